Context: an optimization exercise on an open-source flow, tuned for a short achievable clock period and few clock cycles. The choices shown serve that exercise and are no tape-out recipe. In this exercise RTL edits were held to simulation tests only and were not proved equivalent to the original. The runs stand in the order in which they began. Some may have run side by side, so a run need not build on the results above it, and the first need not be the original design. The series may have gaps, and a smaller design here may also do less where the tests do not look. Power is estimated from default activity; no workload was simulated.

<file path="flow/design.v">
module puf_result_uploader #(
  parameter int         ADDR_WIDTH = 13,
  parameter int         DEPTH      = 512,
  parameter logic [7:0] HDR_BYTE   = 8'hA5
) (
  input  logic                  clk_1,
  input  logic                  rst,
  input  logic                  mem_we,
  input  logic [ADDR_WIDTH-1:0] mem_waddr,
  input  logic [7:0]            mem_din,
  input  logic                  test_done,
  input  logic                  rd_start,
  output logic                  out_valid,
  input  logic                  out_ready,
  output logic [7:0]            out_data,
  output logic                  out_last,
  output logic                  armed,
  output logic                  overflow
);
  localparam int                    AW      = $clog2(DEPTH);
  localparam logic [ADDR_WIDTH-1:0] DEPTH_A = ADDR_WIDTH'(DEPTH);
  typedef enum logic [2:0] {
    CAPTURE, ARMED, HDR, LEN_H, LEN_L, PAYLOAD, CSUM, FINISH
  } state_t;
  state_t        state, state_nxt;
  logic [7:0]    mem [DEPTH];
  logic [AW-1:0] max_addr, max_nxt;
  logic          seen, seen_nxt;
  logic [15:0]   len, len_nxt;
  logic [15:0]   rd_cnt;
  logic [7:0]    rd_data;
  logic          rd_fresh;
  logic          in_range, wr_ok, accept, last_pay;
  logic [7:0]    csum;
  assign in_range = (mem_waddr < DEPTH_A);
  assign wr_ok    = (state == CAPTURE) && mem_we && in_range;
  assign accept   = out_valid && out_ready;
  assign last_pay = (rd_cnt == len - 16'd1);
  always_comb begin
    max_nxt  = max_addr;
    seen_nxt = seen;
    if (wr_ok) begin
      seen_nxt = 1'b1;
      if (mem_waddr[AW-1:0] > max_addr) max_nxt = mem_waddr[AW-1:0];
    end
    len_nxt = seen_nxt ? (16'(max_nxt) + 16'd1) : 16'd0;
  end
  always_ff @(posedge clk_1) begin
    if (wr_ok) mem[mem_waddr[AW-1:0]] <= mem_din;
    rd_data <= mem[rd_cnt[AW-1:0]];
  end
  always_ff @(posedge clk_1) begin
    if (rst) state <= CAPTURE;
    else     state <= state_nxt;
  end
  always_comb begin
    state_nxt = state;
    case (state)
      CAPTURE: if (test_done) state_nxt = ARMED;
      ARMED:   if (rd_start) state_nxt = HDR;
      HDR:     if (accept) state_nxt = LEN_H;
      LEN_H:   if (accept) state_nxt = LEN_L;
      LEN_L:   if (accept) state_nxt = (len == 16'd0) ? CSUM : PAYLOAD;
      PAYLOAD: if (accept && last_pay) state_nxt = CSUM;
      CSUM:    if (accept) state_nxt = FINISH;
      FINISH:  if (!test_done) state_nxt = CAPTURE;
      default: state_nxt = CAPTURE;
    endcase
  end
  always_comb begin
    out_valid = 1'b0;
    out_data  = 8'h00;
    out_last  = 1'b0;
    armed     = 1'b0;
    case (state)
      ARMED: armed = 1'b1;
      HDR: begin
        out_valid = 1'b1;
        out_data  = HDR_BYTE;
      end
      LEN_H: begin
        out_valid = 1'b1;
        out_data  = len[15:8];
      end
      LEN_L: begin
        out_valid = 1'b1;
        out_data  = len[7:0];
      end
      PAYLOAD: begin
        out_valid = rd_fresh;
        out_data  = rd_data;
      end
      CSUM: begin
        out_valid = 1'b1;
        out_data  = csum;
        out_last  = 1'b1;
      end
      default: ;
    endcase
  end
  always_ff @(posedge clk_1) begin
    if (rst) begin
      max_addr <= '0;
      seen     <= 1'b0;
      overflow <= 1'b0;
      len      <= 16'd0;
      rd_cnt   <= 16'd0;
      rd_fresh <= 1'b0;
      csum     <= 8'h00;
    end else begin
      rd_fresh <= 1'b1;
      case (state)
        CAPTURE: begin
          max_addr <= max_nxt;
          seen     <= seen_nxt;
          if (mem_we && !in_range) overflow <= 1'b1;
          if (test_done) begin
            len <= len_nxt;
            csum <= len_nxt[15:8] + len_nxt[7:0];
          end
        end
        ARMED: rd_cnt <= 16'd0;
        PAYLOAD: begin
          if (accept) begin
            csum <= csum + rd_data;
            if (!last_pay) begin
              rd_cnt   <= rd_cnt + 16'd1;
              rd_fresh <= 1'b0;
            end
          end
        end
        FINISH: begin
          if (!test_done) begin
            max_addr <= '0;
            seen     <= 1'b0;
            overflow <= 1'b0;
          end
        end
        default: ;
      endcase
    end
  end
endmodule
</file>
<file path="flow/run.sh">
#!/bin/bash
# synth_recipe.tcl (not shown) runs the flow's synth.tcl, then flattens the netlist and writes it again
# the make line also repeats each setting of config.mk as NAME=value (left out here)
make -C /OpenROAD-flow-scripts/flow DESIGN_CONFIG=/design/flow/config.mk WORK_HOME=/design/flow/orfs CLKGATE_MAP_FILE= SYNTH_SCRIPT=/design/flow/synth_recipe.tcl finish
</file>
<file path="flow/config.mk">
export PLATFORM = sky130hd
export DESIGN_NAME = puf_result_uploader
export DESIGN_NICKNAME = puf_result_uploader
export VERILOG_FILES = /design/flow/design.v
export SDC_FILE = /design/flow/constraint.sdc
export NUM_CORES = 4
export LEC_CHECK = 0
export CAP_MARGIN = 20
export CORE_MARGIN = 2
export CORE_UTILIZATION = 40
export SLEW_MARGIN = 20
export SYNTH_MEMORY_MAX_BITS = 8192
</file>
<file path="flow/constraint.sdc">
create_clock -name core_clock -period 6.0 [get_ports {clk_1}]
set_input_delay 1.2000 -clock core_clock [delete_from_list [all_inputs] [get_ports {clk_1}]]
set_output_delay 1.2000 -clock core_clock [all_outputs]
set_load 0.01 [all_outputs]
</file>
==> results of run 1 <==
## stage by stage
step	hold WS, ps	cells
floorplan	448	7432
global placement	465	12700
detailed placement	473	12700
CTS	479	13500
global route	504	13500
finish	479	13500
## kinds of logic (layout without fill, tap and decap cells)
group                      Yosys count  count (layout)  share of synthesized area [%]
muxes                             1257            1257                           16.8
xor gates and xnor gates            37              37                          0.200
adders and majority gates           23              23                          0.187
buffers and inverters              488            1109                           1.60
AOI/OAI and AO/OA                  459             459                           2.00
other                                0              19                              0
and+or+nand+nor                   1015            1015                           2.68
DFF                               4153            4153                           76.5
## worst paths after layout
check                           endpoint  cells past startpoint
worst max-delay path               armed                      5
worst min-delay path             csum[1]                      2
worst max register to register   csum[4]                     16
worst min register to register   csum[1]                      2
## area by class of cell
cell class	count	area, um^2
clock buffers	489	10700
diodes	19	47.5
multi-input cells	2791	35700
inverters	34	135
repair buffers	315	3420
flip-flops and latches	4153	124000
clock inverters	271	3020
fillers	33100	219000
well taps	5405	6760
## sequential cells by signal, summed over array words and instances, names as in the netlist
register	flops
csum	8
len	10
max_addr	9
mem	4096
overflow	1
rd_cnt	16
rd_data	8
rd_fresh	1
seen	1
state	3
## critical path, cell delays in order, from the launching register on
cell and delay (ps):
sky130_fd_sc_hd__dfxtp_1 970, sky130_fd_sc_hd__inv_1 270, sky130_fd_sc_hd__nor2_1 330, sky130_fd_sc_hd__nand2_1 270, sky130_fd_sc_hd__inv_1 240, sky130_fd_sc_hd__clkdlybuf4s50_1 590
## cells in the final DEF (no fill, tap or decap), types with 31 or more instances in the layout
master / instances
sky130_fd_sc_hd__a21oi_1: 81
sky130_fd_sc_hd__a221oi_1: 40
sky130_fd_sc_hd__a22o_1: 49
sky130_fd_sc_hd__a22oi_1: 88
sky130_fd_sc_hd__buf_12: 72
sky130_fd_sc_hd__buf_4: 204
sky130_fd_sc_hd__bufinv_16: 58
sky130_fd_sc_hd__clkbuf_1: 70
sky130_fd_sc_hd__clkbuf_16: 416
sky130_fd_sc_hd__clkinv_1: 79
sky130_fd_sc_hd__clkinv_2: 83
sky130_fd_sc_hd__dfxtp_1: 50
sky130_fd_sc_hd__edfxtp_1: 4096
sky130_fd_sc_hd__mux2i_1: 74
sky130_fd_sc_hd__mux4_2: 1174
sky130_fd_sc_hd__nand2_1: 136
sky130_fd_sc_hd__nand3_1: 60
sky130_fd_sc_hd__nor2_1: 606
sky130_fd_sc_hd__nor3_1: 50
sky130_fd_sc_hd__o21ai_0: 31
sky130_fd_sc_hd__o22ai_1: 54
## report_power, final
part / internal [uW] / switching [uW]
Combinational: 980 / 1510
Sequential: 31900 / 87.0
Clock: 15300 / 11100
## per-layer routing
layer	routed length [um]	vias up
met2	210000	4220
li1	-	31800
met3	43000	697
met4	14800	6
met1	180000	43400
met5	33	-
==> insert_results.sql, run 1 <==
INSERT INTO impl_metrics (metric_group, metric, value, unit) VALUES
('timing', 'timing_worst_slew_pin_value', '1240', 'ps'),
('critical_path', 'timing.critical_path.from', 'state[0]', ''),
('layout', 'fin_nets', '7753', ''),
('route', 'detail_route.wl_per_cell', '33.2', 'um'),
('critical_path', 'critical_path_required', '4800', 'ps'),
('logic_synthesis', 'synth_seq_area_share', '76.5', '%'),
('clock_network', 'clkSinkCount', '4153', ''),
('route', 'post_drt_via_cell_ratio', '5.95', ''),
('clock_network', 'cts_tree', 'built', ''),
('outcome', 'run_status', 'finished clean', ''),
('logic_synthesis', 'synth-async-reset-ratio', '0', '%'),
('power', 'power_density', '331', 'nW/um^2'),
('logic_synthesis', 'list_of_most_frequent_post_synthesis_cells', 'sky130_fd_sc_hd__edfxtp_1, sky130_fd_sc_hd__mux4_2, sky130_fd_sc_hd__nor2_1', ''),
('layout', 'post_route_cells_drive_above_1_share', '26.6', '%'),
('grt', 'grt_use_met3', '4.78', '%'),
('layout', 'area.growth.synth_to_final', '13.4', '%'),
('floorplanning', 'floorplan.die.height', '641', 'um'),
('timing', 'final_report_setup_violation_count', '0', ''),
('timing', 'min_period', '4820', 'ps'),
('route', 'remaining_drc_errors', '0', ''),
('power', 'post-layout-total-power', '60800', 'uW'),
('logic_synthesis', 'syn_avg_cell_area', '21.8', 'um^2'),
('logic_synthesis', 'postSynthCellCount', '7432', ''),
('logic_synthesis', 'netlist.area_leader.share', '75.8', '%'),
('critical_path', 'critical_path.reg2reg.startpoint', 'state[0]', ''),
('layout', 'final_area', '184000', 'um^2'),
('floorplanning', 'start_util', '40.2', '%'),
('floorplanning', 'design.core.area', '403000', 'um^2'),
('grt', 'grt.met1_usage', '30.5', '%'),
('power', 'cellLeakagePower', '0.0547', 'uW'),
('logic_synthesis', 'synth-edff-count', '4096', ''),
('clock_network', 'cts_root_buffer', 'sky130_fd_sc_hd__clkbuf_16', ''),
('grt', 'most_utilized_layer_in_the_global_route_result', 'met2', ''),
('critical_path', 'worst_setup_path_start_kind', 'flop', ''),
('grt', 'grt_first_pass_wirelength', '629000', 'um'),
('critical_path', 'critical_path.max_fanout', '26', ''),
('timing', 'relSlewSlack', '17.6', '%'),
('critical_path', 'crit_path_end_kind', 'primary output', ''),
('timing', 'fmax', '207', 'MHz'),
('route', 'dr.pass1.iters', '5', ''),
('clock_network', 'cts_inserted_buffers', '408', ''),
('timing', 'finalHoldViolCount', '0', ''),
('route', 'drtIter0Drc', '10900', ''),
('logic_synthesis', 'synth_most_common_cell', 'sky130_fd_sc_hd__edfxtp_1', ''),
('timing', 'rsz0062_at_grt', 'no', ''),
('logic_synthesis', 'netlist_top_cells_area', 'sky130_fd_sc_hd__edfxtp_1, sky130_fd_sc_hd__mux4_2, sky130_fd_sc_hd__nor2_1, sky130_fd_sc_hd__dfxtp_1, sky130_fd_sc_hd__clkbuf_1', ''),
('route', 'dr_vias', '80100', ''),
('timing', 'timing.final.ws_setup', '1180', 'ps'),
('logic_synthesis', 'syn-num-nets', '7482', ''),
('logic_synthesis', 'syn-cell-area', '162000', 'um^2'),
('critical_path', 'reg2reg_slack', '1360', 'ps'),
('clock_network', 'max-clock-path-buffers', '4', ''),
('hold_path', 'holdCritStartpoint', 'csum[1]', ''),
('logic_synthesis', 'yosys_warnings', '1', ''),
('place', 'io_buf_count', '38', ''),
('floorplanning', 'core.rowCount', '233', ''),
('hold_path', 'worst_hold_path_type', 'flop to flop', ''),
('critical_path', 'worst-endpoint-arrival', '3620', 'ps'),
('grt', 'antenna_found_initial', '23', ''),
('timing', 'period_share', '80.3', '%'),
('grt', 'grt_util_met2', '33.6', '%'),
('clock_network', 'cts_htree_levels', '5', ''),
('floorplanning', 'die_w', '641', 'um'),
('job', 'drv.max_cap_violation_count', '0', ''),
('floorplanning', 'die-area', '411000', 'um^2'),
('timing', 'final-max-slew-violation-count', '0', ''),
('clock_network', 'number_of_setup_buffers_added_after_cts', '0', ''),
('route', 'final_antenna_net_count', '0', ''),
('clock_network', 'clk_pin_slew_worst_paths', '60', 'ps'),
('grt', 'grt-ovfl-total', '0', ''),
('grt', 'grt_max_degree', '197', '');
Testbench counts, summed over its fixed seeds: cycles 53,157.
==> run 2: changes to the inputs <==
==> flow/design.v (replaced) <==
module puf_result_uploader #(
  parameter int         ADDR_WIDTH = 13,
  parameter int         DEPTH      = 512,
  parameter logic [7:0] HDR_BYTE   = 8'hA5
) (
  input  logic                  clk_1,
  input  logic                  rst,
  input  logic                  mem_we,
  input  logic [ADDR_WIDTH-1:0] mem_waddr,
  input  logic [7:0]            mem_din,
  input  logic                  test_done,
  input  logic                  rd_start,
  output logic                  out_valid,
  input  logic                  out_ready,
  output logic [7:0]            out_data,
  output logic                  out_last,
  output logic                  armed,
  output logic                  overflow
);
  localparam int AW = 9;    
  localparam int NG = 64;   
  logic st_cap, st_arm, st_h0, st_h1, st_h2, st_pay, st_cs, st_fin;
  logic sess_end;
  assign sess_end = st_fin & ~test_done;
  logic          we_q;
  logic [AW-1:0] wa_q;
  logic [7:0]    wd_q;
  always_ff @(posedge clk_1) begin
    we_q <= ~rst & st_cap & mem_we & ~|mem_waddr[ADDR_WIDTH-1:AW];
    wa_q <= mem_waddr[AW-1:0];
    wd_q <= mem_din;
  end
  logic [DEPTH-1:0][7:0] mem;
  for (genvar i = 0; i < DEPTH; i++) begin : g_ram
    always_ff @(posedge clk_1) begin
      if (we_q && wa_q == AW'(i)) mem[i] <= wd_q;
    end
  end
  logic [9:0] len, lenm1;
  logic       len_zero;
  always_ff @(posedge clk_1) begin
    if (rst || sess_end) len <= '0;
    else if (we_q && {1'b0, wa_q} >= len) len <= {1'b0, wa_q} + 10'd1;
    lenm1    <= len - 10'd1;
    len_zero <= (len == 10'd0);
  end
  always_ff @(posedge clk_1) begin
    if (rst || sess_end) overflow <= 1'b0;
    else if (st_cap && mem_we && |mem_waddr[ADDR_WIDTH-1:AW]) overflow <= 1'b1;
  end
  logic          rd_go;           
  logic [AW-1:0] ia;              
  logic          r1v;
  logic [AW-1:0] r1tag;
  logic [NG-1:0][7:0] r1, r1n;
  logic          itv;
  logic [AW-1:0] itag;
  logic [7:0]    item, item_n;
  for (genvar g = 0; g < NG; g++) begin : g_s1
    logic [7:0] a0, a1, a2, a3, b0, b1;
    assign a0 = ia[0] ? mem[g*8+1] : mem[g*8+0];
    assign a1 = ia[0] ? mem[g*8+3] : mem[g*8+2];
    assign a2 = ia[0] ? mem[g*8+5] : mem[g*8+4];
    assign a3 = ia[0] ? mem[g*8+7] : mem[g*8+6];
    assign b0 = ia[1] ? a1 : a0;
    assign b1 = ia[1] ? a3 : a2;
    assign r1n[g] = ia[2] ? b1 : b0;
  end
  logic [31:0][7:0] m5;
  logic [15:0][7:0] m4;
  logic [7:0][7:0]  m3;
  logic [3:0][7:0]  m2;
  logic [1:0][7:0]  m1;
  for (genvar k = 0; k < 32; k++) begin : g_m5
    assign m5[k] = r1tag[3] ? r1[2*k+1] : r1[2*k];
  end
  for (genvar k = 0; k < 16; k++) begin : g_m4
    assign m4[k] = r1tag[4] ? m5[2*k+1] : m5[2*k];
  end
  for (genvar k = 0; k < 8; k++) begin : g_m3
    assign m3[k] = r1tag[5] ? m4[2*k+1] : m4[2*k];
  end
  for (genvar k = 0; k < 4; k++) begin : g_m2
    assign m2[k] = r1tag[6] ? m3[2*k+1] : m3[2*k];
  end
  for (genvar k = 0; k < 2; k++) begin : g_m1
    assign m1[k] = r1tag[7] ? m2[2*k+1] : m2[2*k];
  end
  assign item_n = r1tag[8] ? m1[1] : m1[0];
  logic [AW-1:0] oc;        
  logic          lastp;     
  logic [7:0]    acc;       
  logic          hit, want, take, load_pay;
  assign hit      = itv && (itag == oc);
  assign take     = ~out_valid | out_ready;
  assign want     = (st_h2 & ~len_zero) | (st_pay & ~(out_valid & lastp));
  assign load_pay = want & hit & take;
  always_ff @(posedge clk_1) begin
    if (rst) begin
      rd_go <= 1'b0;
      r1v   <= 1'b0;
      itv   <= 1'b0;
    end else begin
      rd_go <= ~st_cap;
      r1v   <= rd_go;
      itv   <= r1v;
    end
    if (!rd_go)                ia <= '0;
    else if (hit && !load_pay) ia <= oc;
    else                       ia <= ia + AW'(1);
    r1tag <= ia;
    r1    <= r1n;
    itag  <= r1tag;
    item  <= item_n;
  end
  always_ff @(posedge clk_1) begin
    if (rst) begin
      st_cap    <= 1'b1;
      st_arm    <= 1'b0;
      st_h0     <= 1'b0;
      st_h1     <= 1'b0;
      st_h2     <= 1'b0;
      st_pay    <= 1'b0;
      st_cs     <= 1'b0;
      st_fin    <= 1'b0;
      armed     <= 1'b0;
      out_valid <= 1'b0;
      out_last  <= 1'b0;
    end else begin
      if (st_cap && test_done) begin
        st_cap <= 1'b0;
        st_arm <= 1'b1;
        armed  <= 1'b1;
      end
      if (st_arm && rd_start) begin
        st_arm    <= 1'b0;
        st_h0     <= 1'b1;
        armed     <= 1'b0;
        out_valid <= 1'b1;
      end
      if (st_h0 && out_ready) begin
        st_h0 <= 1'b0;
        st_h1 <= 1'b1;
      end
      if (st_h1 && out_ready) begin
        st_h1 <= 1'b0;
        st_h2 <= 1'b1;
      end
      if (st_h2 && out_ready) begin
        st_h2 <= 1'b0;
        if (len_zero) begin
          st_cs    <= 1'b1;
          out_last <= 1'b1;
        end else begin
          st_pay    <= 1'b1;
          out_valid <= hit;
        end
      end
      if (st_pay) begin
        if (out_valid && out_ready && lastp) begin
          st_pay   <= 1'b0;
          st_cs    <= 1'b1;
          out_last <= 1'b1;
        end else if (take) begin
          out_valid <= hit;
        end
      end
      if (st_cs && out_ready) begin
        st_cs     <= 1'b0;
        st_fin    <= 1'b1;
        out_valid <= 1'b0;
        out_last  <= 1'b0;
      end
      if (sess_end) begin
        st_fin <= 1'b0;
        st_cap <= 1'b1;
      end
    end
  end
  always_ff @(posedge clk_1) begin
    if (st_cap || st_arm) oc <= '0;
    else if (load_pay)    oc <= oc + AW'(1);
    if (load_pay) lastp <= ({1'b0, oc} == lenm1);
    if (st_h1)         acc <= {6'd0, len[9:8]} + len[7:0];
    else if (load_pay) acc <= acc + item;
    if (st_arm)                        out_data <= HDR_BYTE;
    else if (st_h0 && out_ready)       out_data <= {6'd0, len[9:8]};
    else if (st_h1 && out_ready)       out_data <= len[7:0];
    else if (load_pay)                 out_data <= item;
    else if ((st_h2 && out_ready && len_zero) ||
             (st_pay && out_valid && out_ready && lastp))
                                       out_data <= acc;
  end
endmodule
==> run 2 against run 1 <==
Effect of this change:
- cell count up 5.6%
- core utilization fell by 0.052 points
- hold slack got worse by 150 ps
- first-iteration DRC count down 24%
- clock power grew 13%
- largest cell class unchanged
- largest power group unchanged
==> insert_results.sql, run 2 <==
INSERT INTO impl_metrics (metric_group, metric, value, unit) VALUES
('critical_path', 'worst-endpoint-arrival', '4520', 'ps'),
('floorplanning', 'ios', '39', ''),
('hold_path', 'worst_hold_path_type', 'flop to flop', ''),
('layout', 'fin_nets', '8141', ''),
('critical_path', 'critical_path_class', 'flop to flop', ''),
('logic_synthesis', 'synth_top_flop_cell', 'sky130_fd_sc_hd__edfxtp_1', ''),
('timing', 'final-max-slew-violation-count', '0', ''),
('logic_synthesis', 'syn-cell-area', '175000', 'um^2'),
('grt', 'grt_first_pass_wirelength', '591000', 'um'),
('floorplanning', 'die-area', '443000', 'um^2'),
('route', 'final_antenna_net_count', '0', ''),
('logic_synthesis', 'netlist_top_cells_area', 'sky130_fd_sc_hd__edfxtp_1, sky130_fd_sc_hd__mux4_2, sky130_fd_sc_hd__dfxtp_1, sky130_fd_sc_hd__mux2_2, sky130_fd_sc_hd__nor2_1', ''),
('critical_path', 'critical_path.max_fanout', '23', ''),
('timing', 'relSlewSlack', '19.8', '%'),
('place', 'io_buf_count', '38', ''),
('logic_synthesis', 'yosys_register_bits', '4722', ''),
('layout', 'largest_register_ff_count', '4096', ''),
('critical_path', 'crit_path_end_kind', 'flop', ''),
('critical_path', 'critical_path.cell_chain', 'nor2b_1 -> nand2_4 -> buf_4 -> nor2_1', ''),
('critical_path', 'critical_path_required', '6570', 'ps'),
('critical_path', 'cpLargestDelayFamily', 'simple AND/OR/NAND/NOR gates', ''),
('floorplanning', 'start_util', '40.2', '%'),
('logic_synthesis', 'synth-edff-count', '4105', ''),
('clock_network', 'post_cts_resized', '0', ''),
('place', 'post-place-ws', '2100', 'ps'),
('logic_synthesis', 'synth_most_common_cell', 'sky130_fd_sc_hd__edfxtp_1', ''),
('timing', 'clock-skew-final', '80.7', 'ps'),
('logic_synthesis', 'post_synth_fa_ha_maj_area_fraction', '0.223', '%'),
('floorplanning', 'core.rowCount', '242', ''),
('clock_network', 'cts_tree', 'built', ''),
('logic_synthesis', 'synth-async-reset-ratio', '0', '%'),
('grt', 'grt-ovfl-total', '0', ''),
('route', 'drtIter0Drc', '8286', ''),
('logic_synthesis', 'yosys.area_share.simple', '1.85', '%'),
('grt', 'grt_max_degree', '212', ''),
('timing', 'timing.final.ws_setup', '2040', 'ps'),
('grt', 'grtUsageTotal', '18.1', '%'),
('clock_network', 'clk-insertion-delay-late', '1000', 'ps'),
('timing', 'finalHoldViolCount', '0', ''),
('logic_synthesis', 'synth_largest_area_cell', 'sky130_fd_sc_hd__edfxtp_1', ''),
('clock_network', 'cts_inserted_buffers', '455', ''),
('outcome', 'run_status', 'finished clean', ''),
('logic_synthesis', 'syn_avg_cell_area', '22.1', 'um^2'),
('layout', 'area.growth.synth_to_final', '13.3', '%'),
('logic_synthesis', 'synthDistinctLibCells', '59', ''),
('timing', 'fmax', '253', 'MHz'),
('clock_network', 'number_of_setup_buffers_added_after_cts', '0', ''),
('timing', 'timing.setup.tns', '0', 'ps'),
('timing', 'rsz0062_at_grt', 'no', ''),
('grt', 'grt_pass1_vias', '81600', ''),
('logic_synthesis', 'syn-num-nets', '7958', ''),
('route', 'post_drt_via_cell_ratio', '5.50', ''),
('layout', 'mostFrequentLayoutCells', 'sky130_fd_sc_hd__edfxtp_1, sky130_fd_sc_hd__mux4_2, sky130_fd_sc_hd__dfxtp_1', ''),
('grt', 'antenna_found_initial', '13', ''),
('timing', 'min_period', '3960', 'ps'),
('clock_network', 'cts_hold_buffers', '0', ''),
('logic_synthesis', 'postSynthCellCount', '7901', ''),
('logic_synthesis', 'synth_compound_area_share', '0.464', '%'),
('clock_network', 'cts_htree_levels', '5', ''),
('layout', 'final-instance-count-excl-fill', '14200', ''),
('clock_network', 'max-clock-path-buffers', '4', ''),
('logic_synthesis', 'synth.area.mux_share', '18.6', '%'),
('logic_synthesis', 'synth_seq_area_share', '77.5', '%'),
('route', 'remaining_drc_errors', '0', ''),
('timing', 'final_report_setup_violation_count', '0', ''),
('floorplanning', 'floorplan.die.height', '665', 'um'),
('layout', 'mostFrequentLayoutCell', 'sky130_fd_sc_hd__edfxtp_1', ''),
('critical_path', 'cp_num_buf_inv', '1', ''),
('logic_synthesis', 'yosys_warnings', '1', ''),
('power', 'ir_drop', '257', 'uV'),
('critical_path', 'crit_slowest_cell', 'sky130_fd_sc_hd__nand2_4', ''),
('route', 'drt-total-wl', '408000', 'um'),
('route', 'dr_vias', '78300', ''),
('power', 'cellLeakagePower', '0.0604', 'uW'),
('route', 'dr.pass1.iters', '6', ''),
('floorplanning', 'die_w', '665', 'um'),
('clock_network', 'clkSinkCount', '4722', ''),
('logic_synthesis', 'list_of_most_frequent_post_synthesis_cells', 'sky130_fd_sc_hd__edfxtp_1, sky130_fd_sc_hd__mux4_2, sky130_fd_sc_hd__dfxtp_1', ''),
('critical_path', 'worst_setup_path_start_kind', 'flop', ''),
('logic_synthesis', 'yosys.area_share.xor_xnor', '0.265', '%'),
('place', 'place.gp.congestion', '0.815', ''),
('place', 'dp_cells', '13400', ''),
('power', 'power_density', '342', 'nW/um^2'),
('logic_synthesis', 'netlist.area_leader.share', '70.4', '%'),
('job', 'drv.max_cap_violation_count', '0', ''),
('critical_path', 'critPathMaxStageDelay', '810', 'ps'),
('layout', 'layout.filler_cells', '35400', ''),
('floorplanning', 'design.core.area', '435000', 'um^2'),
('logic_synthesis', 'synth_comb_area_leader', 'multiplexers', ''),
('route', 'detail_route.wl_per_cell', '28.7', 'um'),
('clock_network', 'cts_root_buffer', 'sky130_fd_sc_hd__clkbuf_16', ''),
('clock_network', 'clk_pin_slew_worst_paths', '60', 'ps'),
('timing', 'timing_worst_slew_pin_value', '1200', 'ps'),
('timing', 'period_share', '65.9', '%'),
('place', 'dp_hpwl', '235000', 'um'),
('layout', 'post_route_cells_drive_above_1_share', '30.6', '%');
[run 2: cell count changes after synthesis, sizes merged, moves of 36 or more]
cell / previous run / this run
clkbuf: 221 / 272
a22oi: 88 / 0
a221oi: 40 / 0
buf: 233 / 162
mux2: 9 / 564
a22o: 49 / 8
a21oi: 81 / 24
nor3: 53 / 17
nand2: 153 / 95
mux2i: 74 / 32
nand3: 60 / 24
nor2: 613 / 554
dfxtp: 57 / 617
[run 2: through the flow]
| step | power [uW] | cell area (um^2) | util (%) | hold WS [ps] |
|---|---|---|---|---|
| finish | 67900 | 198000 | 45.6 | 333 |
| global route | 69700 | 198000 | 45.6 | 346 |
| CTS | 68400 | 198000 | 45.6 | 335 |
| detailed placement | 38700 | 182000 | 41.9 | 319 |
| global placement | 38700 | 182000 | 41.9 | 318 |
| floorplan | 37900 | 175000 | - | 310 |
[run 2: worst paths after layout]
check                               from         to  slack, ps  depth (start not counted)
worst max-delay path             wa_q[3]  mem[3017]       2040                          4
worst min register to register  r1tag[0]    itag[0]        330                          0
worst max register to register   wa_q[3]  mem[3017]       2040                          4
worst min-delay path            r1tag[0]    itag[0]        330                          0
[run 2: logic make-up (layout without fill, tap and decap cells)]
family | count (synthesis) | in the layout
xor+xnor | 49 | 49
buf+inv | 458 | 1049
compound gates | 118 | 118
flops | 4722 | 4722
fa+ha+maj | 30 | 30
other cells | 0 | 4
simple gates | 776 | 776
mux | 1748 | 1748
[run 2: layout make-up]
cell class	count	area, um^2	share of cell area, %
multi-input cells	2721	37700	19.0
repair buffers	160	1910	0.964
well taps	5734	7170	3.62
diodes	4	10.0	0.00505
clock buffers	627	12900	6.48
flip-flops and latches	4722	136000	68.4
clock inverters	238	2930	1.48
inverters	24	90.1	0.0454
[run 2: per-layer routing]
layer / GRT usage (%) / part of all wire [%]
met1: 25.0 / 41
met2: 30.5 / 50
met3: 2.73 / 6.2
met4: 4.28 / 2.4
met5: 0 / 0.0027
[run 2: where the power goes]
part | total, uW | switching, uW | internal (uW) | leakage (uW)
clock | 29900 | 12400 | 17500 | 0.00773
sequential | 36000 | 188 | 35800 | 0.0421
combinational | 2010 | 1210 | 803 | 0.0106
total | 67900 | 13800 | 54100 | 0.0604
Testbench counts for the RTL of run 2, summed over its fixed seeds: cycles 34,356.
==> run 3: changes to the inputs <==
--- a/flow/design.v
+++ b/flow/design.v
@@ -24,9 +24,14 @@
   assign sess_end = st_fin & ~test_done;
-  logic          we_q;
+  logic          we_ok, we_q;
   logic [AW-1:0] wa_q;
   logic [7:0]    wd_q;
+  logic [NG-1:0] wg_q;    
+  logic [7:0]    wb_q;    
+  assign we_ok = ~rst & st_cap & mem_we & ~|mem_waddr[ADDR_WIDTH-1:AW];
   always_ff @(posedge clk_1) begin
-    we_q <= ~rst & st_cap & mem_we & ~|mem_waddr[ADDR_WIDTH-1:AW];
+    we_q <= we_ok;
     wa_q <= mem_waddr[AW-1:0];
     wd_q <= mem_din;
+    for (int g = 0; g < NG; g++) wg_q[g] <= we_ok && (mem_waddr[AW-1:3] == 6'(g));
+    for (int b = 0; b < 8; b++)  wb_q[b] <= (mem_waddr[2:0] == 3'(b));
   end
@@ -35,3 +40,3 @@
     always_ff @(posedge clk_1) begin
-      if (we_q && wa_q == AW'(i)) mem[i] <= wd_q;
+      if (wg_q[i/8] && wb_q[i%8]) mem[i] <= wd_q;
     end
--- a/flow/config.mk
+++ b/flow/config.mk
@@ -9,3 +9,4 @@
 export CORE_MARGIN = 2
-export CORE_UTILIZATION = 40
+export CORE_UTILIZATION = 60
+export SETUP_SLACK_MARGIN = 3.5
 export SLEW_MARGIN = 20
==> run 3 against run 2 <==
Effect of this change:
- total power about the same
- critical path type unchanged
- clock skew shrank 47 ps
- cell area is 0.54% higher
- hold slack got worse by 6.6 ps
- core utilization rose by 22 points
- still clean on timing, DRC and antenna
- wire length is 0.75% higher
- combinational power about the same
- largest cell class unchanged
==> insert_results.sql, run 3 <==
INSERT INTO impl_metrics (metric_group, metric, value, unit) VALUES
('route', 'detail_route.wl_per_cell', '32.7', 'um'),
('floorplanning', 'floorplan.die.height', '548', 'um'),
('clock_network', 'cts_inserted_buffers', '466', ''),
('timing', 'final_report_setup_violation_count', '0', ''),
('timing', 'final-max-slew-violation-count', '0', ''),
('logic_synthesis', 'list_of_most_frequent_post_synthesis_cells', 'sky130_fd_sc_hd__edfxtp_1, sky130_fd_sc_hd__mux4_2, sky130_fd_sc_hd__dfxtp_1', ''),
('route', 'remaining_drc_errors', '0', ''),
('critical_path', 'worst_reg2reg_path_depth', '5', ''),
('route', 'post_drt_via_cell_ratio', '6.38', ''),
('timing', 'finalHoldViolCount', '0', ''),
('route', 'final_antenna_net_count', '0', ''),
('power', 'ir_drop', '295', 'uV'),
('grt', 'grt-ovfl-total', '0', ''),
('logic_synthesis', 'yosys_register_bits', '4794', ''),
('place', 'dp_hpwl', '234000', 'um'),
('critical_path', 'critical_path.cell_chain', 'buf_4 -> nor2b_4 -> a221oi_1 -> o21ai_1 -> and4_1', ''),
('grt', 'antenna_found_initial', '38', ''),
('logic_synthesis', 'synthDistinctLibCells', '61', ''),
('logic_synthesis', 'syn-num-nets', '8023', ''),
('floorplanning', 'design.core.area', '294000', 'um^2'),
('logic_synthesis', 'synth-edff-count', '4105', ''),
('logic_synthesis', 'yosys_warnings', '1', ''),
('timing', 'timing.setup.tns', '0', 'ps'),
('floorplanning', 'start_util', '60.4', '%'),
('critical_path', 'reg2reg_slack', '3320', 'ps'),
('critical_path', 'crit_path_end_kind', 'flop', ''),
('critical_path', 'worst-endpoint-arrival', '3570', 'ps'),
('layout', 'mostFrequentLayoutCells', 'sky130_fd_sc_hd__edfxtp_1, sky130_fd_sc_hd__mux4_2, sky130_fd_sc_hd__dfxtp_1', ''),
('timing', 'timing_worst_slew_pin_value', '1260', 'ps'),
('floorplanning', 'ios', '39', ''),
('power', 'power_density', '340', 'nW/um^2'),
('grt', 'grt_pass1_vias', '80900', ''),
('timing', 'holdWs', '327', 'ps'),
('layout', 'layout.filler_cells', '18400', ''),
('critical_path', 'crit_path_end', 'item[3]', ''),
('clock_network', 'clkSinkCount', '4794', ''),
('grt', 'grt_first_pass_wirelength', '591000', 'um'),
('route', 'drtIter0Drc', '8802', ''),
('critical_path', 'worst_setup_path_start_kind', 'flop', ''),
('clock_network', 'max-clock-path-buffers', '4', ''),
('logic_synthesis', 'netlist_top_cells_area', 'sky130_fd_sc_hd__edfxtp_1, sky130_fd_sc_hd__mux4_2, sky130_fd_sc_hd__dfxtp_1, sky130_fd_sc_hd__mux2_2, sky130_fd_sc_hd__and2_1', ''),
('grt', 'grt_max_degree', '197', ''),
('clock_network', 'cts_hold_buffers', '0', ''),
('clock_network', 'clk_pin_slew_worst_paths', '60', 'ps'),
('logic_synthesis', 'postSynthCellCount', '7972', ''),
('critical_path', 'crit_slowest_cell', 'sky130_fd_sc_hd__nor2b_4', ''),
('layout', 'post_route_cells_drive_above_1_share', '30.6', '%'),
('place', 'place.gp.congestion', '0.868', ''),
('timing', 'relSlewSlack', '15.8', '%'),
('floorplanning', 'die_w', '548', 'um'),
('layout', 'area.growth.synth_to_final', '12.3', '%'),
('timing', 'period_share', '44.6', '%'),
('floorplanning', 'core.rowCount', '199', ''),
('logic_synthesis', 'syn-cell-area', '178000', 'um^2'),
('layout', 'fin_nets', '8260', ''),
('clock_network', 'cts_htree_levels', '5', ''),
('route', 'dr_vias', '80200', ''),
('critical_path', 'critical_path.reg2reg.startpoint', 'r1tag[5]', ''),
('timing', 'clock-skew-final', '33.7', 'ps'),
('critical_path', 'critical_path.max_fanout', '22', ''),
('critical_path', 'regToRegEndpoint', 'item[3]', ''),
('route', 'drt-total-wl', '411000', 'um'),
('layout', 'mostFrequentLayoutCell', 'sky130_fd_sc_hd__edfxtp_1', ''),
('critical_path', 'critical_path_required', '6890', 'ps'),
('timing', 'rsz0062_at_grt', 'yes', ''),
('hold_path', 'worst_hold_path_type', 'flop to flop', ''),
('floorplanning', 'die-area', '300000', 'um^2'),
('logic_synthesis', 'synth_seq_area_share', '77.2', '%'),
('layout', 'largest_register_ff_count', '4096', ''),
('outcome', 'run_status', 'finished clean', ''),
('power', 'cellLeakagePower', '0.0623', 'uW'),
('critical_path', 'timing.critical_path.from', 'r1tag[5]', ''),
('logic_synthesis', 'syn_avg_cell_area', '22.3', 'um^2'),
('clock_network', 'cts_root_buffer', 'sky130_fd_sc_hd__clkbuf_16', ''),
('clock_network', 'clk-insertion-delay-late', '960', 'ps'),
('job', 'drv.max_cap_violation_count', '0', ''),
('logic_synthesis', 'synth-async-reset-ratio', '0', '%'),
('timing', 'fmax', '374', 'MHz'),
('logic_synthesis', 'netlist.area_leader.share', '69.4', '%'),
('timing', 'min_period', '2680', 'ps'),
('hold_path', 'holdCritStartpoint', 'r1tag[1]', ''),
('grt', 'grtUsageTotal', '27.6', '%'),
('place', 'io_buf_count', '38', ''),
('route', 'dr.pass1.iters', '6', ''),
('critical_path', 'critPathMaxStageDelay', '870', 'ps'),
('power', 'post-layout-total-power', '67900', 'uW'),
('clock_network', 'cts_tree', 'built', ''),
('logic_synthesis', 'synth_largest_area_cell', 'sky130_fd_sc_hd__edfxtp_1', ''),
('logic_synthesis', 'synth_most_common_cell', 'sky130_fd_sc_hd__edfxtp_1', ''),
('logic_synthesis', 'synth_top_flop_cell', 'sky130_fd_sc_hd__edfxtp_1', ''),
('critical_path', 'critical_path_class', 'flop to flop', '');
[run 3: changes by cell type after synthesis, moves of 14 or more]
cell / before / now
sky130_fd_sc_hd__and2_1: 8 / 519
sky130_fd_sc_hd__mux2i_1: 32 / 51
sky130_fd_sc_hd__nor2_1: 554 / 101
sky130_fd_sc_hd__o21ai_0: 11 / 27
sky130_fd_sc_hd__nand2_1: 95 / 62
sky130_fd_sc_hd__mux2_2: 560 / 516
sky130_fd_sc_hd__a221oi_1: 0 / 14
sky130_fd_sc_hd__o22ai_1: 25 / 3
sky130_fd_sc_hd__dfxtp_1: 617 / 689
[run 3: critical path, delay by kind of cell, from the launching register on]
family,cells,cell delay [ps]
AO/OA/AOI/OAI,2,660
AND/OR/NAND/NOR,2,1190
flip-flops,1,320
buffers and inverters,1,420
[run 3: routing by layer]
layer	vias to the layer above	GRT usage [%]	wire length, um
li1	33300	-	-
met1	43300	41.4	170000
met2	3079	43.8	201000
met3	517	4.33	31600
met4	4	6.03	8640
met5	-	0	26
[run 3: area by class of cell]
cell class	count	area [um^2]	area share, %
flip-flops and latches	4794	137000	68.8
multi-input cells	2741	39100	19.6
clock buffers	653	13100	6.59
well taps	3919	4900	2.46
repair buffers	185	2600	1.30
clock inverters	235	2340	1.18
inverters	21	86.3	0.0433
diodes	20	50.0	0.0251
[run 3: cells by family (layout without fill, tap and decap cells)]
kind of cell | after synthesis | in the layout | synth area share [%]
xor+xnor | 50 | 50 | 0.255
other cells | 0 | 20 | 0
fa+ha+maj | 24 | 24 | 0.178
mux | 1721 | 1721 | 18.2
flops | 4794 | 4794 | 77.2
buf+inv | 437 | 1094 | 0.986
compound gates | 142 | 142 | 0.581
simple gates | 804 | 804 | 2.60
[run 3: worst min path at each step]
stage / end / slack [ps] / depth (start not counted)
floorplan: itag[0] / 310 / 0
global placement: itag[1] / 310 / 0
detailed placement: itag[1] / 310 / 0
CTS: itag[1] / 330 / 0
global route: itag[2] / 340 / 0
finish: itag[1] / 330 / 0
[run 3: stage by stage]
stage	instance area, um^2	instances	setup WS, ps	utilization, %
finish	199000	12600	3320	67.8
global route	199000	12600	3310	67.8
CTS	199000	12500	3300	67.7
detailed placement	183000	11600	2120	62.1
global placement	183000	11600	2150	62.1
floorplan	178000	7972	3240	-
[run 3: power by group]
| group | switching [uW] | internal [uW] |
|---|---|---|
| clock network | 12200 | 17100 |
| logic | 1210 | 826 |
| registers | 221 | 36300 |
[run 3: repair_timing]
item,CTS,global route
pin swaps,2,4
setup buffers,32,2
resized for setup,146,36
setup endpoints to repair,1525,157
endpoints found under the hold margin,0,0
cloned,5,0
Testbench counts for the RTL of run 3, summed over its fixed seeds: cycles 34,356.
==> run 4: changes to the inputs <==
--- a/flow/design.v
+++ b/flow/design.v
@@ -24,14 +24,19 @@
   assign sess_end = st_fin & ~test_done;
-  logic          we_ok, we_q;
-  logic [AW-1:0] wa_q;
-  logic [7:0]    wd_q;
-  logic [NG-1:0] wg_q;    
-  logic [7:0]    wb_q;    
-  assign we_ok = ~rst & st_cap & mem_we & ~|mem_waddr[ADDR_WIDTH-1:AW];
+  logic                  we0;
+  logic [ADDR_WIDTH-1:0] wa0;
+  logic [7:0]            wd0;
+  logic                  in0;     
   always_ff @(posedge clk_1) begin
-    we_q <= we_ok;
-    wa_q <= mem_waddr[AW-1:0];
-    wd_q <= mem_din;
-    for (int g = 0; g < NG; g++) wg_q[g] <= we_ok && (mem_waddr[AW-1:3] == 6'(g));
-    for (int b = 0; b < 8; b++)  wb_q[b] <= (mem_waddr[2:0] == 3'(b));
+    we0 <= ~rst & st_cap & mem_we;
+    wa0 <= mem_waddr;
+    wd0 <= mem_din;
+  end
+  assign in0 = we0 & ~|wa0[ADDR_WIDTH-1:AW];
+  logic [NG-1:0] wg1;
+  logic [7:0]    wb1;
+  logic [7:0]    wd1;
+  always_ff @(posedge clk_1) begin
+    for (int g = 0; g < NG; g++) wg1[g] <= in0 && (wa0[AW-1:3] == 6'(g));
+    for (int b = 0; b < 8; b++)  wb1[b] <= (wa0[2:0] == 3'(b));
+    wd1 <= wd0;
   end
@@ -40,3 +45,3 @@
     always_ff @(posedge clk_1) begin
-      if (wg_q[i/8] && wb_q[i%8]) mem[i] <= wd_q;
+      if (wg1[i/8] && wb1[i%8]) mem[i] <= wd1;
     end
@@ -47,3 +52,3 @@
     if (rst || sess_end) len <= '0;
-    else if (we_q && {1'b0, wa_q} >= len) len <= {1'b0, wa_q} + 10'd1;
+    else if (in0 && {1'b0, wa0[AW-1:0]} >= len) len <= {1'b0, wa0[AW-1:0]} + 10'd1;
     lenm1    <= len - 10'd1;
@@ -57,39 +62,24 @@
   logic [AW-1:0] ia;              
-  logic          r1v;
-  logic [AW-1:0] r1tag;
+  logic          v0, v1, v2, itv;
+  logic [AW-1:0] t0, t1, t2, itag;
+  logic [7:0]    s1, s2, s3;      
   logic [NG-1:0][7:0] r1, r1n;
-  logic          itv;
-  logic [AW-1:0] itag;
+  logic [7:0][7:0]    r2, r2n;
   logic [7:0]    item, item_n;
   for (genvar g = 0; g < NG; g++) begin : g_s1
-    logic [7:0] a0, a1, a2, a3, b0, b1;
-    assign a0 = ia[0] ? mem[g*8+1] : mem[g*8+0];
-    assign a1 = ia[0] ? mem[g*8+3] : mem[g*8+2];
-    assign a2 = ia[0] ? mem[g*8+5] : mem[g*8+4];
-    assign a3 = ia[0] ? mem[g*8+7] : mem[g*8+6];
-    assign b0 = ia[1] ? a1 : a0;
-    assign b1 = ia[1] ? a3 : a2;
-    assign r1n[g] = ia[2] ? b1 : b0;
+    always_comb begin
+      r1n[g] = '0;
+      for (int k = 0; k < 8; k++) r1n[g] = r1n[g] | (mem[g*8+k] & {8{s1[k]}});
+    end
   end
-  logic [31:0][7:0] m5;
-  logic [15:0][7:0] m4;
-  logic [7:0][7:0]  m3;
-  logic [3:0][7:0]  m2;
-  logic [1:0][7:0]  m1;
-  for (genvar k = 0; k < 32; k++) begin : g_m5
-    assign m5[k] = r1tag[3] ? r1[2*k+1] : r1[2*k];
+  for (genvar j = 0; j < 8; j++) begin : g_s2
+    always_comb begin
+      r2n[j] = '0;
+      for (int k = 0; k < 8; k++) r2n[j] = r2n[j] | (r1[j*8+k] & {8{s2[k]}});
+    end
   end
-  for (genvar k = 0; k < 16; k++) begin : g_m4
-    assign m4[k] = r1tag[4] ? m5[2*k+1] : m5[2*k];
+  always_comb begin
+    item_n = '0;
+    for (int k = 0; k < 8; k++) item_n = item_n | (r2[k] & {8{s3[k]}});
   end
-  for (genvar k = 0; k < 8; k++) begin : g_m3
-    assign m3[k] = r1tag[5] ? m4[2*k+1] : m4[2*k];
-  end
-  for (genvar k = 0; k < 4; k++) begin : g_m2
-    assign m2[k] = r1tag[6] ? m3[2*k+1] : m3[2*k];
-  end
-  for (genvar k = 0; k < 2; k++) begin : g_m1
-    assign m1[k] = r1tag[7] ? m2[2*k+1] : m2[2*k];
-  end
-  assign item_n = r1tag[8] ? m1[1] : m1[0];
   logic [AW-1:0] oc;        
@@ -105,8 +95,12 @@
       rd_go <= 1'b0;
-      r1v   <= 1'b0;
-      itv   <= 1'b0;
+      v0  <= 1'b0;
+      v1  <= 1'b0;
+      v2  <= 1'b0;
+      itv <= 1'b0;
     end else begin
       rd_go <= ~st_cap;
-      r1v   <= rd_go;
-      itv   <= r1v;
+      v0  <= rd_go;
+      v1  <= v0 & rd_go;
+      v2  <= v1 & rd_go;
+      itv <= v2 & rd_go;
     end
@@ -115,6 +109,12 @@
     else                       ia <= ia + AW'(1);
-    r1tag <= ia;
-    r1    <= r1n;
-    itag  <= r1tag;
-    item  <= item_n;
+    t0 <= ia;
+    for (int k = 0; k < 8; k++) s1[k] <= (ia[2:0] == 3'(k));
+    t1 <= t0;
+    r1 <= r1n;
+    for (int k = 0; k < 8; k++) s2[k] <= (t0[5:3] == 3'(k));
+    t2 <= t1;
+    r2 <= r2n;
+    for (int k = 0; k < 8; k++) s3[k] <= (t1[8:6] == 3'(k));
+    itag <= t2;
+    item <= item_n;
   end
==> run 4 against run 3 <==
Effect of this change:
- fmax grew 1.7%
- critical path depth fell by 4
- wire length increased by 11%
- highest routed layer unchanged
- global-route usage increased by 4.0 points
- sequential power up 3%
- non-clock buffer count shrank 14
- via count rose by 15%
- critical path type is now flop to primary output
- setup slack improved by 45 ps
- first-iteration DRC count increased by 32%
- cell count rose by 8.9%
- largest power group unchanged
- hold slack got worse by 2.7 ps
- sequential share of layout area is 4.6 points higher
==> insert_results.sql, run 4 <==
INSERT INTO impl_metrics (metric_group, metric, value, unit) VALUES
('route', 'top_signal_layer_used', 'met5', ''),
('clock_network', 'cts_hold_buffers', '0', ''),
('logic_synthesis', 'synthDistinctLibCells', '56', ''),
('timing', 'min_period', '2630', 'ps'),
('place', 'dp_cells', '12800', ''),
('logic_synthesis', 'synth-async-reset-ratio', '0', '%'),
('critical_path', 'critical_path.max_fanout', '2', ''),
('layout', 'final-instance-count-excl-fill', '13700', ''),
('outcome', 'run_status', 'finished clean', ''),
('grt', 'grt_pass1_vias', '88700', ''),
('grt', 'grtUsageTotal', '31.6', '%'),
('layout', 'layout.filler_cells', '18700', ''),
('route', 'detail_route.wl_per_cell', '33.4', 'um'),
('clock_network', 'clk-insertion-delay-late', '970', 'ps'),
('logic_synthesis', 'yosys_register_bits', '4914', ''),
('power', 'intPower', '55600', 'uW'),
('critical_path', 'crit_slowest_cell', 'sky130_fd_sc_hd__dfxtp_4', ''),
('power', 'power_density', '366', 'nW/um^2'),
('layout', 'largest_register_ff_count', '4096', ''),
('layout', 'multi_input_comb_area', '27400', 'um^2'),
('clock_network', 'clk_pin_slew_worst_paths', '60', 'ps'),
('layout', 'post_route_cells_drive_above_1_share', '9.55', '%'),
('logic_synthesis', 'netlist_top_cells_area', 'sky130_fd_sc_hd__edfxtp_1, sky130_fd_sc_hd__a22oi_1, sky130_fd_sc_hd__dfxtp_1, sky130_fd_sc_hd__nand4_1, sky130_fd_sc_hd__and2_1', ''),
('timing', 'relSlewSlack', '18.3', '%'),
('place', 'io_buf_count', '38', ''),
('critical_path', 'crit_path_end_kind', 'primary output', ''),
('clock_network', 'cts_inserted_buffers', '476', ''),
('place', 'dp_hpwl', '251000', 'um'),
('logic_synthesis', 'netlist.area_leader.share', '72.8', '%'),
('route', 'dr.pass1.iters', '7', ''),
('critical_path', 'cp_num_buf_inv', '1', ''),
('logic_synthesis', 'synth_seq_area_share', '82.4', '%'),
('logic_synthesis', 'syn_avg_cell_area', '17.9', 'um^2'),
('hold_path', 'worst_hold_path_type', 'flop to flop', ''),
('route', 'drt-total-wl', '458000', 'um'),
('timing', 'finalHoldViolCount', '0', ''),
('route', 'detailroute.wirelength.met3', '42700', 'um'),
('clock_network', 'max-clock-path-buffers', '4', ''),
('power', 'cellLeakagePower', '0.0595', 'uW'),
('floorplanning', 'ios', '39', ''),
('clock_network', 'cts_root_buffer', 'sky130_fd_sc_hd__clkbuf_16', ''),
('floorplanning', 'start_util', '60.1', '%'),
('critical_path', 'critical_path.reg2reg.startpoint', 'wb1[0]', ''),
('layout', 'area.growth.synth_to_final', '12.4', '%'),
('logic_synthesis', 'list_of_most_frequent_post_synthesis_cells', 'sky130_fd_sc_hd__edfxtp_1, sky130_fd_sc_hd__a22oi_1, sky130_fd_sc_hd__dfxtp_1', ''),
('floorplanning', 'die_w', '535', 'um'),
('logic_synthesis', 'syn-num-nets', '9522', ''),
('power', 'ir_drop', '318', 'uV'),
('timing', 'clock-skew-final', '34.5', 'ps'),
('job', 'drv.max_cap_violation_count', '0', ''),
('logic_synthesis', 'syn-cell-area', '169000', 'um^2'),
('logic_synthesis', 'synth-edff-count', '4105', ''),
('logic_synthesis', 'synth_largest_area_cell', 'sky130_fd_sc_hd__edfxtp_1', ''),
('critical_path', 'reg2reg_slack', '3500', 'ps'),
('power', 'clkPwrFrac', '44.1', '%'),
('power', 'netSwitchingPower', '13900', 'uW'),
('route', 'final_antenna_net_count', '0', ''),
('timing', 'fmax', '380', 'MHz'),
('logic_synthesis', 'postSynthCellCount', '9461', ''),
('route', 'detail_route.wirelength.met1', '188000', 'um'),
('timing', 'final-max-slew-violation-count', '0', ''),
('grt', 'antenna_found_initial', '33', ''),
('place', 'place.gp.congestion', '0.850', ''),
('hold_path', 'holdCritStartpoint', 'wd0[0]', ''),
('floorplanning', 'core.rowCount', '195', ''),
('critical_path', 'worst_setup_path_start_kind', 'flop', ''),
('clock_network', 'clkSinkCount', '4914', ''),
('power', 'comb_power_share', '2.0', '%'),
('power', 'seqPwrFrac', '53.9', '%'),
('route', 'post_drt_via_cell_ratio', '6.73', ''),
('route', 'remaining_drc_errors', '0', ''),
('grt', 'grt_max_degree', '208', ''),
('power', 'switching_part_of_the_total', '20.0', '%'),
('critical_path', 'critPathMaxStageDelay', '360', 'ps'),
('timing', 'timing.setup.tns', '0', 'ps'),
('layout', 'layout.core_utilization', '67.6', '%'),
('hold_path', 'timing.hold.worst_path_depth', '0', ''),
('critical_path', 'regToRegEndpoint', 'mem[2241]', ''),
('logic_synthesis', 'synth_top_flop_cell', 'sky130_fd_sc_hd__edfxtp_1', ''),
('route', 'dr_vias', '92200', ''),
('layout', 'mostFrequentLayoutCells', 'sky130_fd_sc_hd__edfxtp_1, sky130_fd_sc_hd__a22oi_1, sky130_fd_sc_hd__dfxtp_1', ''),
('floorplanning', 'die-area', '286000', 'um^2'),
('timing', 'period_share', '43.9', '%'),
('layout', 'fin_nets', '9564', ''),
('critical_path', 'critical_path.cell_chain', 'buf_6', ''),
('critical_path', 'worst-endpoint-arrival', '1430', 'ps'),
('floorplanning', 'design.core.area', '282000', 'um^2'),
('timing', 'rsz0062_at_grt', 'yes', ''),
('logic_synthesis', 'yosys_warnings', '1', ''),
('layout', 'register_area', '140000', 'um^2'),
('logic_synthesis', 'synth_most_common_cell', 'sky130_fd_sc_hd__edfxtp_1', ''),
('timing', 'timing_worst_slew_pin_value', '1220', 'ps'),
('critical_path', 'critical_path_required', '4800', 'ps'),
('clock_network', 'cts_tree', 'built', ''),
('critical_path', 'critical_path_class', 'flop to primary output', ''),
('grt', 'grt_first_pass_wirelength', '653000', 'um'),
('layout', 'mostFrequentLayoutCell', 'sky130_fd_sc_hd__edfxtp_1', ''),
('route', 'wl_met2', '217000', 'um'),
('critical_path', 'cpLargestDelayFamily', 'flip-flops', ''),
('floorplanning', 'floorplan.die.height', '535', 'um'),
('timing', 'final_report_setup_violation_count', '0', ''),
('hold_path', 'timing.hold.worst_endpoint', 'wd1[0]', ''),
('grt', 'grt-ovfl-total', '0', ''),
('route', 'drtIter0Drc', '11600', ''),
('clock_network', 'cts_htree_levels', '5', ''),
('critical_path', 'worst_reg2reg_path_depth', '2', '');
==> run 4: cell type report <==
type	count	share of cell area, %
Sequential cell	4914	73.4
Multi-Input combinational cell	3911	14.4
Clock buffer	657	7.06
Tap cell	3743	2.46
Clock inverter	241	1.46
Timing Repair Buffer	171	1.12
Inverter	29	0.0572
Antenna cell	26	0.0342
==> run 4: layer usage <==
layer	up-vias	global-route usage (%)
met5	-	0
met1	48000	47.3
li1	38800	-
met2	4761	49.3
met3	607	4.80
met4	8	8.36
==> run 4: logic make-up (layout without fill, tap and decap cells) <==
kind of cell	count (synthesis)	after routing	share of synthesized area [%]
compound gates	2423	2423	10.7
xor+xnor	54	54	0.310
fa+ha+maj	34	34	0.260
buf+inv	636	1098	1.42
flops	4914	4914	82.4
mux	7	7	0.0429
other cells	0	26	0
simple gates	1393	1393	4.88
==> run 4: through the flow <==
step           instance area (um^2)  power (uW)  worst slack [ps]  hold WS (ps)
5_1_grt                      190000       71200              3320           325
2_1_floorplan                169000       38700              3240           309
6_report                     190000       69500              3370           324
3_3_place_gp                 174000       39500              2060           310
3_5_place_dp                 174000       39600              2100           312
4_1_cts                      190000       69800              3210           324
==> run 4: how the worst max path moves through the flow <==
stage	to	slack [ps]	cells past startpoint	start
floorplan	mem[0]	3240	0	wd1[0]
global placement	oc[8]	2060	7	out_ready
detailed placement	oc[8]	2100	7	out_ready
CTS	armed	3210	1	armed
global route	out_data[0]	3320	1	out_data[0]
finish	out_data[0]	3370	1	out_data[0]
==> run 4: power by group through the flow <==
stage | Clock (uW) | Sequential, uW | Combinational (uW)
2_1_floorplan | 0 | 38200 | 518
3_3_place_gp | 0 | 38200 | 1360
3_5_place_dp | 0 | 38200 | 1380
4_1_cts | 30900 | 37500 | 1400
5_1_grt | 32300 | 37500 | 1480
6_report | 30700 | 37500 | 1400
==> run 4: timing repair <==
action,4_1_cts,5_1_grt
pin swaps,1,0
gates resized for setup,77,8
setup buffers,8,0
endpoints found under the setup margin,317,36
==> run 4: worst register-to-register path: stages (launching register included) <==
cell	delay, ps
sky130_fd_sc_hd__dfxtp_4	730
sky130_fd_sc_hd__buf_4	790
sky130_fd_sc_hd__and2_1	610
Testbench counts for the RTL of run 4, summed over its fixed seeds: cycles 34,452.
==> run 5: changes to the inputs <==
--- a/flow/config.mk
+++ b/flow/config.mk
@@ -10,2 +10,3 @@
 export CORE_UTILIZATION = 60
+export GPL_TIMING_DRIVEN = 0
 export SETUP_SLACK_MARGIN = 3.5
==> run 5 against run 4 <==
Effect of this change:
- sequential share of layout area is 2.3 points lower
- critical path depth grew 5
- now fails the layout checks on antenna rules
- die area unchanged
- critical path type is now flop to flop
- wire length increased by 39%
- area after synthesis unchanged
- largest cell class unchanged
- fmax shrank 6.2%
- sequential power about the same
- total power up 0.24%
- hold slack is essentially flat
==> insert_results.sql, run 5 <==
INSERT INTO impl_metrics (metric_group, metric, value, unit) VALUES
('outcome', 'run_status', 'complete, but fails checks', ''),
('outcome', 'so_faults', 'antenna rules', ''),
('logic_synthesis', 'synth-edff-count', '4105', ''),
('logic_synthesis', 'synth-async-reset-ratio', '0', '%'),
('critical_path', 'critical_path_class', 'flop to flop', ''),
('timing', 'rsz0062_at_grt', 'yes', ''),
('clock_network', 'cts_tree', 'built', ''),
('route', 'remaining_drc_errors', '0', ''),
('logic_synthesis', 'synthDistinctLibCells', '56', ''),
('critical_path', 'critical_path.max_fanout', '13', ''),
('grt', 'grtUsageTotal', '44.2', '%'),
('power', 'ir_drop', '287', 'uV'),
('route', 'dr.pass1.iters', '7', ''),
('logic_synthesis', 'syn_avg_cell_area', '17.9', 'um^2'),
('route', 'dr_vias', '106000', ''),
('floorplanning', 'core.rowCount', '195', ''),
('critical_path', 'crit_path_end_kind', 'flop', ''),
('hold_path', 'worst_hold_path_type', 'flop to flop', ''),
('timing', 'fmax', '356', 'MHz'),
('grt', 'antenna_found_initial', '112', ''),
('clock_network', 'cts_root_buffer', 'sky130_fd_sc_hd__clkbuf_16', ''),
('place', 'dp_hpwl', '423000', 'um'),
('route', 'post_drt_via_cell_ratio', '7.32', ''),
('floorplanning', 'die-area', '286000', 'um^2'),
('floorplanning', 'floorplan.die.height', '535', 'um'),
('timing', 'relSlewSlack', '13.6', '%'),
('logic_synthesis', 'list_of_most_frequent_post_synthesis_cells', 'sky130_fd_sc_hd__edfxtp_1, sky130_fd_sc_hd__a22oi_1, sky130_fd_sc_hd__dfxtp_1', ''),
('critical_path', 'worst_setup_path_start_kind', 'flop', ''),
('grt', 'grt-ovfl-total', '0', ''),
('logic_synthesis', 'synth_largest_area_cell', 'sky130_fd_sc_hd__edfxtp_1', ''),
('clock_network', 'cts_hold_buffers', '0', ''),
('logic_synthesis', 'synth_top_flop_cell', 'sky130_fd_sc_hd__edfxtp_1', ''),
('layout', 'fin_nets', '10200', ''),
('clock_network', 'clkSinkCount', '4914', ''),
('logic_synthesis', 'synth_most_common_cell', 'sky130_fd_sc_hd__edfxtp_1', ''),
('timing', 'clock-skew-final', '58.5', 'ps'),
('logic_synthesis', 'yosys_register_bits', '4914', ''),
('timing', 'min_period', '2810', 'ps'),
('place', 'io_buf_count', '37', ''),
('layout', 'layout.filler_cells', '18200', ''),
('clock_network', 'max-clock-path-buffers', '4', ''),
('floorplanning', 'die_w', '535', 'um'),
('power', 'power_density', '355', 'nW/um^2'),
('layout', 'mostFrequentLayoutCells', 'sky130_fd_sc_hd__edfxtp_1, sky130_fd_sc_hd__a22oi_1, sky130_fd_sc_hd__dfxtp_1', ''),
('layout', 'largest_register_ff_count', '4096', ''),
('route', 'final_antenna_net_count', '1', ''),
('hold_path', 'timing.hold.worst_path_depth', '0', ''),
('timing', 'timing.setup.tns', '0', 'ps'),
('grt', 'grt_first_pass_wirelength', '840000', 'um'),
('route', 'detail_route.wl_per_cell', '44.1', 'um'),
('job', 'drv.max_cap_violation_count', '0', ''),
('route', 'drt-total-wl', '638000', 'um'),
('timing', 'final-max-slew-violation-count', '0', ''),
('grt', 'grt_pass1_vias', '96200', ''),
('clock_network', 'clk-insertion-delay-late', '1060', 'ps'),
('logic_synthesis', 'synth_seq_area_share', '82.4', '%'),
('logic_synthesis', 'syn-cell-area', '169000', 'um^2'),
('critical_path', 'worst-endpoint-arrival', '3510', 'ps'),
('logic_synthesis', 'netlist_top_cells_area', 'sky130_fd_sc_hd__edfxtp_1, sky130_fd_sc_hd__a22oi_1, sky130_fd_sc_hd__dfxtp_1, sky130_fd_sc_hd__nand4_1, sky130_fd_sc_hd__and2_1', ''),
('floorplanning', 'start_util', '60.1', '%'),
('logic_synthesis', 'postSynthCellCount', '9461', ''),
('timing', 'timing_worst_slew_pin_value', '1300', 'ps'),
('clock_network', 'cts_inserted_buffers', '473', ''),
('timing', 'period_share', '46.8', '%'),
('timing', 'final_report_setup_violation_count', '0', ''),
('floorplanning', 'design.core.area', '282000', 'um^2'),
('floorplanning', 'ios', '39', ''),
('place', 'place.gp.congestion', '0.958', ''),
('logic_synthesis', 'yosys_warnings', '1', ''),
('power', 'cellLeakagePower', '0.0630', 'uW'),
('layout', 'post_route_cells_drive_above_1_share', '13.6', '%'),
('critical_path', 'critical_path_required', '6710', 'ps'),
('layout', 'layout.core_utilization', '69.7', '%'),
('layout', 'mostFrequentLayoutCell', 'sky130_fd_sc_hd__edfxtp_1', ''),
('route', 'drtIter0Drc', '19500', ''),
('clock_network', 'clk_pin_slew_worst_paths', '70', 'ps'),
('layout', 'area.growth.synth_to_final', '16.0', '%'),
('clock_network', 'cts_htree_levels', '5', ''),
('logic_synthesis', 'syn-num-nets', '9522', ''),
('critical_path', 'worst_reg2reg_path_depth', '6', ''),
('logic_synthesis', 'netlist.area_leader.share', '72.8', '%'),
('grt', 'grt_max_degree', '82', ''),
('timing', 'finalHoldViolCount', '0', '');
run 5: cell counts after synthesis:
Identical to the previous run, type by type.
run 5: power by group:
part | switching [uW] | internal [uW]
sequential | 275 | 37200
clock | 12800 | 17500
combinational | 1450 | 479
total | 14500 | 55200
run 5: layout make-up:
type | instances | area (um^2) | share of cell area [%]
inverters | 29 | 109 | 0.0554
diodes | 119 | 298 | 0.152
clock inverters | 218 | 2200 | 1.12
clock buffers | 680 | 13600 | 6.92
plain buffers | 607 | 3080 | 1.57
well taps | 3743 | 4680 | 2.39
repair buffers | 241 | 5310 | 2.71
flip-flops and latches | 4914 | 140000 | 71.1
multi-input cells | 3911 | 27600 | 14.0
run 5: final timing paths:
check	startpoint	to	slack (ps)
max	s2[1]	r2[19]	3190
min	wd0[2]	wd1[2]	320
max reg2reg	s2[1]	r2[19]	3190
min reg2reg	wd0[2]	wd1[2]	320
run 5: layer usage:
| metal | vias to the layer above | share of wire, % | GRT usage (%) |
|---|---|---|---|
| li1 | 40400 | - | - |
| met1 | 53800 | 34 | 58.7 |
| met2 | 9709 | 43 | 62.4 |
| met3 | 1963 | 16 | 16.8 |
| met4 | 48 | 7.0 | 26.1 |
| met5 | - | 0.048 | 0 |
run 5: kinds of logic (layout without fill, tap and decap cells):
| family | count (synthesis) | count (layout) | share of synthesized area [%] |
|---|---|---|---|
| other | 0 | 119 | 0 |
| AND/OR/NAND/NOR | 1393 | 1393 | 4.88 |
| multiplexers | 7 | 7 | 0.0429 |
| buffers and inverters | 636 | 1775 | 1.42 |
| adder cells (fa/ha/maj) | 34 | 34 | 0.260 |
| AO/OA/AOI/OAI | 2423 | 2423 | 10.7 |
| flip-flops | 4914 | 4914 | 82.4 |
| XOR/XNOR | 54 | 54 | 0.310 |
run 5: stage by stage:
step	area, um^2	worst slack (ps)	cells	power [uW]	hold WS (ps)
floorplan	169000	3240	9461	38700	309
detailed placement	180000	2210	13400	39900	312
global route	196000	3320	14400	70800	328
finish	196000	3190	14500	69700	324
global placement	174000	642	13200	39800	310
CTS	196000	3350	14300	69400	326
run 5: critical path: stages (launching register included):
cell	delay [ps]
sky130_fd_sc_hd__dfxtp_1	290
sky130_fd_sc_hd__clkbuf_2	110
sky130_fd_sc_hd__buf_12	170
sky130_fd_sc_hd__clkbuf_2	380
sky130_fd_sc_hd__buf_12	300
sky130_fd_sc_hd__a22oi_1	540
sky130_fd_sc_hd__nand4_1	610
run 5: what timing repair did:
item                                    in CTS  in global routing
resized for setup                          293                151
endpoints found under the setup margin    2487                303
pin swaps                                    8                  5
endpoints found under the hold margin        0                  0
setup buffers                                8                  3
==> run 6: changes to the inputs <==
--- a/flow/design.v
+++ b/flow/design.v
@@ -24,12 +24,10 @@
   assign sess_end = st_fin & ~test_done;
-  logic                  we0;
-  logic [ADDR_WIDTH-1:0] wa0;
-  logic [7:0]            wd0;
-  logic                  in0;     
+  logic          in0;
+  logic [AW-1:0] wa0;
+  logic [7:0]    wd0;
   always_ff @(posedge clk_1) begin
-    we0 <= ~rst & st_cap & mem_we;
-    wa0 <= mem_waddr;
+    in0 <= ~rst & st_cap & mem_we & ~|mem_waddr[ADDR_WIDTH-1:AW];
+    wa0 <= mem_waddr[AW-1:0];
     wd0 <= mem_din;
   end
-  assign in0 = we0 & ~|wa0[ADDR_WIDTH-1:AW];
   logic [NG-1:0] wg1;
@@ -52,3 +50,3 @@
     if (rst || sess_end) len <= '0;
-    else if (in0 && {1'b0, wa0[AW-1:0]} >= len) len <= {1'b0, wa0[AW-1:0]} + 10'd1;
+    else if (in0 && {1'b0, wa0} >= len) len <= {1'b0, wa0} + 10'd1;
     lenm1    <= len - 10'd1;
==> flow/flow/run.sh (new file) <==
#!/bin/bash
# The standard layout (standard.sh, unchanged synthesis), with two resizer settings:
#  * the port buffers are buf_4 cells (left to itself, buffer_ports may pick a delay cell);
#  * gate sizing may swap cells whose footprints differ (MATCH_CELL_FOOTPRINT=0).
# The whole make output goes to flow.log here; ORFS's per-step logs stay under orfs/logs.
set -euo pipefail
export BUFFER_PORTS_ARGS="-buffer_cell sky130_fd_sc_hd__buf_4"
bash standard.sh MATCH_CELL_FOOTPRINT=0 finish > flow.log 2>&1
==> flow/standard.sh (new file) <==
#!/bin/bash
# synth_recipe.tcl (not shown) runs the flow's synth.tcl, then flattens the netlist and writes it again
# the make line also repeats each setting of config.mk as NAME=value (left out here)
make -C /OpenROAD-flow-scripts/flow DESIGN_CONFIG=/design/flow/config.mk WORK_HOME=/design/flow/orfs CLKGATE_MAP_FILE= SYNTH_SCRIPT=/design/flow/synth_recipe.tcl "${@:-finish}"
removed: flow/run.sh
==> run 6 against run 5 <==
Effect of this change:
- core utilization fell by 0.058 points
- sequential cell count shrank 4
- largest power group unchanged
- clock-buffer cell count decreased by 3
- cell area is essentially flat
- die area barely moved
- largest cell class unchanged
- first-iteration DRC count down 2.1%
- now clean on timing, DRC and antenna
==> insert_results.sql, run 6 <==
INSERT INTO impl_metrics (metric_group, metric, value, unit) VALUES
('logic_synthesis', 'yosys_warnings', '1', ''),
('timing', 'rsz0062_at_grt', 'yes', ''),
('logic_synthesis', 'syn_avg_cell_area', '17.9', 'um^2'),
('floorplanning', 'design.core.area', '282000', 'um^2'),
('timing', 'relSlewSlack', '16.2', '%'),
('power', 'comb_power_share', '2.8', '%'),
('layout', 'post_route_cells_drive_above_1_share', '14.2', '%'),
('layout', 'fin_nets', '10200', ''),
('clock_network', 'max-clock-path-buffers', '4', ''),
('power', 'seqPwrFrac', '53.2', '%'),
('logic_synthesis', 'syn-num-nets', '9517', ''),
('logic_synthesis', 'synth-async-reset-ratio', '0', '%'),
('grt', 'antenna_found_initial', '101', ''),
('logic_synthesis', 'yosys_register_bits', '4910', ''),
('critical_path', 'regToRegEndpoint', 'wg1[17]', ''),
('clock_network', 'clkSinkCount', '4910', ''),
('clock_network', 'clk_pin_slew_worst_paths', '60', 'ps'),
('layout', 'mostFrequentLayoutCell', 'sky130_fd_sc_hd__edfxtp_1', ''),
('hold_path', 'worst_hold_path_type', 'input pin to flop', ''),
('critical_path', 'worst_setup_path_start_kind', 'flop', ''),
('logic_synthesis', 'synth_seq_area_share', '82.3', '%'),
('timing', 'holdWs', '309', 'ps'),
('logic_synthesis', 'synth_most_common_cell', 'sky130_fd_sc_hd__edfxtp_1', ''),
('clock_network', 'cts_inserted_buffers', '472', ''),
('place', 'postPlaceCellArea', '179000', 'um^2'),
('power', 'cellLeakagePower', '0.0630', 'uW'),
('power', 'intPower', '55800', 'uW'),
('route', 'detail_route.wl_per_cell', '42.9', 'um'),
('logic_synthesis', 'post_synth_fa_ha_maj_area_fraction', '0.260', '%'),
('logic_synthesis', 'postSynthCellCount', '9456', ''),
('clock_network', 'cts_htree_levels', '5', ''),
('logic_synthesis', 'yosys.area_share.simple', '4.88', '%'),
('critical_path', 'critical_path_class', 'flop to flop', ''),
('logic_synthesis', 'synth_largest_area_cell', 'sky130_fd_sc_hd__edfxtp_1', ''),
('logic_synthesis', 'synth_top_flop_cell', 'sky130_fd_sc_hd__edfxtp_1', ''),
('hold_path', 'timing.hold.worst_endpoint', 'wd0[1]', ''),
('timing', 'finalHoldViolCount', '0', ''),
('power', 'ir_drop', '337', 'uV'),
('route', 'final_antenna_net_count', '0', ''),
('place', 'io_buf_count', '36', ''),
('logic_synthesis', 'yosys.area_share.xor_xnor', '0.254', '%'),
('grt', 'grt_pass1_vias', '95600', ''),
('clock_network', 'cts_hold_buffers', '0', ''),
('layout', 'layout.filler_cells', '18200', ''),
('critical_path', 'critical_path.max_fanout', '10', ''),
('layout', 'area.growth.synth_to_final', '15.9', '%'),
('timing', 'period_share', '47.1', '%'),
('critical_path', 'critical_path.cell_chain', 'buf_1 -> nor2b_1 -> nand2_2 -> nor2_1', ''),
('timing', 'timing.setup.tns', '0', 'ps'),
('clock_network', 'cts_tree', 'built', ''),
('timing', 'final-max-slew-violation-count', '0', ''),
('critical_path', 'reg2reg_slack', '3170', 'ps'),
('power', 'power_density', '358', 'nW/um^2'),
('route', 'dr.pass1.iters', '7', ''),
('logic_synthesis', 'list_of_most_frequent_post_synthesis_cells', 'sky130_fd_sc_hd__edfxtp_1, sky130_fd_sc_hd__a22oi_1, sky130_fd_sc_hd__dfxtp_1', ''),
('floorplanning', 'die_w', '535', 'um'),
('floorplanning', 'ios', '39', ''),
('outcome', 'run_status', 'finished clean', ''),
('critical_path', 'worst_reg2reg_path_depth', '4', ''),
('logic_synthesis', 'synth-edff-count', '4105', ''),
('grt', 'grtUsageTotal', '42.7', '%'),
('critical_path', 'cp_num_buf_inv', '1', ''),
('critical_path', 'crit_slowest_cell', 'sky130_fd_sc_hd__nand2_2', ''),
('power', 'switching_part_of_the_total', '20.7', '%'),
('layout', 'final_area', '196000', 'um^2'),
('timing', 'clock-skew-final', '49.8', 'ps'),
('critical_path', 'critical_path_required', '6880', 'ps'),
('place', 'dp_hpwl', '409000', 'um'),
('clock_network', 'clk-insertion-delay-late', '1010', 'ps'),
('hold_path', 'holdCritStartpoint', 'mem_din[1]', ''),
('floorplanning', 'start_util', '60.1', '%'),
('logic_synthesis', 'synth_comb_area_leader', 'compound AO/OA/AOI/OAI gates', ''),
('route', 'drtIter0Drc', '19100', ''),
('power', 'netSwitchingPower', '14500', 'uW'),
('layout', 'mostFrequentLayoutCells', 'sky130_fd_sc_hd__edfxtp_1, sky130_fd_sc_hd__a22oi_1, sky130_fd_sc_hd__dfxtp_1', ''),
('route', 'post_drt_via_cell_ratio', '7.22', ''),
('route', 'dr_vias', '104000', ''),
('hold_path', 'timing.hold.worst_path_depth', '1', ''),
('logic_synthesis', 'synth.area.mux_share', '0.109', '%'),
('critical_path', 'critPathMaxStageDelay', '750', 'ps'),
('floorplanning', 'die-area', '286000', 'um^2'),
('logic_synthesis', 'syn-cell-area', '169000', 'um^2'),
('job', 'drv.max_cap_violation_count', '0', ''),
('grt', 'grt_first_pass_wirelength', '818000', 'um'),
('timing', 'min_period', '2830', 'ps'),
('critical_path', 'cpLargestDelayFamily', 'simple AND/OR/NAND/NOR gates', ''),
('logic_synthesis', 'synth_compound_area_share', '10.7', '%'),
('floorplanning', 'floorplan.die.height', '535', 'um'),
('layout', 'multi_input_comb_area', '27600', 'um^2'),
('layout', 'register_area', '139000', 'um^2'),
('place', 'place.gp.congestion', '0.955', ''),
('timing', 'final_report_setup_violation_count', '0', ''),
('logic_synthesis', 'netlist.area_leader.share', '72.8', '%'),
('layout', 'largest_register_ff_count', '4096', ''),
('critical_path', 'crit_path_end_kind', 'flop', ''),
('route', 'drt-total-wl', '619000', 'um'),
('power', 'post-layout-total-power', '70300', 'uW'),
('grt', 'grt_max_degree', '89', ''),
('timing', 'fmax', '354', 'MHz'),
('timing', 'timing_worst_slew_pin_value', '1260', 'ps'),
('critical_path', 'critical_path.reg2reg.startpoint', 'wa0[3]', ''),
('power', 'clkPwrFrac', '44.1', '%'),
('logic_synthesis', 'netlist_top_cells_area', 'sky130_fd_sc_hd__edfxtp_1, sky130_fd_sc_hd__a22oi_1, sky130_fd_sc_hd__dfxtp_1, sky130_fd_sc_hd__nand4_1, sky130_fd_sc_hd__and2_1', ''),
('critical_path', 'worst-endpoint-arrival', '3710', 'ps'),
('logic_synthesis', 'synthDistinctLibCells', '59', ''),
('floorplanning', 'core.rowCount', '195', ''),
('clock_network', 'cts_root_buffer', 'sky130_fd_sc_hd__clkbuf_16', ''),
('route', 'remaining_drc_errors', '0', ''),
('grt', 'grt-ovfl-total', '0', '');
## run 6: cell count changes in the layout (fill, tap and decap cells not counted), moves of 15 or more
cell and delta:
sky130_fd_sc_hd__clkbuf_1 -47, sky130_fd_sc_hd__clkbuf_2 +35, sky130_fd_sc_hd__buf_16 -25, sky130_fd_sc_hd__buf_4 +25
sky130_fd_sc_hd__clkdlybuf4s50_1 -25, sky130_fd_sc_hd__diode_2 -19, sky130_fd_sc_hd__buf_2 +17, sky130_fd_sc_hd__nand2_1 -15
## run 6: cells by family after synthesis
group	after synthesis
flops	4910
compound gates	2425
simple gates	1381
buf+inv	639
xor+xnor	49
fa+ha+maj	34
mux	18
## run 6: area by class of cell
cell class	instances	area share, %
antenna	100	0.128
buffer	611	1.53
clock buffer	677	6.96
clock inverter	220	1.33
inverter	28	0.0555
multi-input combinational	3907	14.1
sequential	4910	71.1
tap	3743	2.39
timing repair buffer	232	2.47
## run 6: worst max path at each step
stage,from,endpoint,slack [ps],cells after the start
2_1_floorplan,wd1[0],mem[0],3240,0
6_report,wa0[3],wg1[17],3170,4
3_5_place_dp,s1[1],r1[332],2750,6
3_3_place_gp,s1[3],r1[176],560,5
4_1_cts,out_valid,out_valid,3310,1
5_1_grt,wa0[3],wg1[17],3300,4
## run 6: repair_timing
| item | CTS | global route |
|---|---|---|
| setup buffers | 10 | 5 |
| pin swaps | 6 | 9 |
| setup endpoints to repair | 2342 | 323 |
| resized for setup | 715 | 129 |
## run 6: per-stage QoR
stage	setup slack, ps	utilization [%]	std cells
after floorplan	3240	-	9456
after global placement	565	61.9	13200
after detailed placement	2750	63.6	13400
after CTS	3310	69.5	14300
after global routing	3300	69.6	14300
final	3170	69.7	14400
## run 6: power by group through the flow
| stage | registers (uW) | clock network [uW] | logic (uW) |
|---|---|---|---|
| 2_1_floorplan | 38200 | 0 | 517 |
| 6_report | 37400 | 31000 | 1960 |
| 3_3_place_gp | 38600 | 0 | 1210 |
| 4_1_cts | 37300 | 30900 | 1850 |
| 3_5_place_dp | 38100 | 0 | 1820 |
| 5_1_grt | 37300 | 32200 | 1950 |
## run 6: worst register-to-register path: cells and delay by family, from the launching register on
kind          cells  cell delay [ps]
simple gates      3             1790
flops             1              370
buf+inv           1              580
## run 6: routing by layer
| metal | global-route usage, % | share of wire (%) |
|---|---|---|
| met5 | 0 | 0.039 |
| met4 | 28.2 | 7.4 |
| met3 | 13.5 | 15 |
| met2 | 60.5 | 43 |
| met1 | 57.3 | 35 |
Testbench counts for the RTL of run 6, summed over its fixed seeds: cycles 34,452.
==> run 7: changes to the inputs <==
==> flow/run.sh (new file) <==
#!/bin/bash
# synth_recipe.tcl (not shown) runs the flow's synth.tcl, then flattens the netlist and writes it again
# the make line also repeats each setting of config.mk as NAME=value (left out here)
make -C /OpenROAD-flow-scripts/flow DESIGN_CONFIG=/design/flow/config.mk WORK_HOME=/design/flow/orfs CLKGATE_MAP_FILE= SYNTH_SCRIPT=/design/flow/synth_recipe.tcl finish
--- a/flow/config.mk
+++ b/flow/config.mk
@@ -10,3 +10,2 @@
 export CORE_UTILIZATION = 60
-export GPL_TIMING_DRIVEN = 0
 export SETUP_SLACK_MARGIN = 3.5
removed: flow/flow/run.sh
removed: flow/standard.sh
==> run 7 against run 6 <==
Effect of this change:
- via count fell by 11%
- cell count fell by 4.9%
- sequential cell count did not move
- global-route usage fell by 11 points
- highest routed layer unchanged
- clock power fell by 2%
- still clean
- fmax rose by 8.2%
- sequential power barely moved
- total power fell by 1.6%
- setup slack improved by 220 ps
- first-iteration DRC count fell by 36%
- critical endpoint is now out_data[3]
==> insert_results.sql, run 7 <==
INSERT INTO impl_metrics (metric_group, metric, value, unit) VALUES
('logic_synthesis', 'synth_most_common_cell', 'sky130_fd_sc_hd__edfxtp_1', ''),
('logic_synthesis', 'synth_largest_area_cell', 'sky130_fd_sc_hd__edfxtp_1', ''),
('clock_network', 'cts_htree_levels', '5', ''),
('logic_synthesis', 'synthDistinctLibCells', '59', ''),
('grt', 'grt_first_pass_wirelength', '652000', 'um'),
('logic_synthesis', 'netlist.area_leader.share', '72.8', '%'),
('floorplanning', 'start_util', '60.1', '%'),
('logic_synthesis', 'post_synth_fa_ha_maj_area_fraction', '0.260', '%'),
('logic_synthesis', 'syn-num-nets', '9517', ''),
('route', 'remaining_drc_errors', '0', ''),
('critical_path', 'critical_path.cell_chain', 'buf_6', ''),
('grt', 'grt_pass1_vias', '89100', ''),
('outcome', 'run_status', 'finished clean', ''),
('route', 'post_drt_via_cell_ratio', '6.74', ''),
('clock_network', 'cts_inserted_buffers', '477', ''),
('place', 'dp_cells', '12800', ''),
('grt', 'grtUsageTotal', '31.7', '%'),
('critical_path', 'worst-endpoint-arrival', '1410', 'ps'),
('logic_synthesis', 'synth-edff-count', '4105', ''),
('route', 'dr.pass1.iters', '6', ''),
('timing', 'min_period', '2610', 'ps'),
('floorplanning', 'floorplan.die.height', '535', 'um'),
('floorplanning', 'die-area', '286000', 'um^2'),
('critical_path', 'critical_path.max_fanout', '2', ''),
('layout', 'mostFrequentLayoutCell', 'sky130_fd_sc_hd__edfxtp_1', ''),
('logic_synthesis', 'postSynthCellCount', '9456', ''),
('timing', 'timing_worst_slew_pin_value', '1330', 'ps'),
('logic_synthesis', 'netlist_top_cells_area', 'sky130_fd_sc_hd__edfxtp_1, sky130_fd_sc_hd__a22oi_1, sky130_fd_sc_hd__dfxtp_1, sky130_fd_sc_hd__nand4_1, sky130_fd_sc_hd__and2_1', ''),
('clock_network', 'clk-insertion-delay-late', '990', 'ps'),
('timing', 'relSlewSlack', '11.5', '%'),
('timing', 'finalHoldViolCount', '0', ''),
('timing', 'timing.setup.tns', '0', 'ps'),
('clock_network', 'clkSinkCount', '4910', ''),
('logic_synthesis', 'list_of_most_frequent_post_synthesis_cells', 'sky130_fd_sc_hd__edfxtp_1, sky130_fd_sc_hd__a22oi_1, sky130_fd_sc_hd__dfxtp_1', ''),
('place', 'dp_hpwl', '247000', 'um'),
('hold_path', 'worst_hold_path_type', 'flop to flop', ''),
('floorplanning', 'design.core.area', '282000', 'um^2'),
('clock_network', 'max-clock-path-buffers', '4', ''),
('power', 'cellLeakagePower', '0.0594', 'uW'),
('clock_network', 'clk_pin_slew_worst_paths', '70', 'ps'),
('logic_synthesis', 'synth_top_flop_cell', 'sky130_fd_sc_hd__edfxtp_1', ''),
('critical_path', 'crit_slowest_cell', 'sky130_fd_sc_hd__dfxtp_2', ''),
('place', 'io_buf_count', '38', ''),
('layout', 'post_route_cells_drive_above_1_share', '9.40', '%'),
('hold_path', 'timing.hold.worst_path_depth', '0', ''),
('floorplanning', 'ios', '39', ''),
('logic_synthesis', 'yosys_warnings', '1', ''),
('grt', 'grt_max_degree', '194', ''),
('layout', 'fin_nets', '9564', ''),
('critical_path', 'reg2reg_slack', '3490', 'ps'),
('layout', 'final-instance-count-excl-fill', '13700', ''),
('hold_path', 'timing.hold.worst_endpoint', 'wd1[6]', ''),
('logic_synthesis', 'syn-cell-area', '169000', 'um^2'),
('critical_path', 'worst_setup_path_start_kind', 'flop', ''),
('logic_synthesis', 'yosys.area_share.simple', '4.88', '%'),
('critical_path', 'regToRegEndpoint', 'mem[4083]', ''),
('power', 'post-layout-total-power', '69100', 'uW'),
('route', 'detail_route.wl_per_cell', '33.4', 'um'),
('place', 'place.gp.congestion', '0.847', ''),
('job', 'drv.max_cap_violation_count', '0', ''),
('timing', 'period_share', '43.5', '%'),
('logic_synthesis', 'synth.area.mux_share', '0.109', '%'),
('power', 'power_density', '364', 'nW/um^2'),
('floorplanning', 'die_w', '535', 'um'),
('logic_synthesis', 'yosys.area_share.xor_xnor', '0.254', '%'),
('critical_path', 'worst_reg2reg_path_depth', '2', ''),
('layout', 'largest_register_ff_count', '4096', ''),
('timing', 'fmax', '383', 'MHz'),
('logic_synthesis', 'syn_avg_cell_area', '17.9', 'um^2'),
('hold_path', 'holdCritStartpoint', 'wd0[6]', ''),
('logic_synthesis', 'synth_seq_area_share', '82.3', '%'),
('critical_path', 'crit_path_end_kind', 'primary output', ''),
('logic_synthesis', 'synth_compound_area_share', '10.7', '%'),
('critical_path', 'critical_path.reg2reg.startpoint', 'wb1[6]', ''),
('layout', 'area.growth.synth_to_final', '12.3', '%'),
('power', 'ir_drop', '300', 'uV'),
('timing', 'holdWs', '324', 'ps'),
('critical_path', 'critical_path_class', 'flop to primary output', ''),
('route', 'drt-total-wl', '458000', 'um'),
('grt', 'antenna_found_initial', '40', ''),
('timing', 'final_report_setup_violation_count', '0', ''),
('timing', 'clock-skew-final', '43.8', 'ps'),
('logic_synthesis', 'synth_comb_area_leader', 'compound AO/OA/AOI/OAI gates', ''),
('clock_network', 'cts_tree', 'built', ''),
('layout', 'mostFrequentLayoutCells', 'sky130_fd_sc_hd__edfxtp_1, sky130_fd_sc_hd__a22oi_1, sky130_fd_sc_hd__dfxtp_1', ''),
('logic_synthesis', 'yosys_register_bits', '4910', ''),
('critical_path', 'cp_num_buf_inv', '1', ''),
('clock_network', 'cts_root_buffer', 'sky130_fd_sc_hd__clkbuf_16', ''),
('critical_path', 'crit_cells', '1', ''),
('critical_path', 'critical_path_required', '4800', 'ps'),
('logic_synthesis', 'synth-async-reset-ratio', '0', '%'),
('critical_path', 'critPathMaxStageDelay', '360', 'ps'),
('floorplanning', 'core.rowCount', '195', ''),
('route', 'final_antenna_net_count', '0', ''),
('critical_path', 'cpLargestDelayFamily', 'flip-flops', ''),
('route', 'drtIter0Drc', '12300', ''),
('timing', 'final-max-slew-violation-count', '0', ''),
('grt', 'grt-ovfl-total', '0', ''),
('timing', 'rsz0062_at_grt', 'yes', ''),
('route', 'dr_vias', '92500', '');
-- run 7: changes by cell type in the layout (fill, tap and decap cells not counted), sizes merged, moves of 4 or more --
cell / delta
clkdlybuf4s50: +25
clkinvlp: -8
diode: -45
clkbuf: -556
buf: -145
clkdlybuf4s15: -4
clkinv: +28
-- run 7: how the worst max path moves through the flow --
stage | slack [ps] | start | endpoint
floorplan | 3240 | wd1[0] | mem[0]
global placement | 2240 | out_ready | oc[4]
detailed placement | 2240 | out_ready | oc[4]
CTS | 3300 | armed | armed
global route | 3340 | out_data[3] | out_data[3]
finish | 3390 | out_data[3] | out_data[3]
-- run 7: metal layers --
metal | GRT usage (%) | vias to the layer above | wire length (um)
met4 | 10.1 | 10 | 13200
met2 | 48.5 | 4768 | 214000
met5 | 0 | - | 67
met1 | 47.2 | 48000 | 188000
met3 | 5.11 | 711 | 42500
li1 | - | 38900 | -
-- run 7: power by group --
| group | internal (uW) | switching, uW | total (uW) |
|---|---|---|---|
| Combinational | 342 | 1030 | 1370 |
| Clock | 17800 | 12600 | 30300 |
| Sequential | 37100 | 296 | 37400 |
| Total | 55200 | 13900 | 69100 |
-- run 7: kinds of logic (layout without fill, tap and decap cells) --
family | after synthesis | in the layout
other | 0 | 55
AOI/OAI and AO/OA | 2425 | 2425
adders and majority gates | 34 | 34
buffers and inverters | 639 | 1110
xor gates and xnor gates | 49 | 49
DFF | 4910 | 4910
and+or+nand+nor | 1381 | 1381
muxes | 18 | 18
-- run 7: per-stage QoR --
step | worst slack [ps] | area [um^2] | util (%)
2_1_floorplan | 3240 | 169000 | -
3_3_place_gp | 2240 | 174000 | 61.7
3_5_place_dp | 2240 | 174000 | 61.7
4_1_cts | 3300 | 190000 | 67.5
5_1_grt | 3340 | 190000 | 67.5
6_report | 3390 | 190000 | 67.5
-- run 7: final cells by class --
cell class	count	area, um^2
sequential	4910	140000
fill	18900	91500
multi-input combinational	3907	27500
clock buffer	661	13300
tap	3743	4680
clock inverter	242	2680
timing repair buffer	179	2160
antenna	55	138
inverter	28	106
-- run 7: what timing repair did --
action | 4_1_cts | 5_1_grt
pin swaps | 1 | 1
endpoints found under the setup margin | 680 | 29
hold buffers | 0 | 0
setup buffers | 12 | 1
gates resized for setup | 80 | 12
==> run 8: changes to the inputs <==
--- a/flow/config.mk
+++ b/flow/config.mk
@@ -10,3 +10,3 @@
 export CORE_UTILIZATION = 60
-export SETUP_SLACK_MARGIN = 3.5
+export SETUP_SLACK_MARGIN = 3.42
 export SLEW_MARGIN = 20
==> run 8 against run 7 <==
Effect of this change:
- total power barely moved
- cell count fell by 0.12%
- core utilization barely moved
- fmax fell by 0.15%
- synthesized cell count did not move
- first-iteration DRC count rose by 1.8%
- sequential share of layout area barely moved
- cell area barely moved
- wire length barely moved
- hold slack barely moved
- clock power barely moved
- highest routed layer unchanged
==> insert_results.sql, run 8 <==
INSERT INTO impl_metrics (metric_group, metric, value, unit) VALUES
('logic_synthesis', 'synth_largest_area_cell', 'sky130_fd_sc_hd__edfxtp_1', ''),
('route', 'drt-total-wl', '458000', 'um'),
('layout', 'mostFrequentLayoutCells', 'sky130_fd_sc_hd__edfxtp_1, sky130_fd_sc_hd__a22oi_1, sky130_fd_sc_hd__dfxtp_1', ''),
('clock_network', 'cts_root_buffer', 'sky130_fd_sc_hd__clkbuf_16', ''),
('grt', 'antenna_found_initial', '40', ''),
('timing', 'final_report_setup_violation_count', '0', ''),
('logic_synthesis', 'syn-num-nets', '9517', ''),
('power', 'seqPwrFrac', '54.1', '%'),
('route', 'drtIter0Drc', '12500', ''),
('timing', 'min_period', '2610', 'ps'),
('grt', 'grt_pass1_vias', '89100', ''),
('timing', 'fmax', '383', 'MHz'),
('power', 'cellLeakagePower', '0.0594', 'uW'),
('logic_synthesis', 'synth-async-reset-ratio', '0', '%'),
('logic_synthesis', 'synth_most_common_cell', 'sky130_fd_sc_hd__edfxtp_1', ''),
('critical_path', 'critPathMaxStageDelay', '360', 'ps'),
('layout', 'largest_register_ff_count', '4096', ''),
('clock_network', 'max-clock-path-buffers', '4', ''),
('critical_path', 'cp_num_buf_inv', '1', ''),
('critical_path', 'worst_reg2reg_path_depth', '2', ''),
('route', 'final_antenna_net_count', '0', ''),
('power', 'comb_power_share', '2.0', '%'),
('timing', 'final-max-slew-violation-count', '0', ''),
('floorplanning', 'core.rowCount', '195', ''),
('logic_synthesis', 'syn-cell-area', '169000', 'um^2'),
('critical_path', 'critical_path.cell_chain', 'buf_6', ''),
('logic_synthesis', 'synthDistinctLibCells', '59', ''),
('timing', 'clock-skew-final', '40.9', 'ps'),
('critical_path', 'worst_setup_path_start_kind', 'flop', ''),
('timing', 'period_share', '43.6', '%'),
('clock_network', 'cts_tree', 'built', ''),
('power', 'netSwitchingPower', '13900', 'uW'),
('logic_synthesis', 'synth_top_flop_cell', 'sky130_fd_sc_hd__edfxtp_1', ''),
('power', 'intPower', '55200', 'uW'),
('layout', 'post_route_cells_drive_above_1_share', '9.37', '%'),
('logic_synthesis', 'netlist.area_leader.share', '72.8', '%'),
('critical_path', 'reg2reg_slack', '3460', 'ps'),
('job', 'drv.max_cap_violation_count', '0', ''),
('hold_path', 'timing.hold.worst_endpoint', 'wd1[5]', ''),
('critical_path', 'worst-endpoint-arrival', '1410', 'ps'),
('layout', 'layout.core_utilization', '67.5', '%'),
('critical_path', 'crit_slowest_cell', 'sky130_fd_sc_hd__dfxtp_2', ''),
('route', 'dr.pass1.iters', '6', ''),
('grt', 'grt-ovfl-total', '0', ''),
('timing', 'finalHoldViolCount', '0', ''),
('timing', 'relSlewSlack', '13.7', '%'),
('hold_path', 'holdCritStartpoint', 'wd0[5]', ''),
('hold_path', 'worst_hold_path_type', 'flop to flop', ''),
('clock_network', 'clkSinkCount', '4910', ''),
('floorplanning', 'ios', '39', ''),
('layout', 'multi_input_comb_area', '27500', 'um^2'),
('clock_network', 'clk_pin_slew_worst_paths', '70', 'ps'),
('clock_network', 'cts_htree_levels', '5', ''),
('power', 'power_density', '364', 'nW/um^2'),
('layout', 'mostFrequentLayoutCell', 'sky130_fd_sc_hd__edfxtp_1', ''),
('grt', 'grtUsageTotal', '31.7', '%'),
('place', 'io_buf_count', '38', ''),
('critical_path', 'timing.critical_path.from', 'out_data[3]', ''),
('power', 'clkPwrFrac', '43.9', '%'),
('logic_synthesis', 'syn_avg_cell_area', '17.9', 'um^2'),
('clock_network', 'cts_inserted_buffers', '477', ''),
('timing', 'rsz0062_at_grt', 'yes', ''),
('critical_path', 'crit_path_end_kind', 'primary output', ''),
('floorplanning', 'die-area', '286000', 'um^2'),
('clock_network', 'clk-insertion-delay-late', '980', 'ps'),
('logic_synthesis', 'synth-edff-count', '4105', ''),
('route', 'remaining_drc_errors', '0', ''),
('critical_path', 'regToRegEndpoint', 'mem[1475]', ''),
('place', 'dp_hpwl', '247000', 'um'),
('grt', 'grt_max_degree', '194', ''),
('critical_path', 'critical_path.reg2reg.startpoint', 'wb1[0]', ''),
('critical_path', 'critical_path.max_fanout', '2', ''),
('power', 'ir_drop', '301', 'uV'),
('floorplanning', 'die_w', '535', 'um'),
('logic_synthesis', 'yosys_register_bits', '4910', ''),
('critical_path', 'critical_path_required', '4800', 'ps'),
('layout', 'fin_nets', '9564', ''),
('layout', 'layout.filler_cells', '18900', ''),
('route', 'post_drt_via_cell_ratio', '6.75', ''),
('layout', 'area.growth.synth_to_final', '12.3', '%'),
('place', 'place.gp.congestion', '0.847', ''),
('route', 'dr_vias', '92600', ''),
('timing', 'timing_worst_slew_pin_value', '1290', 'ps'),
('logic_synthesis', 'postSynthCellCount', '9456', ''),
('layout', 'register_area', '140000', 'um^2'),
('logic_synthesis', 'synth_seq_area_share', '82.3', '%'),
('critical_path', 'critical_path_class', 'flop to primary output', ''),
('clock_network', 'cts_hold_buffers', '0', ''),
('floorplanning', 'design.core.area', '282000', 'um^2'),
('outcome', 'run_status', 'finished clean', ''),
('power', 'switching_part_of_the_total', '20.1', '%'),
('logic_synthesis', 'list_of_most_frequent_post_synthesis_cells', 'sky130_fd_sc_hd__edfxtp_1, sky130_fd_sc_hd__a22oi_1, sky130_fd_sc_hd__dfxtp_1', ''),
('logic_synthesis', 'yosys_warnings', '1', ''),
('grt', 'grt_first_pass_wirelength', '652000', 'um'),
('floorplanning', 'start_util', '60.1', '%'),
('hold_path', 'timing.hold.worst_path_depth', '0', ''),
('logic_synthesis', 'netlist_top_cells_area', 'sky130_fd_sc_hd__edfxtp_1, sky130_fd_sc_hd__a22oi_1, sky130_fd_sc_hd__dfxtp_1, sky130_fd_sc_hd__nand4_1, sky130_fd_sc_hd__and2_1', ''),
('floorplanning', 'floorplan.die.height', '535', 'um'),
('power', 'post-layout-total-power', '69100', 'uW'),
('timing', 'timing.setup.tns', '0', 'ps'),
('route', 'detail_route.wl_per_cell', '33.4', 'um'),
('critical_path', 'cpLargestDelayFamily', 'flip-flops', '');
[run 8: changes by cell type in the layout (fill, tap and decap cells not counted), sizes merged]
cell	delta
diode	-17
[run 8: cells by family (layout without fill, tap and decap cells)]
logic type | Yosys count | after routing | share of synthesized area [%]
AND/OR/NAND/NOR | 1381 | 1381 | 4.88
flip-flops | 4910 | 4910 | 82.3
multiplexers | 18 | 18 | 0.109
buffers and inverters | 639 | 1110 | 1.42
XOR/XNOR | 49 | 49 | 0.254
adder cells (fa/ha/maj) | 34 | 34 | 0.260
AO/OA/AOI/OAI | 2425 | 2425 | 10.7
other | 0 | 38 | 0
[run 8: layer usage]
layer | vias up | track usage [%] | wire length (um)
met4 | 14 | 10.1 | 13000
met3 | 690 | 5.11 | 43000
met5 | - | 0 | 99
li1 | 38900 | - | -
met1 | 48200 | 47.2 | 187000
met2 | 4784 | 48.5 | 215000
[run 8: what timing repair did]
action | in CTS | in global routing
resized for setup | 79 | 10
setup endpoints to repair | 152 | 27
pin swaps | 0 | 1
setup buffers | 10 | 3
[run 8: power groups by stage]
stage	Sequential (uW)	Combinational [uW]	Clock (uW)
floorplan	38200	517	0
global placement	38200	1310	0
detailed placement	38100	1340	0
CTS	37400	1360	30600
global route	37400	1460	31900
finish	37400	1370	30300
[run 8: area by class of cell]
cell class	count	area share [%]
antenna	38	0.0500
clock buffer	661	6.99
clock inverter	242	1.41
inverter	28	0.0560
multi-input combinational	3907	14.5
sequential	4910	73.4
tap	3743	2.46
timing repair buffer	179	1.13
[run 8: how the worst max path moves through the flow]
stage             endpoint  slack [ps]  cells after the start
5_1_grt        out_data[3]        3340                      1
4_1_cts              armed        3300                      1
3_5_place_dp         oc[4]        2240                      6
3_3_place_gp         oc[4]        2240                      6
2_1_floorplan       mem[0]        3240                      0
6_report       out_data[3]        3390                      1
[run 8: per-stage QoR]
step | setup WS, ps | cell area (um^2) | instances | hold slack (ps)
after floorplan | 3240 | 169000 | 9456 | 309
after global placement | 2240 | 174000 | 12800 | 311
after detailed placement | 2240 | 174000 | 12800 | 312
after CTS | 3300 | 190000 | 13700 | 325
after global routing | 3340 | 190000 | 13700 | 327
final | 3390 | 190000 | 13700 | 324
[run 8: worst reg2reg max path: cells and delay by family, from the launching register on]
kind	cells	cell delay, ps
buf+inv	1	690
flops	1	820
simple gates	1	640

==> port drivers added, routing unchanged <==
Ports are ideal in the flow. The routed layouts listed here were re-timed in OpenROAD. Step 1 assumes that a clkbuf_16 drives the clock port and a buf_2 every other input. Step 2 adds t to the input delays and takes it off the output delays; t is the mean of the earliest and latest rising clock arrival at the registers after step 1. Input paths then give back, and output paths get back, about the clock's delay inside the block. a / b / c = ideal / step 1 / step 2; a / b = the first two.
run | t, ns | setup slack, ns | clock arrival spread, ns
run 1 | 1.066 | 1.180 / 1.060 / 0.263 | 0.062 / 0.062
run 2 | 1.066 | 2.044 / 2.044 / 2.044 | 0.084 / 0.084
run 3 | 1.040 | 3.323 / 3.267 / 2.558 | 0.038 / 0.038
run 4 | 1.047 | 3.368 / 3.272 / 2.946 | 0.045 / 0.045
run 5 | 1.131 | 3.195 / 3.195 / 2.569 | 0.062 / 0.062
run 6 | 1.105 | 3.175 / 3.175 / 2.622 | 0.054 / 0.054
run 7 | 1.060 | 3.390 / 3.293 / 2.786 | 0.048 / 0.048
run 8 | 1.059 | 3.386 / 3.287 / 2.799 | 0.048 / 0.047
For run 1, which loses most, drivers alone change the setup slack by -0.120 ns; drivers and shift together by -0.917 ns.
